Context: an optimization exercise on an open-source flow, tuned for small area, a short achievable clock period and few clock cycles per item. The choices shown serve that exercise and are no tape-out recipe.
Only simulation tests tie the RTL to the original design; equivalence was not proved.
Runs are listed by start time; runs that overlapped did not see each other's results, and the first one shown may already differ from the original design.
The series may have gaps, and a smaller design here may also do less where the tests do not look.
Power figures rest on the tool's default switching activity, not on a simulated workload.

==> flow/design.v <==
package efsd_pkg;
    localparam logic RegActive = 1'b0;
    localparam logic RegLimit  = 1'b1;
    localparam logic [4:0]  ActiveReset = 5'd1;
    localparam logic [15:0] LimitReset  = 16'd20;
    localparam logic [31:0] TimeMax = 32'hFFFF_FFFF;
    typedef enum logic [4:0] {
        S_IDLE  = 5'b00001,
        S_SCAN  = 5'b00010,
        S_START = 5'b00100,
        S_SUM   = 5'b01000,
        S_DONE  = 5'b10000
    } t_state;
    typedef struct packed {
        logic [4:0]  active_servers;
        logic [15:0] wait_limit;
    } t_cfg;
endpackage
module efsd_cfg (
    input  logic                i_clk,
    input  logic                i_rst_n,
    input  logic                psel,
    input  logic                penable,
    input  logic                pwrite,
    input  logic [2:0]          paddr,
    input  logic [31:0]         pwdata,
    output logic [31:0]         prdata,
    output logic                pready,
    output efsd_pkg::t_cfg      o_cfg
);
    logic [4:0]  r_active;
    logic [15:0] r_limit;
    logic        wr_en;
    assign wr_en  = psel & penable & pwrite;
    assign pready = 1'b1;
    always_ff @(posedge i_clk) begin
        if (!i_rst_n) begin
            r_active <= efsd_pkg::ActiveReset;
            r_limit  <= efsd_pkg::LimitReset;
        end else if (wr_en) begin
            unique case (paddr[2])
                efsd_pkg::RegActive: r_active <= pwdata[4:0];
                efsd_pkg::RegLimit:  r_limit  <= pwdata[15:0];
                default: ;
            endcase
        end
    end
    always_comb begin
        unique case (paddr[2])
            efsd_pkg::RegActive: prdata = {27'd0, r_active};
            efsd_pkg::RegLimit:  prdata = {16'd0, r_limit};
            default:             prdata = 32'd0;
        endcase
    end
    assign o_cfg.active_servers = r_active;
    assign o_cfg.wait_limit     = r_limit;
endmodule
module efsd_mem #(
    parameter int DEPTH = 16,
    parameter int AW    = 4
) (
    input  logic          i_clk,
    input  logic          i_rst_n,
    input  logic          i_rd_en,
    input  logic [AW-1:0] i_rd_addr,
    output logic [31:0]   o_rd_data,
    input  logic          i_wr_en,
    input  logic [AW-1:0] i_wr_addr,
    input  logic [31:0]   i_wr_data
);
    logic [31:0]      mem [DEPTH];
    logic [DEPTH-1:0] r_valid;
    logic [31:0]      r_rd_data;
    logic             r_rd_valid;
    always_ff @(posedge i_clk) begin
        if (i_wr_en) begin
            mem[i_wr_addr] <= i_wr_data;
        end
        if (i_rd_en) begin
            r_rd_data <= mem[i_rd_addr];
        end
    end
    always_ff @(posedge i_clk) begin
        if (!i_rst_n) begin
            r_valid    <= '0;
            r_rd_valid <= 1'b0;
        end else begin
            if (i_wr_en) begin
                r_valid[i_wr_addr] <= 1'b1;
            end
            if (i_rd_en) begin
                r_rd_valid <= r_valid[i_rd_addr] & ~(i_wr_en & (i_wr_addr == i_rd_addr));
            end
        end
    end
    assign o_rd_data = r_rd_valid ? r_rd_data : 32'd0;
endmodule
module earliest_free_server_dispatch #(
    parameter int MAX_SERVERS = 16
) (
    input  logic        i_clk,
    input  logic        i_rst_n,
    input  logic        i_valid,
    output logic        o_stall,
    input  logic [31:0] i_arrival_time,
    input  logic [15:0] i_service_time,
    output logic        o_valid,
    input  logic        i_stall,
    output logic [3:0]  o_server_index,
    output logic [31:0] o_start_time,
    output logic [31:0] o_wait_time,
    output logic        o_over_limit,
    output logic [31:0] o_over_total,
    input  logic        psel,
    input  logic        penable,
    input  logic        pwrite,
    input  logic [2:0]  paddr,
    input  logic [31:0] pwdata,
    output logic [31:0] prdata,
    output logic        pready
);
    localparam int AW = (MAX_SERVERS > 1) ? $clog2(MAX_SERVERS) : 1;
    localparam logic [8:0] MaxUsed = 9'(MAX_SERVERS);
    efsd_pkg::t_cfg   cfg;
    efsd_pkg::t_state r_state, n_state;
    logic [31:0]   r_arrival;
    logic [15:0]   r_service;
    logic [AW-1:0] r_last;
    logic [AW-1:0] r_k;
    logic [AW-1:0] r_best;
    logic [31:0]   r_best_time;
    logic [31:0]   r_start;
    logic [31:0]   r_wait;
    logic [31:0]   r_end;
    logic [31:0]   r_excess;
    logic          r_out_valid;
    logic [3:0]    r_out_index;
    logic [31:0]   r_out_start;
    logic [31:0]   r_out_wait;
    logic          r_out_over;
    logic [31:0]   r_out_total;
    logic          accept;
    logic          out_free;
    logic          finish;
    logic [8:0]    used;
    logic [8:0]    last_wide;
    logic          rd_en;
    logic [AW-1:0] rd_addr;
    logic [31:0]   rd_data;
    logic [31:0]   cmp_a, cmp_b;
    logic          cmp_lt;
    logic [32:0]   end_sum;
    logic [AW+3:0] best_wide;
    efsd_cfg u_cfg (
        .i_clk   (i_clk),
        .i_rst_n (i_rst_n),
        .psel    (psel),
        .penable (penable),
        .pwrite  (pwrite),
        .paddr   (paddr),
        .pwdata  (pwdata),
        .prdata  (prdata),
        .pready  (pready),
        .o_cfg   (cfg)
    );
    efsd_mem #(
        .DEPTH (MAX_SERVERS),
        .AW    (AW)
    ) u_mem (
        .i_clk     (i_clk),
        .i_rst_n   (i_rst_n),
        .i_rd_en   (rd_en),
        .i_rd_addr (rd_addr),
        .o_rd_data (rd_data),
        .i_wr_en   (finish),
        .i_wr_addr (r_best),
        .i_wr_data (r_end)
    );
    assign o_stall  = (r_state != efsd_pkg::S_IDLE);
    assign accept   = i_valid & (r_state == efsd_pkg::S_IDLE);
    assign out_free = ~r_out_valid | ~i_stall;
    assign finish   = (r_state == efsd_pkg::S_DONE) & out_free;
    always_comb begin
        used = {4'd0, cfg.active_servers};
        if (used == 9'd0) begin
            used = 9'd1;
        end
        if (used > MaxUsed) begin
            used = MaxUsed;
        end
        last_wide = used - 9'd1;
    end
    always_comb begin
        rd_en   = 1'b0;
        rd_addr = r_k + AW'(1);
        if (accept) begin
            rd_en   = 1'b1;
            rd_addr = '0;
        end else if ((r_state == efsd_pkg::S_SCAN) && (r_k != r_last)) begin
            rd_en = 1'b1;
        end
    end
    always_comb begin
        cmp_a = rd_data;
        cmp_b = r_best_time;
        unique case (r_state)
            efsd_pkg::S_START: begin
                cmp_a = r_arrival;
                cmp_b = r_best_time;
            end
            efsd_pkg::S_DONE: begin
                cmp_a = {16'd0, cfg.wait_limit};
                cmp_b = r_wait;
            end
            default: ;
        endcase
    end
    assign cmp_lt = cmp_a < cmp_b;
    assign end_sum = {1'b0, r_start} + {17'd0, r_service};
    always_comb begin
        n_state = r_state;
        unique case (r_state)
            efsd_pkg::S_IDLE:  if (accept) n_state = efsd_pkg::S_SCAN;
            efsd_pkg::S_SCAN:  if (r_k == r_last) n_state = efsd_pkg::S_START;
            efsd_pkg::S_START: n_state = efsd_pkg::S_SUM;
            efsd_pkg::S_SUM:   n_state = efsd_pkg::S_DONE;
            efsd_pkg::S_DONE:  if (out_free) n_state = efsd_pkg::S_IDLE;
            default:           n_state = efsd_pkg::S_IDLE;
        endcase
    end
    always_ff @(posedge i_clk) begin
        if (!i_rst_n) begin
            r_state <= efsd_pkg::S_IDLE;
        end else begin
            r_state <= n_state;
        end
    end
    always_ff @(posedge i_clk) begin
        if (accept) begin
            r_arrival <= i_arrival_time;
            r_service <= i_service_time;
            r_last    <= last_wide[AW-1:0];
            r_k       <= '0;
        end
        if (r_state == efsd_pkg::S_SCAN) begin
            if ((r_k == '0) || cmp_lt) begin
                r_best      <= r_k;
                r_best_time <= rd_data;
            end
            r_k <= r_k + AW'(1);
        end
        if (r_state == efsd_pkg::S_START) begin
            r_start <= cmp_lt ? r_best_time : r_arrival;
        end
        if (r_state == efsd_pkg::S_SUM) begin
            r_wait <= r_start - r_arrival;
            r_end  <= end_sum[32] ? efsd_pkg::TimeMax : end_sum[31:0];
        end
    end
    assign best_wide = {4'd0, r_best};
    always_ff @(posedge i_clk) begin
        if (!i_rst_n) begin
            r_excess    <= '0;
            r_out_valid <= 1'b0;
        end else begin
            if (r_out_valid && !i_stall) begin
                r_out_valid <= 1'b0;
            end
            if (finish) begin
                r_out_valid <= 1'b1;
                if (cmp_lt && (r_excess != efsd_pkg::TimeMax)) begin
                    r_excess <= r_excess + 32'd1;
                end
            end
        end
    end
    always_ff @(posedge i_clk) begin
        if (finish) begin
            r_out_index <= best_wide[3:0];
            r_out_start <= r_start;
            r_out_wait  <= r_wait;
            r_out_over  <= cmp_lt;
            r_out_total <= (cmp_lt && (r_excess != efsd_pkg::TimeMax))
                           ? r_excess + 32'd1 : r_excess;
        end
    end
    assign o_valid        = r_out_valid;
    assign o_server_index = r_out_index;
    assign o_start_time   = r_out_start;
    assign o_wait_time    = r_out_wait;
    assign o_over_limit   = r_out_over;
    assign o_over_total   = r_out_total;
endmodule
==> flow/run.sh <==
#!/bin/bash
# synth_recipe.tcl (not shown) runs the flow's synth.tcl, then flattens the netlist and writes it again
# the make line also repeats each setting of config.mk as NAME=value (left out here)
make -C /OpenROAD-flow-scripts/flow DESIGN_CONFIG=/design/flow/config.mk WORK_HOME=/design/flow/orfs CLKGATE_MAP_FILE= SYNTH_SCRIPT=/design/flow/synth_recipe.tcl finish
==> flow/config.mk <==
export PLATFORM = sky130hd
export DESIGN_NAME = earliest_free_server_dispatch
export DESIGN_NICKNAME = earliest_free_server_dispatch
export VERILOG_FILES = /design/flow/design.v
export SDC_FILE = /design/flow/constraint.sdc
export NUM_CORES = 4
export LEC_CHECK = 0
export CAP_MARGIN = 20
export CORE_MARGIN = 2
export CORE_UTILIZATION = 45
export SLEW_MARGIN = 20
==> flow/constraint.sdc <==
create_clock -name core_clock -period 8.0 [get_ports {i_clk}]
set_input_delay 1.6000 -clock core_clock [delete_from_list [all_inputs] [get_ports {i_clk}]]
set_output_delay 1.6000 -clock core_clock [all_outputs]
set_load 0.01 [all_outputs]
==> impl_metrics.yaml, run 1 <==
detailed_routing:
  vias_per_cell: 5.826
  route.antenna.remaining_nets: 0
  wirelength_um: 104900
  drc: 0
  vias: 24850
  drtPass1Iterations: 6
  drt_iter0_markers: 2502
  post_drt_wl_per_cell_um: 24.60
layout:
  multi_input_area_um2: 11940
  seq_area_um2: 26540
  fillerInstances: 7089
  area_delta_synth_final_pct: 15.84
  fin_nets: 3209
  final_area_um2: 45520
  drive_gt1_frac: 0.1180
  diodes: 0
  final_core_util: 0.5256
  stdcell_count: 4266
clock_tree:
  clk_pin_slew_ns: 0.06
  cts_tree: "done"
  htree_levels: 3
  cts_buffer_depth: 3
  clk_latency_ns: 0.67
  cts_buffers: 96
  clock-root-buffer: "clkbuf_16"
  cts_hold_buf: 0
  cts_sinks: 909
  post_cts_resize_count: 0
  postCtsSetupBuffers: 0
sta:
  setup_tns_ns: 0
  finalWorstSetupSlack_ns: 2.171
  final_max_slew_viol_count: 0
  hold_viol_final: 0
  post-route-min-period_ns: 5.829
  maxSlewHeadroom: 0.3076
  rsz0062_at_grt: "no"
  finalSetupViolCount: 0
  fmax_ghz: 0.1716
  fin_skew_ns: 0.02472
  worstMarginPinSlew_ns: 1.039
  fin_crit_sh: 0.7286
floorplan:
  die_area_um2: 89710
  ios: 226
  row_count: 108
  coreArea_um2: 86620
  initial_core_util: 0.4537
  die_h_um: 299.5
  die_w_um: 299.5
run_status:
  outcome: "finished clean"
critical_path:
  worstPathArrival_ns: 6.22
  cpMostUsedCell: "a21o_1"
  worstPathRequired_ns: 8.40
  critPathMaxFanout: 64
  crit_path_start_kind: "register"
  slowest_delay_ns: 0.75
  endpoint_kind: "register"
  cpMaxStageDelayCell: "inv_2"
  critical_path_class: "reg2reg"
  path_cells: "or3_4, or2_1, clkinv_2, buf_4, a22o_1, ha_1, a21o_1, a21o_1, a21o_1, a21o_1, a221oi_1, o21a_1, nand2_4, inv_2, buf_4, o21ai_0"
flow_run:
  drv_cap: 0
yosys:
  synth_area_leaders: "edfxtp_1, dfxtp_1, mux2_2"
  syn_avg_cell_area_um2: 13.79
  yosys-top-cells-count: "edfxtp_1, a21oi_1, nand2_1"
  synth.top_cell.area_share: 0.6365
  syn_area_um2: 39300
  ys.flop_type: "edfxtp_1"
  synthMostInstantiatedCell: "edfxtp_1"
  synth_top_area_cell: "edfxtp_1"
  ys_ff_latch: 909
  ys_seq_area_frac: 0.6752
  synth-edff-count: 833
  yosys_warnings: 3
  syn_inst: 2850
  synth.distinct_cells: 73
  synth-async-reset-ratio: 0
power_and_ir_drop:
  power_switching_mw: 2.642
  peakVddDrop_mv: 0.1598
  seqPwrFrac: 0.493
  clkPwrFrac: 0.405
  p_comb_frac: 0.103
  swShare: 0.2455
  power.leakage_nw: 15.95
  p_int_mw: 8.117
  cellPowerDensity_nw_per_um2: 236.3
global_route:
  grt_first_pass_wirelength_um: 154600
  grt_antenna_before_repair: 4
  grt_max_degree: 72
  overflow: 0
  grt_usage: 0.2295
  grt_pass1_vias: 24280
placed_design:
  post_dp_cell_area_um2: 42420
  dp.cells: 4085
  place_worst_setup_slack_ns: 2.177
  gp_congestion: 0.8604
  port_buffers: 190
  dp_hpwl_um: 62840
worst_hold_path:
  hp-class: "reg2reg"
==> layout make-up <==
type | instances | area share
clock inverter | 56 | 0.01190
clock buffer | 123 | 0.05522
timing repair buffer | 238 | 0.05068
multi-input combinational | 1723 | 0.2623
tap | 1155 | 0.03175
inverter | 62 | 0.005250
sequential | 909 | 0.5829
==> layout by cell type, fill, tap and decap left out, types with 57 or more instances in the layout <==
| cell type | instances |
|---|---|
| edfxtp_1 | 833 |
| a21oi_1 | 258 |
| nand2_1 | 218 |
| clkdlybuf4s50_1 | 190 |
| o21ai_0 | 136 |
| mux2_2 | 135 |
| mux2i_1 | 119 |
| nor2_1 | 110 |
| clkbuf_16 | 96 |
| ha_1 | 86 |
| dfxtp_1 | 76 |
| and3_1 | 59 |
| inv_1 | 57 |
==> flip-flops by register name, summed over array words and instances, names as in the netlist <==
signal            flops
u_mem.r_rd_data      32
u_mem.r_valid        16
r_out_over            1
r_end                32
u_cfg.r_active        5
r_out_wait           32
r_start              32
u_cfg.r_limit        16
r_best_time          32
r_out_start          32
r_service            16
r_excess             32
u_mem.mem           512
u_mem.r_rd_valid      1
r_out_valid           1
r_k                   4
r_out_index           4
r_arrival            32
r_best                4
r_wait               32
r_out_total          32
r_last                4
r_state               5
==> routing by layer <==
layer / vias to the layer above / wire length [um] / global-route usage
met4: 2 / 2432 / 0.06643
met1: 12510 / 45740 / 0.3252
met5: - / 15 / 0
li1: 11210 / - / -
met3: 156 / 7138 / 0.03146
met2: 972 / 49610 / 0.3710
==> through the flow <==
stage / total power, mW / hold slack (ns)
4_1_cts: 10.83 / 0.4656
5_1_grt: 11.12 / 0.4726
2_1_floorplan: 6.090 / 0.4244
3_5_place_dp: 6.482 / 0.4518
3_3_place_gp: 6.466 / 0.4487
6_report: 10.76 / 0.4629
==> power by group through the flow <==
stage	sequential [mW]	combinational, mW	clock [mW]
global route	5.30	1.19	4.63
global placement	5.40	1.07	0
CTS	5.30	1.09	4.44
finish	5.30	1.10	4.35
floorplan	5.36	0.733	0
detailed placement	5.40	1.08	0
==> worst paths after layout <==
check	startpoint	endpoint	slack [ns]	cells after the start
worst min-delay path	r_wait[16]	r_out_wait[16]	0.46	0
worst min register to register	r_wait[16]	r_out_wait[16]	0.46	0
worst max-delay path	r_state[0]	r_start[24]	2.17	16
worst max register to register	r_state[0]	r_start[24]	2.17	16
==> kinds of logic after synthesis <==
family	synth area share
AO/OA/AOI/OAI	0.1012
XOR/XNOR	0.01961
AND/OR/NAND/NOR	0.08068
buffers and inverters	0.02483
other	0.0001911
multiplexers	0.06957
flip-flops	0.6752
adder cells (fa/ha/maj)	0.02872
==> critical path, delay by kind of cell, from the launching register on <==
kind,cells,cell delay [ns]
adders and majority gates,1,0.24
buffers and inverters,4,1.86
DFF,1,0.33
AOI/OAI and AO/OA,8,1.60
and+or+nand+nor,3,1.41
Testbench counts, summed over its fixed seeds: cycles 204,516, items 12,000.
==> inputs of run 2 (changes only) <==
==> flow/design.v (replaced) <==
package efsd_pkg;
    localparam logic RegActive = 1'b0;
    localparam logic RegLimit  = 1'b1;
    localparam logic [4:0]  ActiveReset = 5'd1;
    localparam logic [15:0] LimitReset  = 16'd20;
    localparam logic [31:0] TimeMax = 32'hFFFF_FFFF;
    typedef enum logic [4:0] {
        S_IDLE  = 5'b00001,
        S_SCAN  = 5'b00010,
        S_START = 5'b00100,
        S_SUM   = 5'b01000,
        S_DONE  = 5'b10000
    } t_state;
    typedef struct packed {
        logic [4:0]  active_servers;
        logic [15:0] wait_limit;
    } t_cfg;
endpackage
module efsd_cfg (
    input  logic                i_clk,
    input  logic                i_rst_n,
    input  logic                psel,
    input  logic                penable,
    input  logic                pwrite,
    input  logic [2:0]          paddr,
    input  logic [31:0]         pwdata,
    output logic [31:0]         prdata,
    output logic                pready,
    output efsd_pkg::t_cfg      o_cfg,
    output logic [15:0]         o_act       
);
    logic [4:0]  r_active;
    logic [15:0] r_limit;
    logic        wr_en;
    logic [15:0] r_act;
    logic [15:0] act_d;
    always_comb begin
        act_d[0] = 1'b1;
        for (int k = 1; k < 16; k++) begin
            act_d[k] = (pwdata[4:0] > 5'(k));
        end
    end
    assign wr_en  = psel & penable & pwrite;
    assign pready = 1'b1;
    always_ff @(posedge i_clk) begin
        if (!i_rst_n) begin
            r_active <= efsd_pkg::ActiveReset;
            r_limit  <= efsd_pkg::LimitReset;
            r_act    <= 16'd1;
        end else if (wr_en) begin
            unique case (paddr[2])
                efsd_pkg::RegActive: begin
                    r_active <= pwdata[4:0];
                    r_act    <= act_d;
                end
                efsd_pkg::RegLimit:  r_limit  <= pwdata[15:0];
                default: ;
            endcase
        end
    end
    always_comb begin
        unique case (paddr[2])
            efsd_pkg::RegActive: prdata = {27'd0, r_active};
            efsd_pkg::RegLimit:  prdata = {16'd0, r_limit};
            default:             prdata = 32'd0;
        endcase
    end
    assign o_cfg.active_servers = r_active;
    assign o_cfg.wait_limit     = r_limit;
    assign o_act                = r_act;
endmodule
module efsd_mem #(
    parameter int DEPTH = 16,
    parameter int AW    = 4
) (
    input  logic             i_clk,
    input  logic             i_rst_n,
    input  logic [DEPTH-1:0] i_act,       
    input  logic [DEPTH-1:0] i_win,       
    input  logic [DEPTH-1:0] i_skip,      
    input  logic             i_wr_en,     
    input  logic [31:0]      i_wr_data,   
    input  logic             i_wr_zero,   
    output logic [DEPTH-1:0] o_sel,       
    output logic [31:0]      o_rd_data,   
    output logic             o_sel_hi     
);
    logic [31:0]      r_mem [DEPTH];
    logic [DEPTH-1:0] r_valid;
    logic [DEPTH-1:0] r_ord [DEPTH];      
    logic [DEPTH-1:0] beats [DEPTH];      
    logic [DEPTH-1:0] below;              
    logic [DEPTH-1:0] bw;                 
    always_comb begin
        for (int k = 0; k < DEPTH; k++) begin
            for (int j = 0; j < DEPTH; j++) begin
                if (k < j) begin
                    beats[k][j] = r_ord[k][j];
                end else if (k > j) begin
                    beats[k][j] = ~r_ord[j][k];
                end else begin
                    beats[k][j] = 1'b1;
                end
            end
        end
    end
    always_comb begin
        for (int k = 0; k < DEPTH; k++) begin
            o_sel[k] = i_act[k] & ~i_skip[k];
            for (int j = 0; j < DEPTH; j++) begin
                if (j != k) begin
                    o_sel[k] = o_sel[k] & (~i_act[j] | i_skip[j] | beats[k][j]);
                end
            end
        end
    end
    always_comb begin
        o_rd_data = '0;
        for (int k = 0; k < DEPTH; k++) begin
            if (o_sel[k] & r_valid[k]) begin
                o_rd_data = o_rd_data | r_mem[k];
            end
        end
    end
    always_comb begin
        below[0] = 1'b0;
        for (int k = 1; k < DEPTH; k++) begin
            below[k] = below[k-1] | i_win[k-1];
        end
        o_sel_hi = |(o_sel & below);
        for (int k = 0; k < DEPTH; k++) begin
            if (r_valid[k]) begin
                bw[k] = (i_wr_data < r_mem[k]) | ((i_wr_data == r_mem[k]) & below[k]);
            end else begin
                bw[k] = i_wr_zero & below[k];
            end
        end
    end
    always_ff @(posedge i_clk) begin
        for (int k = 0; k < DEPTH; k++) begin
            if (i_wr_en && i_win[k]) begin
                r_mem[k] <= i_wr_data;
            end
        end
    end
    always_ff @(posedge i_clk) begin
        if (!i_rst_n) begin
            r_valid <= '0;
            for (int i = 0; i < DEPTH; i++) begin
                r_ord[i] <= '1;
            end
        end else if (i_wr_en) begin
            r_valid <= r_valid | i_win;
            for (int i = 0; i < DEPTH; i++) begin
                for (int j = i + 1; j < DEPTH; j++) begin
                    if (i_win[i]) begin
                        r_ord[i][j] <= bw[j];
                    end else if (i_win[j]) begin
                        r_ord[i][j] <= ~bw[i];
                    end
                end
            end
        end
    end
endmodule
module earliest_free_server_dispatch #(
    parameter int MAX_SERVERS = 16
) (
    input  logic        i_clk,
    input  logic        i_rst_n,
    input  logic        i_valid,
    output logic        o_stall,
    input  logic [31:0] i_arrival_time,
    input  logic [15:0] i_service_time,
    output logic        o_valid,
    input  logic        i_stall,
    output logic [3:0]  o_server_index,
    output logic [31:0] o_start_time,
    output logic [31:0] o_wait_time,
    output logic        o_over_limit,
    output logic [31:0] o_over_total,
    input  logic        psel,
    input  logic        penable,
    input  logic        pwrite,
    input  logic [2:0]  paddr,
    input  logic [31:0] pwdata,
    output logic [31:0] prdata,
    output logic        pready
);
    localparam int N = 16;
    efsd_pkg::t_cfg cfg;
    logic        r_in_full;
    logic [31:0] r_arrival;
    logic [15:0] r_service;
    logic [N-1:0] r_win;
    logic [31:0]  r_fb;
    logic         r_out_valid;
    logic [3:0]   r_out_index;
    logic [31:0]  r_out_start;
    logic [31:0]  r_out_wait;
    logic         r_out_over;
    logic [31:0]  r_total;
    logic         accept;
    logic         go;
    logic [N-1:0] act;
    logic [N-1:0] skip;
    logic [N-1:0] sel;
    logic         sel_hi;
    logic [31:0]  f2;
    logic [32:0]  diff;
    logic [32:0]  sum_a;
    logic [32:0]  sum_f;
    logic [31:0]  start;
    logic [31:0]  wait_t;
    logic [31:0]  end_t;
    logic         over;
    logic         newb;
    logic [3:0]   idx;
    efsd_cfg u_cfg (
        .i_clk   (i_clk),
        .i_rst_n (i_rst_n),
        .psel    (psel),
        .penable (penable),
        .pwrite  (pwrite),
        .paddr   (paddr),
        .pwdata  (pwdata),
        .prdata  (prdata),
        .pready  (pready),
        .o_cfg   (cfg),
        .o_act   (act)
    );
    assign skip = r_in_full ? r_win : '0;
    efsd_mem #(
        .DEPTH (N),
        .AW    (4)
    ) u_mem (
        .i_clk     (i_clk),
        .i_rst_n   (i_rst_n),
        .i_act     (act),
        .i_win     (r_win),
        .i_skip    (skip),
        .i_wr_en   (go),
        .i_wr_data (end_t),
        .i_wr_zero (end_t == 32'd0),
        .o_sel     (sel),
        .o_rd_data (f2),
        .o_sel_hi  (sel_hi)
    );
    assign go      = r_in_full & (~r_out_valid | ~i_stall);
    assign o_stall = r_in_full & r_out_valid & i_stall;
    assign accept  = i_valid & ~o_stall;
    assign diff   = {1'b0, r_fb} - {1'b0, r_arrival};
    assign sum_a  = {1'b0, r_arrival} + {17'd0, r_service};
    assign sum_f  = {1'b0, r_fb} + {17'd0, r_service};
    assign start  = diff[32] ? r_arrival : r_fb;
    assign wait_t = diff[32] ? 32'd0 : diff[31:0];
    always_comb begin
        if (diff[32]) begin
            end_t = sum_a[32] ? efsd_pkg::TimeMax : sum_a[31:0];
        end else begin
            end_t = sum_f[32] ? efsd_pkg::TimeMax : sum_f[31:0];
        end
    end
    assign over = (wait_t > {16'd0, cfg.wait_limit});
    assign newb = ~act[1] | (end_t < f2) | ((end_t == f2) & sel_hi);
    always_ff @(posedge i_clk) begin
        if (!r_in_full || (go && !newb)) begin
            r_win <= sel;
            r_fb  <= f2;
        end else if (go) begin
            r_fb <= end_t;
        end
    end
    always_comb begin
        idx = '0;
        for (int k = 0; k < N; k++) begin
            if (r_win[k]) begin
                idx = idx | 4'(k);
            end
        end
    end
    always_ff @(posedge i_clk) begin
        if (!i_rst_n) begin
            r_in_full <= 1'b0;
        end else begin
            r_in_full <= accept | (r_in_full & ~go);
        end
    end
    always_ff @(posedge i_clk) begin
        if (accept) begin
            r_arrival <= i_arrival_time;
            r_service <= i_service_time;
        end
    end
    always_ff @(posedge i_clk) begin
        if (!i_rst_n) begin
            r_total     <= '0;
            r_out_valid <= 1'b0;
        end else begin
            r_out_valid <= go | (r_out_valid & i_stall);
            if (go && over && (r_total != efsd_pkg::TimeMax)) begin
                r_total <= r_total + 32'd1;
            end
        end
    end
    always_ff @(posedge i_clk) begin
        if (go) begin
            r_out_index <= idx;
            r_out_start <= start;
            r_out_wait  <= wait_t;
            r_out_over  <= over;
        end
    end
    assign o_valid        = r_out_valid;
    assign o_server_index = r_out_index;
    assign o_start_time   = r_out_start;
    assign o_wait_time    = r_out_wait;
    assign o_over_limit   = r_out_over;
    assign o_over_total   = r_total;
endmodule
--- a/flow/config.mk
+++ b/flow/config.mk
@@ -5,7 +5,9 @@
 export SDC_FILE = /design/flow/constraint.sdc
 export NUM_CORES = 4
 export LEC_CHECK = 0
+export ABC_CLOCK_PERIOD_IN_PS = 4500
 export CAP_MARGIN = 20
 export CORE_MARGIN = 2
-export CORE_UTILIZATION = 45
+export CORE_UTILIZATION = 55
+export SETUP_SLACK_MARGIN = 3.5
 export SLEW_MARGIN = 20
==> impl_metrics.yaml, run 2 <==
run_status:
  outcome: "finished clean"
clock_tree:
  cts_hold_buf: 0
  cts_buffer_depth: 3
  cts_tree: "done"
  clk_latency_ns: 0.73
  cts_sinks: 883
  clk_pin_slew_ns: 0.06
  cts_buffers: 99
  clock-root-buffer: "clkbuf_16"
  htree_levels: 3
floorplan:
  ios: 226
  die_w_um: 319.6
  die_area_um2: 102100
  coreArea_um2: 98560
  initial_core_util: 0.5558
  die_h_um: 319.6
  row_count: 115
layout:
  reg_top3: "u_mem.r_mem: 512 flops, u_mem.r_ord: 120 flops"
  area_delta_synth_final_pct: 33.19
  drive_gt1_frac: 0.2476
  stdcell_count: 7657
  fin_nets: 6994
  largest-register: "u_mem.r_mem"
  final_core_util: 0.7403
  largest_register_ffs: 512
  final_cell_mix: "edfxtp_1, inv_1, ha_1"
  final_common_cell: "edfxtp_1"
global_route:
  grt_antenna_before_repair: 9
  grt_usage: 0.4520
  grt_pass1_vias: 49650
  grt_max_degree: 74
  overflow: 0
  grt_first_pass_wirelength_um: 337000
yosys:
  synth-async-reset-ratio: 0
  yosys_warnings: 6
  synth.distinct_cells: 100
  synth_top_area_cell: "edfxtp_1"
  syn_inst: 5498
  synth-edff-count: 677
  yosys-top-cells-count: "edfxtp_1, inv_1, ha_1"
  ys_ff_latch: 883
  syn_avg_cell_area_um2: 9.964
  ys_seq_area_frac: 0.4464
  synthMostInstantiatedCell: "edfxtp_1"
  ys.flop_type: "edfxtp_1"
  synth_area_leaders: "edfxtp_1, ha_1, dfxtp_1"
  syn_area_um2: 54780
  synth.top_cell.area_share: 0.3711
power_and_ir_drop:
  peakVddDrop_mv: 0.2214
  cellPowerDensity_nw_per_um2: 207.8
  power.leakage_nw: 30.29
critical_path:
  reg2reg_setup_slack_ns: 2.00
  r2r-start: "r_win[1]"
  setup.worst_path.end: "r_fb[0]"
  timing.rr.end: "r_fb[0]"
  endpoint_kind: "register"
  critPathMaxFanout: 13
  cp-startpoint: "r_win[1]"
  worstPathRequired_ns: 8.45
  critical_path_class: "reg2reg"
  crit_path_start_kind: "register"
  worstPathArrival_ns: 6.45
  r2r_cells: 16
detailed_routing:
  wirelength_um: 240800
  vias: 52310
  route.antenna.remaining_nets: 0
  drt_iter0_markers: 8069
  vias_per_cell: 6.831
  post_drt_wl_per_cell_um: 31.45
  drc: 0
  drtPass1Iterations: 7
worst_hold_path:
  hp-class: "reg2reg"
placed_design:
  dp_hpwl_um: 159600
  dp.cells: 6962
  port_buffers: 190
  gp_congestion: 1.061
sta:
  post-route-min-period_ns: 5.998
  worstMarginPinSlew_ns: 1.138
  fin_crit_sh: 0.7497
  hold_ws_ns: 0.4549
  finalSetupViolCount: 0
  fin_skew_ns: 0.04409
  setup_tns_ns: 0
  final_max_slew_viol_count: 0
  fmax_ghz: 0.1667
  hold_viol_final: 0
  rsz0062_at_grt: "yes"
  maxSlewHeadroom: 0.2219
flow_run:
  drv_cap: 0
run 2: changes by cell type after synthesis, moves of 113 or more:
cell      previous run  this run
nor2_1             115       281
mux2_2             135         9
nand4_1             19       164
edfxtp_1           833       677
a22oi_1              0       197
dfxtp_1             76       206
nand2_1            219       367
a21o_1              18       179
inv_1               59       658
ha_1                87       624
nand3_1             47       160
run 2: worst min path at each step:
stage | start | to | slack [ns] | cells past startpoint
2_1_floorplan | u_cfg.r_active[1] | u_cfg.r_active[1] | 0.43 | 2
3_3_place_gp | u_cfg.r_active[3] | u_cfg.r_active[3] | 0.44 | 2
3_5_place_dp | u_cfg.r_active[4] | u_cfg.r_active[4] | 0.45 | 2
4_1_cts | u_cfg.r_active[4] | u_cfg.r_active[4] | 0.45 | 2
5_1_grt | u_cfg.r_limit[12] | u_cfg.r_limit[12] | 0.47 | 2
6_report | u_cfg.r_limit[13] | u_cfg.r_limit[13] | 0.45 | 2
run 2: repair_timing:
action	4_1_cts	5_1_grt
pin swaps	277	212
gates cloned	35	8
setup buffers	353	105
resized for setup	871	297
endpoints found under the setup margin	304	340
endpoints found under the hold margin	0	0
run 2: routing by layer:
metal | vias to the layer above | wire length [um] | track usage
li1 | 22120 | - | -
met1 | 25070 | 86670 | 0.5650
met2 | 4158 | 100400 | 0.6601
met3 | 956 | 35400 | 0.1754
met4 | 6 | 18290 | 0.2721
met5 | - | 30 | 0
run 2: kinds of logic (layout without fill, tap and decap cells):
logic type               Yosys count  count (layout)  share of synthesized area
AO/OA/AOI/OAI                   1523            1525                     0.1932
XOR/XNOR                          70              70                    0.01119
adder cells (fa/ha/maj)          627             627                     0.1436
buffers and inverters            909            1751                    0.06484
flip-flops                       883             883                     0.4464
multiplexers                      51              51                   0.009524
other                              2              26                  0.0001371
AND/OR/NAND/NOR                 1433            1437                     0.1311
run 2: final cells by class:
type	count	area, um^2
Tap cell	1287	1610
Clock buffer	133	2829
Antenna cell	9	22.52
Inverter	664	2611
Timing Repair inverter	4	21.27
Sequential cell	883	24460
Multi-Input combinational cell	3727	31370
Timing Repair Buffer	898	9459
Fill cell	6871	25600
Clock inverter	52	588.1
run 2: critical path: stages, from the launching register on:
cell and delay [ns]:
edfxtp_1 0.45, buf_4 0.28, nor4_2 0.75, nand2b_1 0.40
nor3_2 0.61, nand2_1 0.29, nor3_2 0.51, nand2_1 0.22
nand2_1 0.12, nand2_1 0.06, a2111oi_0 0.64, a31oi_4 0.23
buf_4 0.21, o31ai_4 0.24, buf_12 0.17, buf_12 0.15
mux2_2 0.37
run 2: stage by stage:
step	instance area [um^2]	worst slack, ns	power, mW
2_1_floorplan	55250	2.629	7.584
6_report	72970	2.002	15.16
3_5_place_dp	59430	0.7310	8.854
5_1_grt	72950	1.984	15.59
3_3_place_gp	59410	0.6788	8.787
4_1_cts	70490	2.170	14.59
run 2: where the power goes:
part / internal (mW) / total [mW] / leakage, nW / switching (mW)
clock: 2.81 / 4.86 / 1.69 / 2.05
combinational: 2.07 / 4.84 / 20.6 / 2.77
sequential: 5.28 / 5.47 / 7.99 / 0.184
Testbench counts for the RTL of run 2, summed over its fixed seeds: cycles 12,032, items 12,000.
==> inputs of run 3 (changes only) <==
--- a/flow/design.v
+++ b/flow/design.v
@@ -15,6 +15,10 @@
         logic [4:0]  active_servers;
         logic [15:0] wait_limit;
     } t_cfg;
+    function automatic logic ahead(input logic [31:0] a, input logic [31:0] b,
+                                   input logic tie);
+        ahead = {a, 1'b0} < {b, tie};
+    endfunction
 endpackage
 module efsd_cfg (
     input  logic                i_clk,
@@ -123,14 +127,16 @@
         end
     end
     always_comb begin
-        below[0] = 1'b0;
-        for (int k = 1; k < DEPTH; k++) begin
-            below[k] = below[k-1] | i_win[k-1];
+        for (int k = 0; k < DEPTH; k++) begin
+            below[k] = 1'b0;
+            for (int j = 0; j < k; j++) begin
+                below[k] = below[k] | i_win[j];
+            end
         end
         o_sel_hi = |(o_sel & below);
         for (int k = 0; k < DEPTH; k++) begin
             if (r_valid[k]) begin
-                bw[k] = (i_wr_data < r_mem[k]) | ((i_wr_data == r_mem[k]) & below[k]);
+                bw[k] = efsd_pkg::ahead(i_wr_data, r_mem[k], below[k]);
             end else begin
                 bw[k] = i_wr_zero & below[k];
             end
@@ -208,6 +214,7 @@
     logic         sel_hi;
     logic [31:0]  f2;
     logic [32:0]  diff;
+    logic         late;
     logic [32:0]  sum_a;
     logic [32:0]  sum_f;
     logic [31:0]  start;
@@ -239,9 +246,9 @@
         .i_act     (act),
         .i_win     (r_win),
         .i_skip    (skip),
-        .i_wr_en   (go),
+        .i_wr_en   (r_in_full),
         .i_wr_data (end_t),
-        .i_wr_zero (end_t == 32'd0),
+        .i_wr_zero ((r_fb == 32'd0) && (r_arrival == 32'd0) && (r_service == 16'd0)),
         .o_sel     (sel),
         .o_rd_data (f2),
         .o_sel_hi  (sel_hi)
@@ -249,20 +256,21 @@
     assign go      = r_in_full & (~r_out_valid | ~i_stall);
     assign o_stall = r_in_full & r_out_valid & i_stall;
     assign accept  = i_valid & ~o_stall;
+    assign late   = diff[32];
     assign diff   = {1'b0, r_fb} - {1'b0, r_arrival};
     assign sum_a  = {1'b0, r_arrival} + {17'd0, r_service};
     assign sum_f  = {1'b0, r_fb} + {17'd0, r_service};
-    assign start  = diff[32] ? r_arrival : r_fb;
-    assign wait_t = diff[32] ? 32'd0 : diff[31:0];
+    assign start  = late ? r_arrival : r_fb;
+    assign wait_t = late ? 32'd0 : diff[31:0];
     always_comb begin
-        if (diff[32]) begin
+        if (late) begin
             end_t = sum_a[32] ? efsd_pkg::TimeMax : sum_a[31:0];
         end else begin
             end_t = sum_f[32] ? efsd_pkg::TimeMax : sum_f[31:0];
         end
     end
-    assign over = (wait_t > {16'd0, cfg.wait_limit});
-    assign newb = ~act[1] | (end_t < f2) | ((end_t == f2) & sel_hi);
+    assign over   = (|wait_t[31:16]) | (wait_t[15:0] > cfg.wait_limit);
+    assign newb = ~act[1] | efsd_pkg::ahead(end_t, f2, sel_hi);
     always_ff @(posedge i_clk) begin
         if (!r_in_full || (go && !newb)) begin
             r_win <= sel;
--- a/flow/config.mk
+++ b/flow/config.mk
@@ -5,9 +5,9 @@
 export SDC_FILE = /design/flow/constraint.sdc
 export NUM_CORES = 4
 export LEC_CHECK = 0
-export ABC_CLOCK_PERIOD_IN_PS = 4500
 export CAP_MARGIN = 20
 export CORE_MARGIN = 2
-export CORE_UTILIZATION = 55
+export CORE_UTILIZATION = 50
 export SETUP_SLACK_MARGIN = 3.5
 export SLEW_MARGIN = 20
+export TNS_END_PERCENT = 10
==> impl_metrics.yaml, run 3 <==
critical_path:
  path_cells: "buf_4, a21bo_2, a221o_1, a221oi_1, and4_1, and2_4, buf_4, a22o_1, a221oi_1, nand3_1, nor2_1, ha_1, nand4_1, nor2_1, nand2_4, a211oi_2, and3_1, o211ai_1, buf_4, a41oi_4, nor2_4, clkinvlp_4, buf_12"
  crit_path_start_kind: "register"
  worstPathArrival_ns: 6.69
  critPathMaxFanout: 14
  cpMostUsedCell: "buf_4"
  critical_path_class: "reg2reg"
  endpoint_kind: "register"
  worstPathRequired_ns: 8.41
  cpMaxStageDelayCell: "and4_1"
  slowest_delay_ns: 0.59
power_and_ir_drop:
  power.leakage_nw: 27.14
  p_int_mw: 9.794
  power_switching_mw: 4.966
  seqPwrFrac: 0.375
  cellPowerDensity_nw_per_um2: 225.6
  clkPwrFrac: 0.322
  peakVddDrop_mv: 0.1723
  p_comb_frac: 0.303
  swShare: 0.3365
sta:
  fin_crit_sh: 0.7843
  fmax_ghz: 0.1594
  final_max_slew_viol_count: 0
  fin_skew_ns: 0.03802
  rsz0062_at_grt: "yes"
  setup_tns_ns: 0
  finalSetupViolCount: 0
  hold_ws_ns: 0.4522
  hold_viol_final: 0
  maxSlewHeadroom: 0.1462
  worstMarginPinSlew_ns: 1.273
  post-route-min-period_ns: 6.274
clock_tree:
  clock-root-buffer: "clkbuf_16"
  cts_sinks: 883
  clk_pin_slew_ns: 0.06
  cts_buffer_depth: 3
  cts_hold_buf: 0
  cts_buffers: 103
  cts_tree: "done"
  htree_levels: 3
  clk_latency_ns: 0.72
floorplan:
  die_area_um2: 109500
  die_w_um: 330.9
  die_h_um: 330.9
  initial_core_util: 0.5055
  coreArea_um2: 105700
  row_count: 119
  ios: 226
layout:
  fin_nets: 6446
  drive_gt1_frac: 0.1541
  final_common_cell: "edfxtp_1"
  final_cell_mix: "edfxtp_1, inv_1, ha_1"
  area_delta_synth_final_pct: 22.44
  largest-register: "u_mem.r_mem"
  largest_register_ffs: 512
  reg_top3: "u_mem.r_mem: 512 flops, u_mem.r_ord: 120 flops"
  final_core_util: 0.6189
yosys:
  synth_top_area_cell: "edfxtp_1"
  synth-async-reset-ratio: 0
  synth.top_cell.area_share: 0.3805
  yosys-top-cells-count: "edfxtp_1, inv_1, ha_1"
  yosys_warnings: 6
  ys.flop_type: "edfxtp_1"
  synthMostInstantiatedCell: "edfxtp_1"
  synth-edff-count: 677
  synth.distinct_cells: 93
  ys_seq_area_frac: 0.4576
  syn_inst: 5261
  syn_area_um2: 53430
  ys_ff_latch: 883
  synth_area_leaders: "edfxtp_1, ha_1, dfxtp_1"
  syn_avg_cell_area_um2: 10.16
global_route:
  grt_antenna_before_repair: 7
  overflow: 0
  grt_first_pass_wirelength_um: 310900
  grt_max_degree: 80
  grt_usage: 0.3937
  grt_pass1_vias: 44570
detailed_routing:
  route.antenna.remaining_nets: 0
  post_drt_wl_per_cell_um: 30.47
  drc: 0
  vias: 47030
  vias_per_cell: 6.522
  drt_iter0_markers: 5481
  wirelength_um: 219700
  drtPass1Iterations: 6
placed_design:
  gp_congestion: 1.010
  port_buffers: 190
  dp_hpwl_um: 155600
worst_hold_path:
  hp-class: "reg2reg"
flow_run:
  drv_cap: 0
run_status:
  outcome: "finished clean"
run 3: cell types whose count changed after synthesis, sizes merged, moves of 26 or more:
| cell | previous run | this run |
|---|---|---|
| nor3 | 101 | 62 |
| o31ai | 35 | 9 |
| nand2 | 367 | 331 |
| nor2 | 282 | 248 |
| nor2b | 75 | 45 |
| o21a | 67 | 26 |
| nand4 | 164 | 135 |
run 3: logic make-up after synthesis:
family                   after synthesis  share of synthesized area
flip-flops                           883                     0.4576
multiplexers                          29                   0.005573
AO/OA/AOI/OAI                       1552                     0.2023
buffers and inverters                890                    0.06479
XOR/XNOR                              72                    0.01180
other                                  2                  0.0001405
AND/OR/NAND/NOR                     1206                     0.1105
adder cells (fa/ha/maj)              627                     0.1472
run 3: layout make-up:
| cell class | instances | area, um^2 |
|---|---|---|
| fillers | 8943 | 40290 |
| multi-input cells | 3507 | 27500 |
| flip-flops and latches | 883 | 24460 |
| repair buffers | 584 | 5892 |
| clock buffers | 137 | 2878 |
| inverters | 650 | 2480 |
| well taps | 1391 | 1740 |
| clock inverters | 55 | 470.5 |
| diodes | 3 | 7.507 |
run 3: worst max-delay path, delay by kind of cell, from the launching register on:
| kind | cells | cell delay [ns] |
|---|---|---|
| simple gates | 9 | 2.04 |
| compound gates | 8 | 1.87 |
| buf+inv | 5 | 1.17 |
| flops | 1 | 0.45 |
| fa+ha+maj | 1 | 0.38 |
run 3: through the flow:
stage          cells  setup slack (ns)  area [um^2]  total power, mW
2_1_floorplan   5276             2.457        53990            7.755
3_3_place_gp    6864            0.7081        58580            9.217
3_5_place_dp    6866            0.5792        58590            9.274
4_1_cts         7198             1.976        65210            14.60
5_1_grt         7208             1.717        65420            15.26
6_report        7210             1.726        65430            14.76
run 3: worst paths after layout:
kind                         start                to  slack, ns  cells past startpoint
hold reg to reg   u_cfg.r_limit[5]  u_cfg.r_limit[5]       0.45                      2
hold / removal    u_cfg.r_limit[5]  u_cfg.r_limit[5]       0.45                      2
setup / recovery         r_in_full          r_win[8]       1.73                     23
setup reg to reg         r_in_full          r_win[8]       1.73                     23
run 3: timing repair:
action                     in CTS  in global routing
pin swaps                     128                 22
gates cloned                   16                  1
setup endpoints to repair     346                218
gates resized for setup       374                 36
setup buffers                 124                  8
run 3: power by group through the flow:
stage                     clock [mW]  sequential, mW  combinational [mW]
after global routing            4.93            5.53                4.80
after floorplan                    0            5.53                2.23
after detailed placement           0            5.61                3.66
final                           4.76            5.53                4.48
after global placement             0            5.61                3.61
after CTS                       4.77            5.51                4.32
run 3: layer usage:
metal,GRT usage,part of all wire,vias up
met5,0,0.00012,-
met1,0.5171,0.39,22970
met3,0.08720,0.10,605
met4,0.2303,0.069,4
li1,-,-,20780
met2,0.5982,0.43,2667
Testbench counts for the RTL of run 3, summed over its fixed seeds: cycles 12,032, items 12,000.
==> inputs of run 4 (changes only) <==
--- a/flow/design.v
+++ b/flow/design.v
@@ -126,6 +126,15 @@
             end
         end
     end
+    logic [DEPTH-1:0] bw_raw;             
+    for (genvar k = 0; k < DEPTH; k++) begin : g_cmp
+        efsd_cmp u_cmp (
+            .i_a   (i_wr_data),
+            .i_b   (r_mem[k]),
+            .i_tie (below[k]),
+            .o_lt  (bw_raw[k])
+        );
+    end
     always_comb begin
         for (int k = 0; k < DEPTH; k++) begin
             below[k] = 1'b0;
@@ -136,7 +145,7 @@
         o_sel_hi = |(o_sel & below);
         for (int k = 0; k < DEPTH; k++) begin
             if (r_valid[k]) begin
-                bw[k] = efsd_pkg::ahead(i_wr_data, r_mem[k], below[k]);
+                bw[k] = bw_raw[k];
             end else begin
                 bw[k] = i_wr_zero & below[k];
             end
@@ -169,6 +178,42 @@
         end
     end
 endmodule
+module efsd_cmp (
+    input  logic [31:0] i_a,
+    input  logic [31:0] i_b,
+    input  logic        i_tie,
+    output logic        o_lt
+);
+    logic [31:0] lt;
+    logic [31:0] le;
+    always_comb begin
+        lt = ~i_a & i_b;
+        le = ~i_a | i_b;
+        for (int w = 16; w >= 1; w = w / 2) begin
+            for (int i = 0; i < w; i++) begin
+                lt[i] = lt[2*i+1] | (le[2*i+1] & lt[2*i]);
+                le[i] = lt[2*i+1] | (le[2*i+1] & le[2*i]);
+            end
+        end
+    end
+    assign o_lt = lt[0] | (le[0] & i_tie);
+endmodule
+module efsd_add (
+    input  logic [31:0] i_a,
+    input  logic [15:0] i_b,
+    output logic [31:0] o_sum
+);
+    logic [32:0] sum;
+    assign sum   = {1'b0, i_a} + {17'd0, i_b};
+    assign o_sum = sum[32] ? 32'hFFFF_FFFF : sum[31:0];
+endmodule
+module efsd_sub (
+    input  logic [31:0] i_a,
+    input  logic [31:0] i_b,
+    output logic [31:0] o_diff
+);
+    assign o_diff = i_a - i_b;
+endmodule
 module earliest_free_server_dispatch #(
     parameter int MAX_SERVERS = 16
 ) (
@@ -213,15 +258,16 @@
     logic [N-1:0] sel;
     logic         sel_hi;
     logic [31:0]  f2;
-    logic [32:0]  diff;
+    logic [31:0]  diff;
     logic         late;
-    logic [32:0]  sum_a;
-    logic [32:0]  sum_f;
+    logic [31:0]  sum_a;
+    logic [31:0]  sum_f;
     logic [31:0]  start;
     logic [31:0]  wait_t;
     logic [31:0]  end_t;
     logic         over;
     logic         newb;
+    logic         newb_lt;
     logic [3:0]   idx;
     efsd_cfg u_cfg (
         .i_clk   (i_clk),
@@ -256,21 +302,38 @@
     assign go      = r_in_full & (~r_out_valid | ~i_stall);
     assign o_stall = r_in_full & r_out_valid & i_stall;
     assign accept  = i_valid & ~o_stall;
-    assign late   = diff[32];
-    assign diff   = {1'b0, r_fb} - {1'b0, r_arrival};
-    assign sum_a  = {1'b0, r_arrival} + {17'd0, r_service};
-    assign sum_f  = {1'b0, r_fb} + {17'd0, r_service};
+    efsd_cmp u_cmp_late (
+        .i_a   (r_fb),
+        .i_b   (r_arrival),
+        .i_tie (1'b0),
+        .o_lt  (late)
+    );
+    efsd_sub u_sub (
+        .i_a    (r_fb),
+        .i_b    (r_arrival),
+        .o_diff (diff)
+    );
+    efsd_add u_add_a (
+        .i_a   (r_arrival),
+        .i_b   (r_service),
+        .o_sum (sum_a)
+    );
+    efsd_add u_add_f (
+        .i_a   (r_fb),
+        .i_b   (r_service),
+        .o_sum (sum_f)
+    );
     assign start  = late ? r_arrival : r_fb;
     assign wait_t = late ? 32'd0 : diff[31:0];
-    always_comb begin
-        if (late) begin
-            end_t = sum_a[32] ? efsd_pkg::TimeMax : sum_a[31:0];
-        end else begin
-            end_t = sum_f[32] ? efsd_pkg::TimeMax : sum_f[31:0];
-        end
-    end
-    assign over   = (|wait_t[31:16]) | (wait_t[15:0] > cfg.wait_limit);
-    assign newb = ~act[1] | efsd_pkg::ahead(end_t, f2, sel_hi);
+    assign end_t  = late ? sum_a : sum_f;
+    assign over   = ~late & ((|diff[31:16]) | (diff[15:0] > cfg.wait_limit));
+    efsd_cmp u_cmp_newb (
+        .i_a   (end_t),
+        .i_b   (f2),
+        .i_tie (sel_hi),
+        .o_lt  (newb_lt)
+    );
+    assign newb = ~act[1] | newb_lt;
     always_ff @(posedge i_clk) begin
         if (!r_in_full || (go && !newb)) begin
             r_win <= sel;
--- a/flow/config.mk
+++ b/flow/config.mk
@@ -10,4 +10,5 @@
 export CORE_UTILIZATION = 50
 export SETUP_SLACK_MARGIN = 3.5
 export SLEW_MARGIN = 20
+export SYNTH_HIERARCHICAL = 1
 export TNS_END_PERCENT = 10
==> impl_metrics.yaml, run 4 <==
clock_tree:
  clk_latency_ns: 0.74
  cts_hold_buf: 0
  clock-root-buffer: "clkbuf_16"
  cts_buffers: 101
  htree_levels: 3
  cts_sinks: 883
  cts_buffer_depth: 3
  cts_tree: "done"
  clk_pin_slew_ns: 0.06
critical_path:
  crit_path_start_kind: "register"
  worstPathArrival_ns: 6.43
  critical_path_class: "reg2reg"
  worstPathRequired_ns: 8.47
  endpoint_kind: "register"
  critPathMaxFanout: 8
floorplan:
  die_area_um2: 112900
  die_h_um: 336.1
  row_count: 121
  die_w_um: 336.1
  coreArea_um2: 109200
  initial_core_util: 0.5051
  ios: 226
power_and_ir_drop:
  peakVddDrop_mv: 0.2208
  power.leakage_nw: 25.69
  cellPowerDensity_nw_per_um2: 204.5
detailed_routing:
  drc: 0
  drtPass1Iterations: 10
  drt_iter0_markers: 7417
  route.antenna.remaining_nets: 0
  vias_per_cell: 6.663
  vias: 51530
  wirelength_um: 245000
  post_drt_wl_per_cell_um: 31.68
sta:
  worstMarginPinSlew_ns: 1.124
  hold_viol_final: 0
  fmax_ghz: 0.1678
  finalWorstSetupSlack_ns: 2.042
  finalSetupViolCount: 0
  fin_crit_sh: 0.7447
  setup_tns_ns: 0
  maxSlewHeadroom: 0.2510
  final_max_slew_viol_count: 0
  rsz0062_at_grt: "yes"
  fin_skew_ns: 0.04939
  post-route-min-period_ns: 5.958
yosys:
  ys_seq_area_frac: 0.4435
  synth_area_leaders: "edfxtp_1, dfxtp_1, maj3_1"
  yosys-top-cells-count: "edfxtp_1, inv_1, nand2_1"
  synth_top_area_cell: "edfxtp_1"
  synthMostInstantiatedCell: "edfxtp_1"
  synth-edff-count: 677
  syn_avg_cell_area_um2: 9.883
  yosys_warnings: 13
  syn_inst: 5579
  syn_area_um2: 55140
  synth.distinct_cells: 115
  ys_ff_latch: 883
  synth-async-reset-ratio: 0
  synth.top_cell.area_share: 0.3687
  ys.flop_type: "edfxtp_1"
layout:
  multi_input_area_um2: 30900
  final_common_cell: "edfxtp_1"
  largest-register: "u_mem.r_mem"
  seq_area_um2: 24460
  drive_gt1_frac: 0.2357
  final_cell_mix: "edfxtp_1, inv_1, nand2_1"
  reg_top3: "u_mem.r_mem: 512 flops, u_mem.r_ord: 120 flops"
  fin_nets: 6337
  area_delta_synth_final_pct: 24.77
  largest_register_ffs: 512
  fillerInstances: 9066
worst_hold_path:
  hp-class: "reg2reg"
global_route:
  overflow: 0
  grt_usage: 0.3959
  grt_first_pass_wirelength_um: 323300
  grt_antenna_before_repair: 10
  grt_pass1_vias: 46420
  grt_max_degree: 71
placed_design:
  gp_congestion: 1.056
  place_worst_setup_slack_ns: 1.039
  dp_hpwl_um: 159600
  port_buffers: 190
flow_run:
  drv_cap: 0
run_status:
  outcome: "finished clean"
-- run 4: cell types whose count changed in the layout (fill, tap and decap cells not counted), sizes merged, moves of 58 or more --
cell and change:
maj3 +432, nand2 +79, ha -544, nor2b +244
inv -184, nand3b +77, nand2b +283, a21o -155
o2111ai +58, buf +88, a22oi -172, mux2 +144
-- run 4: worst paths after layout --
kind | start | to | slack [ns] | cells past startpoint
min | u_cfg.r_active[3] | u_cfg.r_active[3] | 0.46 | 2
max | r_in_full | r_fb[29] | 2.04 | 26
max reg2reg | r_in_full | r_fb[29] | 2.04 | 26
min reg2reg | u_cfg.r_active[3] | u_cfg.r_active[3] | 0.46 | 2
-- run 4: logic make-up after synthesis --
kind of cell / count (synthesis) / synth area share
simple gates: 1993 / 0.2017
xor+xnor: 74 / 0.01175
compound gates: 1266 / 0.1612
flops: 883 / 0.4435
fa+ha+maj: 515 / 0.1018
buf+inv: 703 / 0.05165
mux: 141 / 0.02821
other cells: 4 / 0.0002722
-- run 4: critical path, stage by stage (launching register included) --
cell and delay (ns):
dfxtp_4 0.45, buf_12 0.15, buf_8 0.10, and2_4 0.15
nor2b_4 0.05, buf_6 0.11, a2111o_1 0.43, nor4_4 0.93
buf_6 0.24, buf_4 0.14, nand3_1 0.09, nand4_1 0.20
a2111oi_0 0.13, nand4_1 0.31, nor2b_1 0.09, maj3_1 0.37
nor3_1 0.21, o21ai_1 0.11, a21oi_2 0.19, a211oi_2 0.09
o21bai_4 0.13, buf_6 0.12, nand3b_1 0.15, nand2_4 0.15
buf_12 0.16, buf_16 0.14, mux2_4 0.30
-- run 4: per-layer routing --
layer / track usage / vias up / share of wire
met1: 0.5089 / 25150 / 0.37
met3: 0.09348 / 815 / 0.13
li1: - / 21990 / -
met4: 0.2174 / 14 / 0.068
met5: 0 / - / 0.0010
met2: 0.6165 / 3558 / 0.43
-- run 4: per-stage QoR --
| stage | std cells | util | hold WS [ns] | instance area (um^2) | power (mW) |
|---|---|---|---|---|---|
| finish | 7734 | 0.6302 | 0.4590 | 68790 | 14.07 |
| global route | 7726 | 0.6300 | 0.4816 | 68770 | 14.42 |
| CTS | 7544 | 0.5979 | 0.4567 | 65260 | 13.42 |
| detailed placement | 7228 | 0.5463 | 0.4486 | 59640 | 8.381 |
| global placement | 7228 | 0.5463 | 0.4459 | 59630 | 8.338 |
| floorplan | 5595 | - | 0.4338 | 55440 | 7.303 |
-- run 4: layout make-up --
type | count | share of cell area
Antenna cell | 8 | 0.0002910
Clock buffer | 117 | 0.03850
Clock inverter | 72 | 0.01173
Inverter | 460 | 0.02517
Multi-Input combinational cell | 4047 | 0.4491
Sequential cell | 883 | 0.3556
Tap cell | 1476 | 0.02685
Timing Repair Buffer | 671 | 0.09276
-- run 4: modules after synthesis, one instance, submodules excluded, excerpt --
module / cells inside / area [um^2] / flip-flops and latches / copies in the design
efsd_cmp: 110 / 721.9 / 0 / 18
earliest_free_server_dispatch: 634 / 8827 / 199 / 1
efsd_add: 204 / 1318 / 0 / 2
efsd_cfg: 198 / 1678 / 36 / 1
efsd_sub: 265 / 1815 / 0 / 1
-- run 4: what timing repair did --
| action | 4_1_cts | 5_1_grt |
|---|---|---|
| setup buffers | 111 | 149 |
| setup endpoints to repair | 218 | 218 |
| gates resized for setup | 252 | 360 |
| pin swaps | 42 | 112 |
| gates cloned | 16 | 33 |
-- run 4: power by group --
part | leakage (nW) | internal (mW) | total, mW | switching [mW]
Sequential | 8.02 | 5.22 | 5.42 | 0.192
Clock | 1.69 | 2.83 | 4.93 | 2.10
Combinational | 16.0 | 1.42 | 3.72 | 2.30
Testbench counts for the RTL of run 4, summed over its fixed seeds: cycles 12,032, items 12,000.
==> inputs of run 5 (changes only) <==
--- a/flow/design.v
+++ b/flow/design.v
@@ -214,6 +214,28 @@
 );
     assign o_diff = i_a - i_b;
 endmodule
+module efsd_cmp_fast (
+    input  logic [31:0] i_a,
+    input  logic [31:0] i_b,
+    input  logic        i_tie,
+    output logic        o_lt
+);
+    logic [7:0] lt;
+    logic [7:0] eq;
+    always_comb begin
+        for (int g = 0; g < 8; g++) begin
+            lt[g] = i_a[4*g +: 4] < i_b[4*g +: 4];
+            eq[g] = i_a[4*g +: 4] == i_b[4*g +: 4];
+        end
+        for (int w = 4; w >= 1; w = w / 2) begin
+            for (int i = 0; i < w; i++) begin
+                lt[i] = lt[2*i+1] | (eq[2*i+1] & lt[2*i]);
+                eq[i] = eq[2*i+1] & eq[2*i];
+            end
+        end
+    end
+    assign o_lt = lt[0] | (eq[0] & i_tie);
+endmodule
 module earliest_free_server_dispatch #(
     parameter int MAX_SERVERS = 16
 ) (
@@ -244,6 +266,8 @@
     logic [31:0] r_arrival;
     logic [15:0] r_service;
     logic [N-1:0] r_win;
+    logic [N-1:0] r_skip;    
+    logic [N-1:0] win_d;
     logic [31:0]  r_fb;
     logic         r_out_valid;
     logic [3:0]   r_out_index;
@@ -282,7 +306,7 @@
         .o_cfg   (cfg),
         .o_act   (act)
     );
-    assign skip = r_in_full ? r_win : '0;
+    assign skip = r_skip;
     efsd_mem #(
         .DEPTH (N),
         .AW    (4)
@@ -327,13 +351,23 @@
     assign wait_t = late ? 32'd0 : diff[31:0];
     assign end_t  = late ? sum_a : sum_f;
     assign over   = ~late & ((|diff[31:16]) | (diff[15:0] > cfg.wait_limit));
-    efsd_cmp u_cmp_newb (
+    efsd_cmp_fast u_cmp_newb (
         .i_a   (end_t),
         .i_b   (f2),
         .i_tie (sel_hi),
         .o_lt  (newb_lt)
     );
     assign newb = ~act[1] | newb_lt;
+    assign win_d = (!r_in_full || (go && !newb)) ? sel : r_win;
+    always_ff @(posedge i_clk) begin
+        if (!i_rst_n) begin
+            r_skip <= '0;
+        end else if (accept || (r_in_full && !go)) begin
+            r_skip <= win_d;
+        end else begin
+            r_skip <= '0;
+        end
+    end
     always_ff @(posedge i_clk) begin
         if (!r_in_full || (go && !newb)) begin
             r_win <= sel;
==> impl_metrics.yaml, run 5 <==
clock_tree:
  cts_hold_buf: 0
  cts_buffers: 103
  cts_tree: "done"
  clock-root-buffer: "clkbuf_16"
  clk_pin_slew_ns: 0.06
  cts_buffer_depth: 3
  cts_sinks: 899
  htree_levels: 3
  clk_latency_ns: 0.74
yosys:
  synth_area_leaders: "edfxtp_1, dfxtp_1, maj3_1"
  syn_inst: 5613
  ys_ff_latch: 899
  syn_area_um2: 55470
  ys.flop_type: "edfxtp_1"
  syn_avg_cell_area_um2: 9.882
  synth_top_area_cell: "edfxtp_1"
  synth.top_cell.area_share: 0.3579
  ys_seq_area_frac: 0.4438
  synth-async-reset-ratio: 0
  synth.distinct_cells: 110
  yosys_warnings: 14
  synth-edff-count: 661
  yosys-top-cells-count: "edfxtp_1, inv_1, nand2_1"
  synthMostInstantiatedCell: "edfxtp_1"
run_status:
  outcome: "finished clean"
detailed_routing:
  wirelength_um: 249400
  route.antenna.remaining_nets: 0
  drtPass1Iterations: 9
  vias_per_cell: 6.710
  vias: 51920
  post_drt_wl_per_cell_um: 32.24
  drc: 0
  drt_iter0_markers: 7818
placed_design:
  port_buffers: 190
  gp_congestion: 1.005
  dp_hpwl_um: 157100
layout:
  fillerInstances: 9055
  final_cell_mix: "edfxtp_1, inv_1, nand2_1"
  final_core_util: 0.6276
  fin_nets: 6361
  multi_input_area_um2: 31170
  seq_area_um2: 24660
  drive_gt1_frac: 0.2345
  final_common_cell: "edfxtp_1"
  reg_top3: "u_mem.r_mem: 512 flops, u_mem.r_ord: 120 flops"
  largest-register: "u_mem.r_mem"
  largest_register_ffs: 512
  area_delta_synth_final_pct: 24.88
power_and_ir_drop:
  power.leakage_nw: 25.67
  p_comb_frac: 0.246
  seqPwrFrac: 0.386
  clkPwrFrac: 0.368
  cellPowerDensity_nw_per_um2: 198.7
  p_int_mw: 9.469
  power_switching_mw: 4.296
  swShare: 0.3121
  peakVddDrop_mv: 0.1973
sta:
  hold_ws_ns: 0.4697
  finalSetupViolCount: 0
  hold_viol_final: 0
  fmax_ghz: 0.1738
  rsz0062_at_grt: "yes"
  maxSlewHeadroom: 0.1580
  worstMarginPinSlew_ns: 1.261
  post-route-min-period_ns: 5.752
  fin_crit_sh: 0.7190
  final_max_slew_viol_count: 0
  setup_tns_ns: 0
  fin_skew_ns: 0.03481
floorplan:
  row_count: 122
  die_h_um: 337.1
  die_w_um: 337.1
  ios: 226
  coreArea_um2: 110400
  die_area_um2: 113600
  initial_core_util: 0.5026
critical_path:
  worstPathRequired_ns: 8.47
  worstPathArrival_ns: 6.22
  critical_path_class: "reg2reg"
  setup.worst_path.end: "r_fb[24]"
  critPathMaxFanout: 21
  reg2reg_setup_slack_ns: 2.25
  r2r_cells: 20
  r2r-start: "u_cfg.r_act[15]"
  path_cells: "buf_4, or3b_2, o2111ai_2, nor4_2, buf_4, and2_1, clkbuf_8, a22o_1, a221oi_2, nand4_1, ha_1, nand4_1, or3_4, nand3b_1, o2111ai_4, nand3b_1, nand2_4, buf_12, clkbuf_16, mux2_4"
  cpMaxStageDelayCell: "or3b_2"
  slowest_delay_ns: 0.47
  timing.rr.end: "r_fb[24]"
  crit_path_start_kind: "register"
  cp-startpoint: "u_cfg.r_act[15]"
  endpoint_kind: "register"
global_route:
  grt_antenna_before_repair: 19
  grt_max_degree: 94
  overflow: 0
  grt_first_pass_wirelength_um: 345100
  grt_usage: 0.4238
  grt_pass1_vias: 48300
flow_run:
  drv_cap: 0
worst_hold_path:
  hp-class: "reg2reg"
  whs_path_depth: 2
==> run 5: cell types whose count changed after synthesis, sizes merged, moves of 11 or more <==
cell,change
a21boi,+19
clkbuf,+12
dfxtp,+32
edfxtp,-16
ha,+32
inv,+14
maj3,-24
mux2,+16
nand2b,-23
nand4,+12
o21ai,+11
==> run 5: how the worst min path moves through the flow <==
stage | start | endpoint
after floorplan | u_cfg.r_active[0] | u_cfg.r_active[0]
after global placement | u_cfg.r_active[3] | u_cfg.r_active[3]
after detailed placement | u_cfg.r_active[3] | u_cfg.r_active[3]
after CTS | u_cfg.r_active[3] | u_cfg.r_active[3]
after global routing | u_cfg.r_active[3] | u_cfg.r_active[3]
final | u_mem.r_valid[11] | u_mem.r_valid[11]
==> run 5: per-stage QoR <==
| step | instance area (um^2) | total power [mW] | std cells | setup WS [ns] |
|---|---|---|---|---|
| detailed placement | 59590 | 7.966 | 7216 | 0.5011 |
| floorplan | 55710 | 7.071 | 5629 | 2.962 |
| global placement | 59570 | 7.932 | 7215 | 0.4860 |
| finish | 69270 | 13.77 | 7737 | 2.248 |
| CTS | 67690 | 13.51 | 7651 | 2.380 |
| global route | 69260 | 14.10 | 7734 | 2.274 |
==> run 5: timing repair <==
item                                    4_1_cts  5_1_grt
gates resized for setup                     469      208
setup buffers                               198       68
endpoints found under the setup margin      357      234
pin swaps                                   127       79
gates cloned                                 46       11
==> run 5: power by group through the flow <==
stage / sequential, mW / combinational, mW / clock (mW)
final: 5.32 / 3.38 / 5.07
after floorplan: 5.38 / 1.69 / 0
after global placement: 5.43 / 2.50 / 0
after global routing: 5.32 / 3.54 / 5.24
after detailed placement: 5.43 / 2.54 / 0
after CTS: 5.31 / 3.12 / 5.08
==> run 5: final cells by class <==
| cell class | instances | area share |
|---|---|---|
| diodes | 7 | 0.0002529 |
| repair buffers | 626 | 0.08951 |
| clock inverters | 42 | 0.008020 |
| inverters | 474 | 0.02574 |
| flip-flops and latches | 899 | 0.3561 |
| well taps | 1488 | 0.02688 |
| multi-input cells | 4052 | 0.4499 |
| clock buffers | 149 | 0.04359 |
==> run 5: kinds of logic (layout without fill, tap and decap cells) <==
group | after synthesis | in the layout | share of synthesized area
adder cells (fa/ha/maj) | 523 | 523 | 0.1038
multiplexers | 150 | 188 | 0.03002
AO/OA/AOI/OAI | 1291 | 1293 | 0.1633
AND/OR/NAND/NOR | 1956 | 1957 | 0.1963
flip-flops | 899 | 899 | 0.4438
XOR/XNOR | 71 | 71 | 0.01121
other | 4 | 27 | 0.0002706
buffers and inverters | 719 | 1291 | 0.05139
==> run 5: worst max-delay path: cells and delay by family (launching register included) <==
| family | cells | cell delay [ns] |
|---|---|---|
| simple gates | 9 | 2.16 |
| compound gates | 4 | 1.11 |
| buf+inv | 5 | 1.04 |
| flops | 1 | 0.42 |
| fa+ha+maj | 1 | 0.37 |
| mux | 1 | 0.30 |
==> run 5: routing by layer <==
metal | global-route usage | routed length [um] | vias up
li1 | - | - | 22040
met1 | 0.5388 | 92380 | 25300
met2 | 0.6301 | 105600 | 3683
met3 | 0.1312 | 33080 | 883
met4 | 0.2593 | 18300 | 14
met5 | 0 | 109 | -
==> run 5: per-module statistics from Yosys (local to each module, per instance), excerpt <==
module | times used | cells inside
efsd_add | 2 | 204
efsd_sub | 1 | 265
efsd_cmp | 17 | 110
earliest_free_server_dispatch | 1 | 665
efsd_cfg | 1 | 196
efsd_cmp_fast | 1 | 115
Testbench counts for the RTL of run 5, summed over its fixed seeds: cycles 12,032, items 12,000.
==> inputs of run 6 (changes only) <==
--- a/flow/config.mk
+++ b/flow/config.mk
@@ -8,7 +8,8 @@
 export CAP_MARGIN = 20
 export CORE_MARGIN = 2
 export CORE_UTILIZATION = 50
+export CTS_BUF_LIST = sky130_fd_sc_hd__clkbuf_8
 export SETUP_SLACK_MARGIN = 3.5
 export SLEW_MARGIN = 20
 export SYNTH_HIERARCHICAL = 1
-export TNS_END_PERCENT = 10
+export TNS_END_PERCENT = 0
==> impl_metrics.yaml, run 6 <==
run_status:
  outcome: "finished clean"
clock_tree:
  cts_tree: "done"
  cts_sinks: 899
  clk_latency_ns: 0.92
  clk_pin_slew_ns: 0.06
  cts_buffers: 163
  clock-root-buffer: "clkbuf_8"
  htree_levels: 4
  cts_buffer_depth: 3
sta:
  hold_viol_final: 0
  fin_crit_sh: 0.7069
  fin_skew_ns: 0.05276
  worstMarginPinSlew_ns: 1.227
  fmax_ghz: 0.1768
  post-route-min-period_ns: 5.656
  setup_tns_ns: 0
  maxSlewHeadroom: 0.1810
  rsz0062_at_grt: "yes"
  finalSetupViolCount: 0
  final_max_slew_viol_count: 0
yosys:
  syn_inst: 5613
  ys.flop_type: "edfxtp_1"
  synth-edff-count: 661
  yosys-top-cells-count: "edfxtp_1, inv_1, nand2_1"
  syn_area_um2: 55470
  synth_top_area_cell: "edfxtp_1"
  synth.top_cell.area_share: 0.3579
  syn_avg_cell_area_um2: 9.882
  synth-async-reset-ratio: 0
  synth_area_leaders: "edfxtp_1, dfxtp_1, maj3_1"
  synth.distinct_cells: 110
  yosys_warnings: 14
  ys_seq_area_frac: 0.4438
  ys_ff_latch: 899
  synthMostInstantiatedCell: "edfxtp_1"
power_and_ir_drop:
  peakVddDrop_mv: 0.1829
  cellPowerDensity_nw_per_um2: 193.0
  power.leakage_nw: 25.64
critical_path:
  endpoint_kind: "register"
  critical_path_class: "reg2reg"
  worstPathArrival_ns: 6.29
  critPathMaxFanout: 8
  crit_path_start_kind: "register"
  worstPathRequired_ns: 8.63
placed_design:
  port_buffers: 190
  post_dp_cell_area_um2: 59950
  dp.cells: 7262
  dp_hpwl_um: 164400
  gp_congestion: 1.010
floorplan:
  ios: 226
  die_h_um: 337.1
  die_w_um: 337.1
  row_count: 122
  die_area_um2: 113600
  initial_core_util: 0.5026
  coreArea_um2: 110400
global_route:
  grt_pass1_vias: 48900
  grt_max_degree: 71
  grt_antenna_before_repair: 17
  overflow: 0
  grt_first_pass_wirelength_um: 349200
  grt_usage: 0.4318
layout:
  final_area_um2: 68500
  largest-register: "u_mem.r_mem"
  stdcell_count: 7854
  final_common_cell: "edfxtp_1"
  largest_register_ffs: 512
  drive_gt1_frac: 0.2317
  reg_top3: "u_mem.r_mem: 512 flops, u_mem.r_ord: 120 flops"
  area_delta_synth_final_pct: 23.49
  fin_nets: 6427
  final_cell_mix: "edfxtp_1, inv_1, nand2_1"
detailed_routing:
  dr_wl_met3_um: 33650
  drc: 0
  wl_met2_um: 105100
  post_drt_wl_per_cell_um: 32.25
  drt_iter0_markers: 7448
  route.antenna.remaining_nets: 0
  wirelength_um: 253300
  maxUsedRoutingLayer: "met5"
  drtPass1Iterations: 12
  vias: 52390
  vias_per_cell: 6.671
  m1WireLength_um: 96460
flow_run:
  drv_cap: 0
worst_hold_path:
  hp-class: "reg2reg"
[run 6: area by class of cell]
cell class                 instances  area (um^2)
fill                            9277        41870
multi-input combinational       4048        30950
sequential                       899        24660
timing repair buffer             636         5938
clock buffer                     189         2601
tap                             1488         1862
inverter                         474         1782
clock inverter                   107        663.1
antenna                           13        32.53
[run 6: timing repair]
action,4_1_cts,5_1_grt
pin swaps,108,67
cloned,38,4
hold buffers,0,0
endpoints found under the setup margin,233,234
gates resized for setup,476,109
setup buffers,195,46
[run 6: path summary, 6_finish.rpt]
path	startpoint	to	slack [ns]	cells past startpoint
max	r_skip[8]	r_fb[25]	2.34	24
min	u_cfg.r_limit[9]	u_cfg.r_limit[9]	0.48	2
max reg2reg	r_skip[8]	r_fb[25]	2.34	24
min reg2reg	u_cfg.r_limit[9]	u_cfg.r_limit[9]	0.48	2
[run 6: routing by layer]
metal,up-vias,GRT usage
met1,25490,0.5609
li1,22240,-
met5,-,0.003830
met2,3783,0.6238
met3,868,0.1329
met4,6,0.2737
[run 6: modules after synthesis (local to each module, per instance), excerpt]
module,cells,area [um^2],flip-flops and latches
efsd_cfg,196,1669,36
efsd_cmp_fast,115,824.5,0
efsd_sub,265,1815,0
earliest_free_server_dispatch,665,9064,215
efsd_cmp,110,721.9,0
efsd_add,204,1318,0
[run 6: worst max-delay path, cell delays in order, from the launching register on]
cell and delay, ns:
dfxtp_2 0.41, buf_4 0.21, or3b_2 0.44, o2111ai_1 0.16, nor4_4 0.07, buf_4 0.18
buf_4 0.14, buf_4 0.17, nand3_1 0.15, nand4_1 0.24, a2111oi_2 0.54, nand4_1 0.15
buf_4 0.20, inv_1 0.06, ha_1 0.24, nor2b_2 0.16, o211a_1 0.21, a2111oi_1 0.36
a21oi_2 0.17, o2111ai_2 0.15, nand3b_1 0.19, nand2_4 0.14, buf_12 0.18, clkbuf_16 0.16
mux2_2 0.27
[run 6: kinds of logic after synthesis]
kind of cell	synth area share
adders and majority gates	0.1038
xor gates and xnor gates	0.01121
DFF	0.4438
buffers and inverters	0.05139
AOI/OAI and AO/OA	0.1633
other	0.0002706
muxes	0.03002
and+or+nand+nor	0.1963
[run 6: report_power, final]
part	leakage, nW	internal (mW)	switching (mW)
sequential	8.07	5.20	0.122
clock	1.89	2.36	2.16
combinational	15.7	1.30	2.09
total	25.6	8.86	4.36
[run 6: through the flow]
step	setup slack, ns	power [mW]	hold slack (ns)	util
detailed placement	1.071	8.000	0.4717	0.5432
global placement	1.153	7.962	0.4668	0.5431
floorplan	2.814	7.065	0.4366	-
finish	2.344	13.22	0.4793	0.6206
global route	2.313	13.59	0.5005	0.6204
CTS	2.563	13.00	0.4797	0.6115
==> inputs of run 7 (changes only) <==
--- a/flow/design.v
+++ b/flow/design.v
@@ -284,6 +284,9 @@
     logic [31:0]  f2;
     logic [31:0]  diff;
     logic         late;
+    logic         r_late;
+    logic         new_lt;
+    logic         f2_lt;
     logic [31:0]  sum_a;
     logic [31:0]  sum_f;
     logic [31:0]  start;
@@ -326,12 +329,28 @@
     assign go      = r_in_full & (~r_out_valid | ~i_stall);
     assign o_stall = r_in_full & r_out_valid & i_stall;
     assign accept  = i_valid & ~o_stall;
-    efsd_cmp u_cmp_late (
-        .i_a   (r_fb),
-        .i_b   (r_arrival),
+    efsd_cmp_fast u_cmp_new_late (
+        .i_a   (end_t),
+        .i_b   (i_arrival_time),
         .i_tie (1'b0),
-        .o_lt  (late)
+        .o_lt  (new_lt)
     );
+    efsd_cmp_fast u_cmp_f2_late (
+        .i_a   (f2),
+        .i_b   (i_arrival_time),
+        .i_tie (1'b0),
+        .o_lt  (f2_lt)
+    );
+    always_ff @(posedge i_clk) begin
+        if (accept) begin
+            if (r_in_full && newb) begin
+                r_late <= new_lt;
+            end else begin
+                r_late <= f2_lt;
+            end
+        end
+    end
+    assign late = r_late;
     efsd_sub u_sub (
         .i_a    (r_fb),
         .i_b    (r_arrival),
==> impl_metrics.yaml, run 7 <==
sta:
  post-route-min-period_ns: 5.683
  finalWorstSetupSlack_ns: 2.317
  rsz0062_at_grt: "yes"
  finalSetupViolCount: 0
  final_max_slew_viol_count: 0
  fin_skew_ns: 0.03842
  setup_tns_ns: 0
  worstMarginPinSlew_ns: 1.073
  maxSlewHeadroom: 0.2663
  hold_viol_final: 0
  fmax_ghz: 0.1760
  fin_crit_sh: 0.7104
clock_tree:
  cts_tree: "done"
  cts_buffer_depth: 3
  clk_pin_slew_ns: 0.06
  htree_levels: 4
  clock-root-buffer: "clkbuf_8"
  cts_hold_buf: 0
  cts_sinks: 900
  clk_latency_ns: 0.90
  cts_buffers: 165
yosys:
  syn_inst: 5780
  synthMostInstantiatedCell: "edfxtp_1"
  syn_area_um2: 56920
  synth-edff-count: 662
  synth_area_leaders: "edfxtp_1, dfxtp_1, maj3_1"
  synth.top_cell.area_share: 0.3492
  synth_top_area_cell: "edfxtp_1"
  yosys_warnings: 17
  ys_seq_area_frac: 0.4329
  ys.flop_type: "edfxtp_1"
  yosys-top-cells-count: "edfxtp_1, inv_1, nand2_1"
  syn_avg_cell_area_um2: 9.848
  ys_ff_latch: 900
  synth.distinct_cells: 118
  synth-async-reset-ratio: 0
floorplan:
  ios: 226
  die_area_um2: 116600
  row_count: 123
  coreArea_um2: 112700
  die_w_um: 341.4
  initial_core_util: 0.5053
  die_h_um: 341.4
detailed_routing:
  m1WireLength_um: 93120
  vias: 51510
  drc: 0
  wirelength_um: 239600
  drtPass1Iterations: 8
  wl_met2_um: 105700
  dr_wl_met3_um: 25760
  post_drt_wl_per_cell_um: 30.44
  maxUsedRoutingLayer: "met5"
  vias_per_cell: 6.545
  route.antenna.remaining_nets: 0
  drt_iter0_markers: 6770
placed_design:
  dp_hpwl_um: 161000
  port_buffers: 190
  gp_congestion: 1.022
  place_worst_setup_slack_ns: 0.8695
critical_path:
  crit_family: "simple AND/OR/NAND/NOR gates"
  endpoint_kind: "register"
  cpMostUsedCell: "nand4_1"
  path_cells: "nand2b_2, a2bb2oi_1, nand4_1, nor4_1, buf_4, and2_1, buf_12, a222oi_1, nand4_1, buf_4, inv_1, ha_1, nand4_1, or2_1, or3_4, nand3b_1, o2111ai_2, o21ai_2, nand2_2, buf_6, buf_12, buf_16, mux2_2"
  worstPathArrival_ns: 6.29
  critical_path_class: "reg2reg"
  worstPathRequired_ns: 8.61
  crit_path_start_kind: "register"
  critPathMaxFanout: 32
  path_buf_inv: 7
  cpMaxStageDelayCell: "dfxtp_2"
  slowest_delay_ns: 0.52
global_route:
  grt_usage: 0.4008
  overflow: 0
  grt_pass1_vias: 48610
  grt_max_degree: 91
  grt_first_pass_wirelength_um: 340100
  grt_antenna_before_repair: 14
layout:
  fin_nets: 6498
  final_core_util: 0.6018
  drive_gt1_frac: 0.1978
  reg_top3: "u_mem.r_mem: 512 flops, u_mem.r_ord: 120 flops"
  area_delta_synth_final_pct: 19.10
  largest_register_ffs: 512
  final_common_cell: "edfxtp_1"
  largest-register: "u_mem.r_mem"
  final_cell_mix: "edfxtp_1, inv_1, nand2_1"
worst_hold_path:
  hp-class: "reg2reg"
flow_run:
  drv_cap: 0
power_and_ir_drop:
  power.leakage_nw: 25.54
  cellPowerDensity_nw_per_um2: 198.6
  peakVddDrop_mv: 0.1305
run_status:
  outcome: "finished clean"
run 7: cell types whose count changed after synthesis, sizes merged, moves of 20 or more:
cell / previous run / this run
a22oi: 16 / 64
and3: 53 / 89
buf: 75 / 99
clkbuf: 170 / 150
ha: 112 / 176
inv: 463 / 523
maj3: 408 / 384
nand3: 173 / 103
nor2: 209 / 231
nor3: 86 / 118
run 7: metrics by stage:
stage	power [mW]	instance area, um^2	hold slack, ns	std cells
2_1_floorplan	7.429	57220	0.4326	5797
3_3_place_gp	8.440	60920	0.4427	7386
3_5_place_dp	8.487	60920	0.4523	7386
4_1_cts	13.34	67340	0.4602	7841
5_1_grt	13.93	67790	0.4816	7867
6_report	13.47	67800	0.4589	7870
run 7: report_power, final:
group / internal, mW / switching, mW
Sequential: 5.25 / 0.135
Combinational: 1.35 / 2.20
Clock: 2.35 / 2.18
run 7: per-module statistics from Yosys, one instance, submodules excluded, a selection:
module                         flip-flops and latches  times used  area (um^2)
efsd_cfg                                           36           1         1748
earliest_free_server_dispatch                     216           1         9336
efsd_add                                            0           2         1318
efsd_sub                                            0           1         1815
efsd_cmp_fast                                       0           3        824.5
efsd_cmp                                            0          16        721.9
run 7: layout make-up:
type	count	area, um^2
Tap cell	1500	1877
Clock inverter	120	742.0
Sequential cell	900	24690
Inverter	530	1989
Antenna cell	4	10.01
Multi-Input combinational cell	4139	31290
Fill cell	9741	44860
Clock buffer	184	2532
Timing Repair Buffer	493	4668
run 7: cell families after synthesis:
| family | count (synthesis) | synth area share |
|---|---|---|
| xor gates and xnor gates | 76 | 0.01169 |
| DFF | 900 | 0.4329 |
| buffers and inverters | 779 | 0.05590 |
| adders and majority gates | 563 | 0.1108 |
| AOI/OAI and AO/OA | 1304 | 0.1612 |
| and+or+nand+nor | 2004 | 0.1980 |
| muxes | 150 | 0.02928 |
| other | 4 | 0.0002637 |
run 7: worst reg2reg max path, stage by stage, from the launching register on:
cell and delay, ns:
dfxtp_2 0.52, nand2b_2 0.38, a2bb2oi_1 0.23, nand4_1 0.14, nor4_1 0.42, buf_4 0.23
and2_1 0.18, buf_12 0.24, a222oi_1 0.26, nand4_1 0.13, buf_4 0.18, inv_1 0.07
ha_1 0.31, nand4_1 0.16, or2_1 0.27, or3_4 0.43, nand3b_1 0.19, o2111ai_2 0.09
o21ai_2 0.11, nand2_2 0.15, buf_6 0.12, buf_12 0.12, buf_16 0.15, mux2_2 0.34
run 7: path summary, 6_finish.rpt:
check	from	endpoint	slack, ns	cells past startpoint
max reg2reg	r_skip[14]	r_fb[0]	2.32	23
max	r_skip[14]	r_fb[0]	2.32	23
min reg2reg	u_cfg.r_active[2]	u_cfg.r_active[2]	0.46	2
min	u_cfg.r_active[2]	u_cfg.r_active[2]	0.46	2
run 7: metal layers:
metal | track usage | vias to the layer above
met3 | 0.09300 | 726
met1 | 0.5202 | 25240
met2 | 0.6195 | 3149
met5 | 0 | -
li1 | - | 22390
met4 | 0.2203 | 10
run 7: timing repair:
| action | CTS | global route |
|---|---|---|
| setup endpoints to repair | 241 | 235 |
| cloned | 24 | 3 |
| setup buffers | 127 | 20 |
| resized for setup | 442 | 41 |
| pin swaps | 81 | 22 |
Testbench counts for the RTL of run 7, summed over its fixed seeds: cycles 12,032, items 12,000.
==> inputs of run 8 (changes only) <==
--- a/flow/design.v
+++ b/flow/design.v
@@ -284,9 +284,6 @@
     logic [31:0]  f2;
     logic [31:0]  diff;
     logic         late;
-    logic         r_late;
-    logic         new_lt;
-    logic         f2_lt;
     logic [31:0]  sum_a;
     logic [31:0]  sum_f;
     logic [31:0]  start;
@@ -329,28 +326,12 @@
     assign go      = r_in_full & (~r_out_valid | ~i_stall);
     assign o_stall = r_in_full & r_out_valid & i_stall;
     assign accept  = i_valid & ~o_stall;
-    efsd_cmp_fast u_cmp_new_late (
-        .i_a   (end_t),
-        .i_b   (i_arrival_time),
+    efsd_cmp_fast u_cmp_late (
+        .i_a   (r_fb),
+        .i_b   (r_arrival),
         .i_tie (1'b0),
-        .o_lt  (new_lt)
+        .o_lt  (late)
     );
-    efsd_cmp_fast u_cmp_f2_late (
-        .i_a   (f2),
-        .i_b   (i_arrival_time),
-        .i_tie (1'b0),
-        .o_lt  (f2_lt)
-    );
-    always_ff @(posedge i_clk) begin
-        if (accept) begin
-            if (r_in_full && newb) begin
-                r_late <= new_lt;
-            end else begin
-                r_late <= f2_lt;
-            end
-        end
-    end
-    assign late = r_late;
     efsd_sub u_sub (
         .i_a    (r_fb),
         .i_b    (r_arrival),
==> impl_metrics.yaml, run 8 <==
yosys:
  ys_seq_area_frac: 0.4410
  ys.flop_type: "edfxtp_1"
  ys_ff_latch: 899
  synth-edff-count: 661
  syn_avg_cell_area_um2: 9.884
  syn_inst: 5647
  synth_area_leaders: "edfxtp_1, dfxtp_1, maj3_1"
  synth-async-reset-ratio: 0
  synth_top_area_cell: "edfxtp_1"
  synth.top_cell.area_share: 0.3556
  yosys-top-cells-count: "edfxtp_1, inv_1, nand2_1"
  yosys_warnings: 17
  synth.distinct_cells: 112
  synthMostInstantiatedCell: "edfxtp_1"
  syn_area_um2: 55820
layout:
  reg_top3: "u_mem.r_mem: 512 flops, u_mem.r_ord: 120 flops"
  final_core_util: 0.6050
  largest_register_ffs: 512
  final_common_cell: "edfxtp_1"
  area_delta_synth_final_pct: 19.95
  drive_gt1_frac: 0.2032
  fillerInstances: 9421
  largest-register: "u_mem.r_mem"
  final_cell_mix: "edfxtp_1, inv_1, nand2_1"
  fin_nets: 6354
critical_path:
  critPathMaxFanout: 12
  path_buf_inv: 3
  crit_path_start_kind: "register"
  cpMaxStageDelayCell: "edfxtp_1"
  path_cells: "buf_4, fa_2, a211oi_4, nor3_4, nor2_4, o31ai_4, buf_12, nand4_1, mux2_4, mux2_4, nor2b_1, maj3_2, maj3_2, maj3_2, nor2_4, o21ai_1, o21bai_4, nand2_4, o21a_4, buf_12, o2111ai_1"
  reg2reg_setup_slack_ns: 2.30
  cp-startpoint: "r_arrival[1]"
  r2r_cells: 21
  critical_path_class: "reg2reg"
  worstPathRequired_ns: 8.80
  cpMostUsedCell: "maj3_2"
  path_depth: 21
  crit_family: "compound AO/OA/AOI/OAI gates"
  worstPathArrival_ns: 6.50
  setup.worst_path.end: "u_mem.r_ord[2][13]"
  endpoint_kind: "register"
  r2r-start: "r_arrival[1]"
  timing.rr.end: "u_mem.r_ord[2][13]"
  slowest_delay_ns: 0.46
global_route:
  grt_usage: 0.3940
  grt_first_pass_wirelength_um: 329800
  grt_antenna_before_repair: 12
  grt_max_degree: 67
  grt_pass1_vias: 47450
  overflow: 0
detailed_routing:
  wirelength_um: 248300
  route.antenna.remaining_nets: 0
  vias: 51460
  drtPass1Iterations: 9
  post_drt_wl_per_cell_um: 32.02
  drt_iter0_markers: 6940
  vias_per_cell: 6.638
  drc: 0
run_status:
  outcome: "finished clean"
sta:
  final_max_slew_viol_count: 0
  post-route-min-period_ns: 5.702
  maxSlewHeadroom: 0.1665
  fin_crit_sh: 0.7128
  fin_skew_ns: 0.04542
  hold_viol_final: 0
  finalWorstSetupSlack_ns: 2.298
  rsz0062_at_grt: "yes"
  finalSetupViolCount: 0
  fmax_ghz: 0.1754
  worstMarginPinSlew_ns: 1.249
  setup_tns_ns: 0
power_and_ir_drop:
  power.leakage_nw: 25.09
  power_switching_mw: 4.890
  p_comb_frac: 0.301
  clkPwrFrac: 0.312
  swShare: 0.3500
  seqPwrFrac: 0.387
  p_int_mw: 9.083
  cellPowerDensity_nw_per_um2: 208.7
  peakVddDrop_mv: 0.1603
placed_design:
  gp_congestion: 1.039
  place_worst_setup_slack_ns: 1.092
  port_buffers: 190
  dp_hpwl_um: 159700
floorplan:
  coreArea_um2: 110700
  row_count: 122
  die_area_um2: 114300
  initial_core_util: 0.5044
  ios: 226
  die_w_um: 338.1
  die_h_um: 338.1
clock_tree:
  cts_tree: "done"
  htree_levels: 4
  clock-root-buffer: "clkbuf_8"
  cts_sinks: 899
  cts_buffer_depth: 3
  clk_latency_ns: 0.92
  clk_pin_slew_ns: 0.06
  cts_buffers: 162
worst_hold_path:
  hp-class: "reg2reg"
flow_run:
  drv_cap: 0
[run 8: timing repair]
action                                  in CTS  in global routing
setup buffers                               47                 95
cloned                                      11                 32
endpoints found under the setup margin     233                234
pin swaps                                   18                 63
hold buffers                                 0                  0
gates resized for setup                    225                236
[run 8: through the flow]
step / std cells / area (um^2) / hold slack, ns / power (mW)
detailed placement: 7256 / 59890 / 0.4498 / 8.888
finish: 7753 / 66950 / 0.4545 / 13.97
global route: 7744 / 66930 / 0.4769 / 14.41
floorplan: 5663 / 56070 / 0.4326 / 7.714
CTS: 7615 / 64560 / 0.4581 / 13.44
global placement: 7256 / 59890 / 0.4390 / 8.837
[run 8: Yosys stat by module (local to each module, per instance), excerpt]
| module | area (um^2) | times used | flops+latches |
|---|---|---|---|
| efsd_sub | 1815 | 1 | 0 |
| efsd_cmp_fast | 824.5 | 2 | 0 |
| efsd_add | 1318 | 2 | 0 |
| efsd_cmp | 721.9 | 16 | 0 |
| earliest_free_server_dispatch | 9055 | 1 | 215 |
| efsd_cfg | 1748 | 1 | 36 |
[run 8: final cells by class]
class                   count  area (um^2)  share of cell area
clock inverters           114        596.8            0.008914
flip-flops and latches    899        24650              0.3682
inverters                 495         1859             0.02777
clock buffers             187         2574             0.03844
repair buffers            496         4772             0.07128
well taps                1488         1862             0.02781
multi-input cells        4063        30610              0.4572
diodes                     11        27.53           0.0004111
[run 8: cell families after synthesis]
kind of cell | after synthesis | synth area share
buf+inv | 737 | 0.05371
other cells | 4 | 0.0002689
mux | 142 | 0.02840
simple gates | 1971 | 0.1977
flops | 899 | 0.4410
xor+xnor | 80 | 0.01255
fa+ha+maj | 531 | 0.1058
compound gates | 1283 | 0.1606
[run 8: worst reg2reg max path: cells and delay by family, from the launching register on]
| family | cells | cell delay [ns] |
|---|---|---|
| buffers and inverters | 3 | 0.49 |
| adders and majority gates | 4 | 1.38 |
| DFF | 1 | 0.46 |
| muxes | 2 | 0.81 |
| and+or+nand+nor | 6 | 1.08 |
| AOI/OAI and AO/OA | 6 | 1.41 |
[run 8: layer usage]
metal  share of wire  routed length (um)  global-route usage
met5          0.0025                 616                   0
met3            0.13               31330             0.09187
met2            0.43              106500              0.6006
met4           0.072               17900              0.2598
met1            0.37               91880              0.5006
[run 8: how the worst min path moves through the flow]
stage	slack [ns]	endpoint	depth (start not counted)	startpoint
3_3_place_gp	0.44	u_cfg.r_active[1]	2	u_cfg.r_active[1]
3_5_place_dp	0.45	u_cfg.r_active[3]	2	u_cfg.r_active[3]
5_1_grt	0.48	u_cfg.r_active[3]	2	u_cfg.r_active[3]
2_1_floorplan	0.43	u_cfg.r_active[1]	2	u_cfg.r_active[1]
4_1_cts	0.46	u_cfg.r_active[3]	2	u_cfg.r_active[3]
6_report	0.45	u_cfg.r_active[3]	2	u_cfg.r_active[3]
[run 8: power by group through the flow]
stage / registers (mW) / logic (mW) / clock network (mW)
2_1_floorplan: 5.47 / 2.25 / 0
3_3_place_gp: 5.52 / 3.32 / 0
3_5_place_dp: 5.52 / 3.37 / 0
4_1_cts: 5.42 / 3.65 / 4.38
5_1_grt: 5.41 / 4.42 / 4.58
6_report: 5.41 / 4.20 / 4.36
Testbench counts for the RTL of run 8, summed over its fixed seeds: cycles 12,032, items 12,000.

[re-timing with driven ports]
The results above use ideal ports. As a check the final layouts listed here were re-extracted and re-timed, cells and wires unchanged.
Step 1: set_driving_cell puts a clkbuf_16 on i_clk and a buf_2 on each other input, an assumption about the parent block.
Step 2 moves the port delays by t, midway between the first and last clock arrival at a register: inputs arrive t later, outputs are due t later. That takes back most of the time a late clock gives input paths.
a / b / c = ideal / step 1 / step 2; a / b = the first two.
run | shift t [ns] | slack for setup (ns) | slew at the worst register clock pin (ns) | worst data-port slew with drivers (ns)
run 1 | 0.719 | 2.171 / 2.171 / 2.171 | 0.06 / 0.06 | 0.09
run 2 | 0.778 | 2.002 / 2.002 / 2.002 | 0.07 / 0.07 | 0.09
run 3 | 0.773 | 1.726 / 1.726 / 1.726 | 0.07 / 0.07 | 0.08
run 4 | 0.791 | 2.042 / 2.042 / 2.042 | 0.07 / 0.07 | 0.09
run 5 | 0.797 | 2.248 / 2.248 / 2.248 | 0.07 / 0.07 | 0.09
run 6 | 0.960 | 2.344 / 2.344 / 2.344 | 0.08 / 0.08 | 0.12
run 7 | 0.946 | 2.317 / 2.317 / 2.317 | 0.07 / 0.07 | 0.08
run 8 | 0.970 | 2.298 / 2.298 / 2.298 | 0.07 / 0.07 | 0.07
After both steps every run listed still meets setup and hold.
